From an optimization exercise on the open Yosys and OpenROAD flow, aimed at small area; shortcuts taken in it are not production practice. The RTL was checked by simulation tests, not by an equivalence proof against the original design. The runs stand in the order in which they began. Some may have run side by side, so a run need not build on the results above it, and the first need not be the original design. Not every run is shown, and edits may drop behaviour that the tests do not exercise. Power and IR drop assume default switching activity.

[flow/config.mk]
export PLATFORM = sky130hd
export DESIGN_NAME = operand_fetch_rf
export DESIGN_NICKNAME = operand_fetch_rf
export VERILOG_FILES = /design/flow/design.v
export SDC_FILE = /design/flow/constraint.sdc
export NUM_CORES = 4
export LEC_CHECK = 0
export CAP_MARGIN = 20
export CORE_MARGIN = 2
export CORE_UTILIZATION = 25
export PLACE_DENSITY = 0.4
export SLEW_MARGIN = 20
[flow/constraint.sdc]
create_clock -name core_clock -period 7.0 [get_ports {clk}]
set_input_delay 1.4000 -clock core_clock [delete_from_list [all_inputs] [get_ports {clk}]]
set_output_delay 1.4000 -clock core_clock [all_outputs]
set_load 0.01 [all_outputs]
[flow/design.v]
package rf_pkg;
    localparam int unsigned XLEN_DEF   = 32;
    localparam int unsigned NREGS_DEF  = 32;
    localparam int unsigned MAX_WPORTS = 8;
    typedef enum logic [1:0] {
        FWD_RF  = 2'b00,
        FWD_MEM = 2'b01,
        FWD_ALU = 2'b10
    } fwd_sel_e;
    function automatic int highest_set(input logic [MAX_WPORTS-1:0] v);
        int idx;
        idx = -1;
        for (int unsigned k = 0; k < MAX_WPORTS; k++) begin
            if (v[k]) idx = k;
        end
        highest_set = idx;
    endfunction
endpackage
module rf_scoreboard
#(
    parameter  int unsigned NREGS         = rf_pkg::NREGS_DEF,
    parameter  int unsigned NREAD         = 3,
    parameter  int unsigned NWRITE        = 2,
    parameter  int unsigned HARDWIRE_ZERO = 1,
    localparam int unsigned AW            = $clog2(NREGS)
) (
    input  logic                   clk,
    input  logic                   reset,
    input  logic                   i_halt,
    input  logic                   i_dec_valid,
    input  logic [NREAD*AW-1:0]    i_rs_addr,
    input  logic [NREAD-1:0]       i_rs_used,
    input  logic [NREAD*2-1:0]     i_fwd_sel,
    input  logic                   i_rd_issue,
    input  logic [AW-1:0]          i_rd_addr,
    input  logic [NWRITE-1:0]      i_wb_en,
    input  logic [NWRITE*AW-1:0]   i_wb_addr,
    output logic                   o_stall,
    output logic                   o_accept,
    output logic [NREGS-1:0]       o_busy
);
    logic [NREGS-1:0] r_busy;
    logic [NREGS-1:0] w_clr;
    logic [NREGS-1:0] w_set;
    logic [NREGS-1:0] w_busy_next;
    logic [NREAD-1:0] w_raw;
    logic             w_rd_wb_hit;
    logic             w_waw;
    logic             w_rd_zero;
    for (genvar g = 0; g < NREAD; g++) begin : g_raw
        logic [AW-1:0] w_rs;
        logic [1:0]    w_sel;
        logic          w_wb_hit;
        assign w_rs  = i_rs_addr[g*AW +: AW];
        assign w_sel = i_fwd_sel[g*2 +: 2];
        always_comb begin
            w_wb_hit = 1'b0;
            for (int unsigned k = 0; k < NWRITE; k++) begin
                if (i_wb_en[k] && (i_wb_addr[k*AW +: AW] == w_rs)) w_wb_hit = 1'b1;
            end
        end
        assign w_raw[g] = i_dec_valid & i_rs_used[g] & r_busy[w_rs]
                        & (w_sel != rf_pkg::FWD_MEM) & (w_sel != rf_pkg::FWD_ALU) & ~w_wb_hit;
    end
    always_comb begin
        w_rd_wb_hit = 1'b0;
        for (int unsigned k = 0; k < NWRITE; k++) begin
            if (i_wb_en[k] && (i_wb_addr[k*AW +: AW] == i_rd_addr)) w_rd_wb_hit = 1'b1;
        end
    end
    assign w_waw     = i_dec_valid & i_rd_issue & r_busy[i_rd_addr] & ~w_rd_wb_hit;
    assign o_stall   = (|w_raw) | w_waw;
    assign o_accept  = i_dec_valid & ~o_stall & ~i_halt;
    assign w_rd_zero = (HARDWIRE_ZERO != 0) && (i_rd_addr == '0);
    always_comb begin
        w_clr = '0;
        w_set = '0;
        for (int unsigned k = 0; k < NWRITE; k++) begin
            if (i_wb_en[k]) w_clr[i_wb_addr[k*AW +: AW]] = 1'b1;
        end
        if (o_accept && i_rd_issue && !w_rd_zero) w_set[i_rd_addr] = 1'b1;
        w_busy_next = (r_busy & ~w_clr) | w_set;
    end
    always_ff @(posedge clk) begin
        if (reset) begin
            r_busy <= '0;
        end else if (!i_halt) begin
            r_busy <= w_busy_next;
        end
    end
    assign o_busy = r_busy;
endmodule
module operand_fetch_rf
#(
    parameter  int unsigned XLEN          = rf_pkg::XLEN_DEF,
    parameter  int unsigned NREGS         = rf_pkg::NREGS_DEF,
    parameter  int unsigned NREAD         = 3,
    parameter  int unsigned NWRITE        = 2,
    parameter  int unsigned HARDWIRE_ZERO = 1,
    localparam int unsigned AW            = $clog2(NREGS)
) (
    input  logic                     clk,
    input  logic                     reset,
    input  logic                     halt,
    input  logic                     dec_valid,
    input  logic [NREAD*AW-1:0]      rs_addr,
    input  logic [NREAD-1:0]         rs_used,
    input  logic [NREAD*2-1:0]       fwd_sel,
    input  logic [XLEN-1:0]          fwd_alu,
    input  logic [XLEN-1:0]          fwd_mem,
    input  logic                     rd_issue,
    input  logic [AW-1:0]            rd_addr,
    input  logic [NWRITE-1:0]        wb_en,
    input  logic [NWRITE*AW-1:0]     wb_addr,
    input  logic [NWRITE*XLEN-1:0]   wb_data,
    output logic                     stall,
    output logic                     op_valid,
    output logic [NREAD*XLEN-1:0]    op_data,
    output logic [NREGS-1:0]         busy
);
    logic [XLEN-1:0]       r_rf [NREGS];
    logic                  r_op_valid;
    logic [NREAD*XLEN-1:0] r_op_data;
    logic [NREAD*XLEN-1:0] w_rd_data;
    logic                  w_accept;
    logic                  w_stall;
    logic [NREGS-1:0]      w_busy;
    rf_scoreboard #(
        .NREGS         (NREGS),
        .NREAD         (NREAD),
        .NWRITE        (NWRITE),
        .HARDWIRE_ZERO (HARDWIRE_ZERO)
    ) u_scoreboard (
        .clk         (clk),
        .reset       (reset),
        .i_halt      (halt),
        .i_dec_valid (dec_valid),
        .i_rs_addr   (rs_addr),
        .i_rs_used   (rs_used),
        .i_fwd_sel   (fwd_sel),
        .i_rd_issue  (rd_issue),
        .i_rd_addr   (rd_addr),
        .i_wb_en     (wb_en),
        .i_wb_addr   (wb_addr),
        .o_stall     (w_stall),
        .o_accept    (w_accept),
        .o_busy      (w_busy)
    );
    always_ff @(posedge clk) begin
        if (reset) begin
            for (int unsigned r = 0; r < NREGS; r++) begin
                r_rf[r] <= '0;
            end
        end else if (!halt) begin
            for (int unsigned k = 0; k < NWRITE; k++) begin
                if (wb_en[k] && !((HARDWIRE_ZERO != 0) && (wb_addr[k*AW +: AW] == '0))) begin
                    r_rf[wb_addr[k*AW +: AW]] <= wb_data[k*XLEN +: XLEN];
                end
            end
        end
    end
    for (genvar g = 0; g < NREAD; g++) begin : g_read
        logic [AW-1:0]         w_rs;
        logic [1:0]            w_sel;
        logic [rf_pkg::MAX_WPORTS-1:0] w_hit;
        int                    w_idx;
        logic [XLEN-1:0]       w_val;
        assign w_rs  = rs_addr[g*AW +: AW];
        assign w_sel = fwd_sel[g*2 +: 2];
        always_comb begin
            w_hit = '0;
            for (int unsigned k = 0; k < NWRITE; k++) begin
                if (wb_en[k] && (wb_addr[k*AW +: AW] == w_rs)) w_hit[k] = 1'b1;
            end
        end
        assign w_idx = rf_pkg::highest_set(w_hit);
        always_comb begin
            w_val = r_rf[w_rs];
            if (|w_hit) w_val = wb_data[w_idx*XLEN +: XLEN];
            if (w_sel == rf_pkg::FWD_MEM) begin
                w_val = fwd_mem;
            end else if (w_sel == rf_pkg::FWD_ALU) begin
                w_val = fwd_alu;
            end
            if ((HARDWIRE_ZERO != 0) && (w_rs == '0)) w_val = '0;
        end
        assign w_rd_data[g*XLEN +: XLEN] = w_val;
    end
    always_ff @(posedge clk) begin
        if (reset) begin
            r_op_valid <= 1'b0;
            r_op_data  <= '0;
        end else if (!halt) begin
            r_op_valid <= w_accept;
            if (w_accept) r_op_data <= w_rd_data;
        end
    end
    assign stall    = w_stall;
    assign op_valid = r_op_valid;
    assign op_data  = r_op_data;
    assign busy     = w_busy;
endmodule
[flow/run.sh]
#!/bin/bash
# synth_recipe.tcl (not shown) runs the flow's synth.tcl, then flattens the netlist and writes it again
# the make line also repeats each setting of config.mk as NAME=value (left out here)
make -C /OpenROAD-flow-scripts/flow DESIGN_CONFIG=/design/flow/config.mk WORK_HOME=/design/flow/orfs CLKGATE_MAP_FILE= SYNTH_SCRIPT=/design/flow/synth_recipe.tcl finish
==> qor.txt, run 1 <==
status -> complete, no violations
Max-slew headroom -> 11.3%
WS Path Type -> input port to primary output
critical path cell sequence -> clkdlybuf4s50_1, xor2_1, nor4_1, a22o_2, a2111oi_1, a2111oi_4, inv_1, clkdlybuf4s50_1
DP Worst Slack -> 0.911 ns
YS warnings -> 2
Die Footprint -> 313000 um2
DRC Markers -> 0
Fin Clk Skew -> 0.0414 ns
Routed wire per std cell -> 41.3 um
post-synthesis mux area share -> 23.1%
Mapped Cells -> 6217
I/O Pins -> 304
Worst Tran Pin Value -> 1.32 ns
Starting Density -> 25.2%
Fin. Hold Viols -> 0
uppermost routed layer -> met5
vias in the first global route -> 64300
GR Overflow Total -> 0
Mapped Area -> 77100 um2
Metal-1 WL -> 171000 um
Crit path required time -> 5.60 ns
Crit path top cell by count -> clkdlybuf4s50_1
Max Fclk -> 0.163 GHz
P&R area growth vs syn -> 17.6%
R2R Path End -> r_op_data[52]$_SDFFE_PP0P_
MaxCap Viol Count -> 0
Leak -> 29.5 nW
main combinational cell family by area after synthesis -> multiplexers
Slew Viols, Final -> 0
Die Ht -> 559 um
peak supply drop -> 0.192 mV
pwr dens -> 218 nW/um2
GRT Total Usage -> 26.3%
Hold Path Stages -> 1
Seq cells post-synth -> 1153
simple-gate share of the synthesized area -> 6.74%
CP Data Arrival Time -> 4.73 ns
routed wire length -> 428000 um
row cnt -> 203
vias post-DR -> 66400
Synth Area per Inst -> 12.4 um2
clock tree buffer depth -> 4
Buffers on Ports -> 303
gpl congestion -> 0.905
first-pass GRT wire length -> 579000 um
H-Tree Depth -> 4
DRT antenna net count -> 0
complex-gate fraction of the synthesized area -> 21.4%
Reg2Reg Depth -> 9
Clock Sink Count -> 1153
Slowest-stage cell, CP -> clkdlybuf4s50_1
clock latency on the worst-skew pair -> 0.86 ns
TritonRoute pass-1 iters -> 6
nets -> 6337
crit path max fanout -> 12
initial antenna violation count -> 18
EDFF count, synth -> 1024
critical path startpoint category -> input port
setup tns final -> 0 ns
post-CTS setup buffers -> 0
hold buffers post-CTS -> 0
register area share after synthesis -> 43.2%
share of layout cells above drive strength 1 -> 24.4%
Most used DFF post-synth -> edfxtp_1
Worst Hold Path EP -> r_op_data[23]$_SDFFE_PP0P_
final period utilization -> 87.5%
Hold Crit Class -> flop to flop
CTS tree -> done
vias per std cell -> 6.42
cts bufs inserted -> 151
PostCTS Resize Cnt -> 0
Core Region -> 306000 um2
# setup viols final -> 0
post-synthesis xor/xnor area fraction -> 0.545%
Met2 Routed Length -> 193000 um
RSZ-0062 raised after global routing -> no
Starting DRT DRC Count -> 8016
CTS Root Cell -> clkbuf_16
worst reg2reg path startpoint -> u_scoreboard.r_busy[19]$_SDFFE_PP0N_
CP Capture Type -> primary output
largest net degree at the start of global routing -> 94
library cells used by synthesis -> 63
Fillers -> 30900
Post-DP HPWL -> 274000 um
minimum clock period -> 6.13 ns
FF-to-FF setup slack -> 3.19 ns
met3 wire length -> 44100 um
setup ws final -> 0.872 ns
die extent in x -> 559 um
Clock transition at path regs -> 0.06 ns
Hold Crit Start -> r_op_data[23]$_SDFFE_PP0P_
post-synthesis adder-cell area fraction -> 0.243%
crit-path max cell delay -> 0.96 ns
Synth async-reset ratio -> 0%
[synthesized netlist by cell type (all sizes together), types with 15 or more instances]
| cell type | number | share of area (%) |
|---|---|---|
| nand2b | 98 | 0.80 |
| a21oi | 77 | 0.50 |
| or3b | 23 | 0.26 |
| clkbuf | 701 | 3.4 |
| o31ai | 32 | 0.31 |
| mux4 | 603 | 18 |
| nor3 | 301 | 2.0 |
| a211o | 16 | 0.18 |
| nand2 | 177 | 0.86 |
| o21ai | 102 | 0.66 |
| o2bb2ai | 96 | 1.1 |
| a221o | 83 | 1.1 |
| nor3b | 50 | 0.49 |
| inv | 15 | 0.073 |
| a22o | 1026 | 12 |
| o221ai | 176 | 2.0 |
| a22oi | 30 | 0.29 |
| mux2 | 166 | 2.4 |
| o22ai | 164 | 1.3 |
| or3 | 16 | 0.13 |
| mux2i | 238 | 3.1 |
| ha | 15 | 0.24 |
| nor2b | 44 | 0.36 |
| xor2 | 34 | 0.39 |
| buf | 216 | 1.2 |
| nor2 | 267 | 1.3 |
| a31oi | 43 | 0.35 |
| edfxtp | 1024 | 40 |
| a221oi | 133 | 1.5 |
| dfxtp | 129 | 3.3 |
[where the power goes]
group	total, W	internal [W]	switching [W]
combinational	0.00378	0.00139	0.00238
clock	0.00784	0.00449	0.00336
sequential	0.00816	0.00786	0.000291
[cell families (layout without fill, tap and decap cells)]
kind of cell,count (synthesis),in the layout
mux,1007,1007
flops,1153,1153
compound gates,2018,2018
simple gates,1043,1043
buf+inv,933,963
other cells,0,7
xor+xnor,48,48
fa+ha+maj,15,15
[placed cells by master (no fill, tap or decap), drive strengths merged, types with 96 or more instances in the layout]
cell,Yosys,final
nor2,267,267
dfxtp,129,129
a22o,1026,1026
nand2,177,177
o221ai,176,176
a221oi,133,133
nor3,301,301
clkbuf,701,186
mux4,603,603
clkdlybuf4s50,0,285
mux2i,238,238
o22ai,164,164
mux2,166,166
o21ai,102,102
o2bb2ai,96,96
nand2b,98,98
edfxtp,1024,1024
buf,216,409
[worst max path at each step]
stage	startpoint	end	slack (ns)	depth (start not counted)
2_1_floorplan	wb_addr[5]	r_rf[0][0]$_DFFE_PP_	2.14	10
3_3_place_gp	wb_addr[5]	stall	0.88	8
3_5_place_dp	wb_addr[5]	stall	0.91	8
4_1_cts	wb_addr[5]	stall	0.90	8
5_1_grt	wb_addr[5]	stall	0.83	8
6_report	wb_addr[5]	stall	0.87	8
[sequential cells by signal, indices dropped and copies added, names as in the netlist]
register,flops
r_op_valid,1
r_op_data,96
u_scoreboard.r_busy,32
r_rf,1024
[through the flow]
step / utilization [%] / std cells / hold WS, ns / total power [W] / instance area [um2]
after floorplan: - / 6217 / 0.489 / 0.0102 / 77100
after global placement: 28.1 / 10100 / 0.448 / 0.0119 / 86000
after detailed placement: 28.1 / 10100 / 0.448 / 0.0120 / 86000
after CTS: 29.6 / 10300 / 0.466 / 0.0198 / 90600
after global routing: 29.6 / 10300 / 0.483 / 0.0202 / 90700
final: 29.6 / 10400 / 0.463 / 0.0198 / 90700
[layer usage]
layer  track usage [%]  vias up
li1                  -    25800
met1              34.2    35300
met2              41.7     4325
met3              7.10      948
met4              10.0       22
met5                 0        -
[area by class of cell]
type                            instances  area, um2  area share, %
Clock inverter                         67        628          0.693
Multi-Input combinational cell       4131      40900           45.0
Timing Repair Buffer                  695       6640           7.32
Sequential cell                      1153      33300           36.8
Antenna cell                            7       17.5         0.0193
Clock buffer                          185       4030           4.45
Inverter                               16       60.1         0.0662
Tap cell                             4100       5130           5.66
[worst max-delay path: cells and delay by family]
family          cells  cell delay [ns]
buf+inv             3             1.62
compound gates      3             1.33
xor+xnor            1             0.26
simple gates        1             0.11
==> inputs of run 2 (changes only) <==
==> flow/flow/run.sh (new file) <==
#!/bin/bash
# Layout flow: the standard flow (standard.sh, unchanged synthesis,
# floorplan, power grid, placement, routing) with two settings that ORFS
# reads from the environment:
#   * port buffers are the smallest buffer, buf_1, instead of the default
#     delay buffer (every input and output port still gets one);
#   * clock tree: clkbuf_8 only, sink clusters of at most 15 flip-flops
#     within 60 um, no dummy balancing loads.
# The whole make output goes to standard.log; each ORFS step also keeps its
# own log under orfs/logs/.
set -euo pipefail
export BUFFER_PORTS_ARGS="-buffer_cell sky130_fd_sc_hd__buf_1"
export CTS_ARGS="-sink_clustering_enable -repair_clock_nets -buf_list sky130_fd_sc_hd__clkbuf_8 -dont_use_dummy_load -sink_clustering_size 15 -sink_clustering_max_diameter 60"
bash standard.sh > standard.log 2>&1
==> flow/standard.sh (new file) <==
#!/bin/bash
# synth_recipe.tcl (not shown) runs the flow's synth.tcl, then flattens the netlist and writes it again
# the make line also repeats each setting of config.mk as NAME=value (left out here)
make -C /OpenROAD-flow-scripts/flow DESIGN_CONFIG=/design/flow/config.mk WORK_HOME=/design/flow/orfs CLKGATE_MAP_FILE= SYNTH_SCRIPT=/design/flow/synth_recipe.tcl "${@:-finish}"
removed: flow/run.sh
==> qor.txt, run 2 <==
status -> complete, no violations
row cnt -> 203 (unchanged)
CTS tree -> done
routed wire length -> 427000 um (-0.24%)
WS Path Type -> input port to primary output
max reg flops -> 1024 (unchanged)
final period utilization -> 82.2% (-5.4 points)
largest net degree at the start of global routing -> 98 (+4.3%)
library cells used by synthesis -> 63 (unchanged)
peak supply drop -> 0.148 mV (-23%)
first-pass GRT wire length -> 576000 um (-0.55%)
Fin Clk Skew -> 0.107 ns (+0.0657 ns)
Die Footprint -> 313000 um2 (unchanged)
post-CTS setup buffers -> 0 (unchanged)
YS warnings -> 2 (unchanged)
CP Capture Type -> primary output
GRT Total Usage -> 26.2% (-0.12 points)
vias per std cell -> 6.47 (+0.85%)
DRC Markers -> 0 (unchanged)
initial antenna violation count -> 28 (+10)
cts bufs inserted -> 141 (-6.6%)
Worst Tran Pin Value -> 1.26 ns (-0.0634 ns)
critical path startpoint category -> input port
most frequent cells in the layout -> a22o_1, edfxtp_1, mux4_2, buf_4, nor3_1
clock latency on the worst-skew pair -> 0.99 ns (+0.13 ns)
Buffers on Ports -> 303 (unchanged)
Max Fclk -> 0.174 GHz (+6.6%)
Clock Sink Count -> 1153 (unchanged)
DP Worst Slack -> 1.22 ns (+0.307 ns)
crit path max fanout -> 13 (+1)
die extent in x -> 559 um (unchanged)
setup tns final -> 0 ns (unchanged)
vias post-DR -> 66200 (-0.39%)
EDFF count, synth -> 1024 (unchanged)
DRT antenna net count -> 0 (unchanged)
Starting Density -> 25.2% (unchanged)
Slew Viols, Final -> 0 (unchanged)
Die Ht -> 559 um (unchanged)
Largest regs -> r_rf (1024), r_op_data (96), u_scoreboard.r_busy (32)
Synth async-reset ratio -> 0% (unchanged)
ranking of synthesized cells by area -> edfxtp_1, mux4_2, a22o_1
Yosys top cell by area -> edfxtp_1
Max-slew headroom -> 16.2% (+4.9 points)
MaxCap Viol Count -> 0 (unchanged)
Seq cells post-synth -> 1153 (unchanged)
TritonRoute pass-1 iters -> 6 (unchanged)
post-layout util -> 28.1% (-1.5 points)
Starting DRT DRC Count -> 9349 (+17%)
GR Overflow Total -> 0 (unchanged)
hold buffers post-CTS -> 0 (unchanged)
gpl congestion -> 0.896 (-0.91%)
share of layout cells above drive strength 1 -> 24.5% (+0.16 points)
PostCTS Resize Cnt -> 0 (unchanged)
count leader, synth -> a22o_1
Synth top cells by count -> a22o_1, edfxtp_1, clkbuf_1
Synth Area per Inst -> 12.4 um2 (unchanged)
Top reg by flops -> r_rf
Most used DFF post-synth -> edfxtp_1
CP Data Arrival Time -> 4.35 ns (-0.38 ns)
vias in the first global route -> 64300 (+0.037%)
# setup viols final -> 0 (unchanged)
Post-DP HPWL -> 277000 um (+1.0%)
Mapped Area -> 77100 um2 (unchanged)
clock tree buffer depth -> 4 (unchanged)
I/O Pins -> 304 (unchanged)
H-Tree Depth -> 4 (unchanged)
Leak -> 27.6 nW (-6.5%)
commonest non-fill, non-tap cell in the layout -> a22o_1
setup ws final -> 1.25 ns (+0.377 ns)
pwr dens -> 191 nW/um2 (-13%)
Crit path required time -> 5.60 ns (about the same)
Clock transition at path regs -> 0.04 ns (-0.02 ns)
P&R area growth vs syn -> 11.5%
Hold Slack -> 0.461 ns (-0.00134 ns)
Routed wire per std cell -> 41.7 um (+1.0%)
Core Region -> 306000 um2 (unchanged)
Mapped Cells -> 6217 (unchanged)
Fin. Hold Viols -> 0 (unchanged)
RSZ-0062 raised after global routing -> no
minimum clock period -> 5.75 ns (-0.377 ns)
Yosys top cell area share -> 39.9% (unchanged)
Hold Crit Class -> flop to flop
CTS Root Cell -> clkbuf_8
register area share after synthesis -> 43.2% (unchanged)
nets -> 6312 (-0.39%)
run 2: cells by family after synthesis:
family	synth area share (%)
fa+ha+maj	0.243
compound gates	21.4
flops	43.2
simple gates	6.74
mux	23.1
buf+inv	4.69
xor+xnor	0.545
run 2: cell type report:
| type | count | area (um2) |
|---|---|---|
| Fill cell | 31300 | 220000 |
| Timing Repair Buffer | 680 | 4690 |
| Antenna cell | 6 | 15.0 |
| Sequential cell | 1153 | 33300 |
| Inverter | 16 | 60.1 |
| Multi-Input combinational cell | 4131 | 40800 |
| Tap cell | 4100 | 5130 |
| Clock buffer | 141 | 1940 |
run 2: report_power, final:
part	total, W	switching, W	internal (W)
sequential	0.00816	0.000302	0.00786
combinational	0.00368	0.00239	0.00129
clock	0.00456	0.00276	0.00180
total	0.0164	0.00545	0.0109
run 2: critical path: stages:
cell and delay [ns]:
buf_1 0.89, xor2_1 0.14, nor4_1 0.83, a22o_2 0.33, a2111oi_1 0.08, a2111oi_4 0.40, inv_1 0.11, buf_1 0.16
run 2: path summary, 6_finish.rpt:
check / from / slack (ns) / endpoint / cells after the start
max: wb_addr[4] / 1.25 / stall / 8
min: r_op_data[73]$_SDFFE_PP0P_ / 0.46 / r_op_data[73]$_SDFFE_PP0P_ / 1
min reg2reg: r_op_data[73]$_SDFFE_PP0P_ / 0.46 / r_op_data[73]$_SDFFE_PP0P_ / 1
max reg2reg: u_scoreboard.r_busy[28]$_SDFFE_PP0N_ / 3.28 / r_op_data[79]$_SDFFE_PP0P_ / 9
run 2: through the flow:
stage / std cells / instance area (um2) / total power, W
2_1_floorplan: 6217 / 77100 / 0.0102
3_3_place_gp: 10100 / 84000 / 0.0118
3_5_place_dp: 10100 / 84000 / 0.0119
4_1_cts: 10200 / 86000 / 0.0163
5_1_grt: 10200 / 86000 / 0.0168
6_report: 10200 / 86000 / 0.0164
run 2: layer usage:
metal / track usage, % / vias up / part of all wire [%]
li1: - / 25600 / -
met1: 34.0 / 35200 / 40
met2: 41.3 / 4414 / 45
met3: 7.48 / 931 / 11
met4: 9.76 / 20 / 4.2
met5: 0 / - / 0.034
==> inputs of run 3 (changes only) <==
==> flow/design.v (replaced) <==
package rf_pkg;
    localparam int unsigned XLEN_DEF   = 32;
    localparam int unsigned NREGS_DEF  = 32;
    localparam int unsigned MAX_WPORTS = 8;
    typedef enum logic [1:0] {
        FWD_RF  = 2'b00,
        FWD_MEM = 2'b01,
        FWD_ALU = 2'b10
    } fwd_sel_e;
    function automatic int highest_set(input logic [MAX_WPORTS-1:0] v);
        int idx;
        idx = -1;
        for (int unsigned k = 0; k < MAX_WPORTS; k++) begin
            if (v[k]) idx = k;
        end
        highest_set = idx;
    endfunction
endpackage
module rf_scoreboard
#(
    parameter  int unsigned NREGS         = rf_pkg::NREGS_DEF,
    parameter  int unsigned NREAD         = 3,
    localparam int unsigned AW            = $clog2(NREGS)
) (
    input  logic                   i_halt,
    input  logic                   i_dec_valid,
    input  logic [NREAD*AW-1:0]    i_rs_addr,
    input  logic [NREAD-1:0]       i_rs_used,
    input  logic [NREAD*2-1:0]     i_fwd_sel,
    input  logic                   i_rd_issue,
    input  logic [AW-1:0]          i_rd_addr,
    input  logic [NREGS-1:0]       i_wait,
    output logic                   o_stall,
    output logic                   o_accept
);
    logic [NREAD-1:0] w_raw;
    logic             w_waw;
    for (genvar g = 0; g < NREAD; g++) begin : g_raw
        logic [1:0] w_sel;
        logic       w_w;
        assign w_sel = i_fwd_sel[g*2 +: 2];
        rf_mux32 u_mux (.d (i_wait), .s (i_rs_addr[g*AW +: AW]), .y (w_w));
        assign w_raw[g] = i_rs_used[g] & (w_sel[0] ~^ w_sel[1]) & w_w;
    end
    logic w_wd;
    rf_mux32 u_mux_rd (.d (i_wait), .s (i_rd_addr), .y (w_wd));
    assign w_waw    = i_rd_issue & w_wd;
    assign o_stall  = i_dec_valid & ((|w_raw) | w_waw);
    assign o_accept = i_dec_valid & ~o_stall & ~i_halt;
endmodule
module rf_mux4 (
    input  logic [3:0] d,
    input  logic [1:0] s,
    output logic       y
);
    assign y = d[s];
endmodule
module rf_mux32 (
    input  logic [31:0] d,
    input  logic [4:0]  s,
    output logic        y
);
    logic [7:0] w_l1;
    logic [1:0] w_l2;
    for (genvar i = 0; i < 8; i++) begin : g_l1
        rf_mux4 u (.d (d[4*i +: 4]), .s (s[1:0]), .y (w_l1[i]));
    end
    for (genvar i = 0; i < 2; i++) begin : g_l2
        rf_mux4 u (.d (w_l1[4*i +: 4]), .s (s[3:2]), .y (w_l2[i]));
    end
    assign y = s[4] ? w_l2[1] : w_l2[0];
endmodule
module rf_ao22 (
    input  logic a1, a2, b1, b2,
    output logic y
);
    assign y = (a1 & a2) | (b1 & b2);
endmodule
module rf_aoi22 (
    input  logic a1, a2, b1, b2,
    output logic y
);
    assign y = ~((a1 & a2) | (b1 & b2));
endmodule
module rf_nand17 (
    input  logic [16:0] a,
    output logic        y
);
    assign y = ~&a;
endmodule
module operand_fetch_rf
#(
    parameter  int unsigned XLEN          = rf_pkg::XLEN_DEF,
    parameter  int unsigned NREGS         = rf_pkg::NREGS_DEF,
    parameter  int unsigned NREAD         = 3,
    parameter  int unsigned NWRITE        = 2,
    parameter  int unsigned HARDWIRE_ZERO = 1,
    localparam int unsigned AW            = $clog2(NREGS)
) (
    input  logic                     clk,
    input  logic                     reset,
    input  logic                     halt,
    input  logic                     dec_valid,
    input  logic [NREAD*AW-1:0]      rs_addr,
    input  logic [NREAD-1:0]         rs_used,
    input  logic [NREAD*2-1:0]       fwd_sel,
    input  logic [XLEN-1:0]          fwd_alu,
    input  logic [XLEN-1:0]          fwd_mem,
    input  logic                     rd_issue,
    input  logic [AW-1:0]            rd_addr,
    input  logic [NWRITE-1:0]        wb_en,
    input  logic [NWRITE*AW-1:0]     wb_addr,
    input  logic [NWRITE*XLEN-1:0]   wb_data,
    output logic                     stall,
    output logic                     op_valid,
    output logic [NREAD*XLEN-1:0]    op_data,
    output logic [NREGS-1:0]         busy
);
    localparam int unsigned NIN = NREGS + 1;    
    localparam int unsigned NG  = NIN / 2;      
    logic             w_accept;
    logic [NREGS-1:0] r_busy;
    logic [NREGS-1:0] w_wait;
    rf_scoreboard #(
        .NREGS  (NREGS),
        .NREAD  (NREAD)
    ) u_scoreboard (
        .i_halt      (halt),
        .i_dec_valid (dec_valid),
        .i_rs_addr   (rs_addr),
        .i_rs_used   (rs_used),
        .i_fwd_sel   (fwd_sel),
        .i_rd_issue  (rd_issue),
        .i_rd_addr   (rd_addr),
        .i_wait      (w_wait),
        .o_stall     (stall),
        .o_accept    (w_accept)
    );
    logic w_set_en;
    assign w_set_en  = ~reset & w_accept & rd_issue;
    assign r_busy[0] = 1'b0;
    assign w_wait[0] = 1'b0;
    assign busy      = r_busy;
    logic [XLEN-1:0] r_rf [1:NREGS-1];
    logic [XLEN-1:0] w_wb0, w_wb1;
    logic            w_wr;
    assign w_wb0 = wb_data[0 +: XLEN];
    assign w_wb1 = wb_data[XLEN +: XLEN];
    assign w_wr  = ~reset & ~halt;
    for (genvar r = 1; r < NREGS; r++) begin : g_reg
        logic w_a0, w_a1, w_t1, w_t0, w_th, w_en;
        logic [XLEN-1:0] w_dat;
        assign w_a0 = wb_en[0] & (wb_addr[0  +: AW] == AW'(r));
        assign w_a1 = wb_en[1] & (wb_addr[AW +: AW] == AW'(r));
        assign w_t1 = w_wr & w_a1;
        assign w_t0 = w_wr & w_a0 & ~w_a1;
        assign w_th = ~reset & ~(w_wr & (w_a0 | w_a1));
        assign w_en = reset | w_t1 | w_t0;
        assign w_wait[r] = r_busy[r] & ~(w_a0 | w_a1);
        always_ff @(posedge clk)
            r_busy[r] <= (r_busy[r] & w_th) | (w_set_en & (rd_addr == AW'(r)));
        for (genvar b = 0; b < XLEN; b++) begin : g_bit
            rf_ao22 u_dat (
                .a1 (w_t1), .a2 (w_wb1[b]),
                .b1 (w_t0), .b2 (w_wb0[b]),
                .y  (w_dat[b])
            );
        end
        always_ff @(posedge clk) if (w_en) r_rf[r] <= w_dat;
    end
    logic             r_op_valid;
    logic [AW-1:0]    r_rs  [NREAD];
    logic [NREAD-1:0] r_mem, r_alu;
    logic [XLEN-1:0]  r_fmem, r_falu;
    always_ff @(posedge clk) begin
        if (reset) r_op_valid <= 1'b0;
        else if (!halt) r_op_valid <= w_accept;
    end
    always_ff @(posedge clk) begin
        if (!halt) begin
            for (int i = 0; i < NREAD; i++) begin
                r_rs[i]  <= rs_addr[i*AW +: AW];
                r_mem[i] <= (fwd_sel[i*2 +: 2] == 2'b01) & (rs_addr[i*AW +: AW] != '0);
                r_alu[i] <= (fwd_sel[i*2 +: 2] == 2'b10) & (rs_addr[i*AW +: AW] != '0);
            end
            r_fmem <= fwd_mem;
            r_falu <= fwd_alu;
        end
    end
    for (genvar g = 0; g < NREAD; g++) begin : g_read
        logic [NIN-1:0] w_sel;
        for (genvar r = 0; r < NIN; r++) begin : g_sel
            if (r == 0) begin : g_m
                assign w_sel[r] = r_mem[g];
            end else if (r == NREGS) begin : g_a
                assign w_sel[r] = r_alu[g];
            end else begin : g_r
                assign w_sel[r] = ~r_mem[g] & ~r_alu[g] & (r_rs[g] == AW'(r));
            end
        end
        for (genvar b = 0; b < XLEN; b++) begin : g_bit
            logic [NIN-1:0] w_in;
            logic [NG-1:0]  w_grp;
            for (genvar r = 0; r < NIN; r++) begin : g_in
                if (r == 0) begin : g_m
                    assign w_in[r] = r_fmem[b];
                end else if (r == NREGS) begin : g_a
                    assign w_in[r] = r_falu[b];
                end else begin : g_r
                    assign w_in[r] = r_rf[r][b];
                end
            end
            logic w_last;
            for (genvar j = 0; j < NG; j++) begin : g_grp
                rf_aoi22 u_aoi (
                    .a1 (w_sel[2*j]),   .a2 (w_in[2*j]),
                    .b1 (w_sel[2*j+1]), .b2 (w_in[2*j+1]),
                    .y  (w_grp[j])
                );
            end
            assign w_last = ~(w_sel[NIN-1] & w_in[NIN-1]);
            rf_nand17 u_or (.a ({w_last, w_grp}), .y (op_data[g*XLEN + b]));
        end
    end
    assign op_valid = r_op_valid;
endmodule
--- a/flow/config.mk
+++ b/flow/config.mk
@@ -12 +12,3 @@
 export SLEW_MARGIN = 20
+export SYNTH_HIERARCHICAL = 1
+export SYNTH_MINIMUM_KEEP_SIZE = 0
==> qor.txt, run 3 <==
vias per std cell -> 6.40 (-1.0%)
worst reg2reg path startpoint -> r_busy[15]$_DFF_P_
minimum clock period -> 6.83 ns (+1.07 ns)
ranking of synthesized cells by area -> edfxtp_1, a22oi_2, a22o_1
Die Footprint -> 280000 um2 (-11%)
Core Region -> 274000 um2 (-11%)
Max-slew headroom -> 19.7% (+3.4 points)
Clock Sink Count -> 1109 (-3.8%)
RSZ-0062 raised after global routing -> no
row cnt -> 192 (-5.4%)
nets -> 5774 (-8.5%)
Routed wire per std cell -> 44.2 um (+5.8%)
Mapped Cells -> 4921 (-21%)
max reg flops -> 992 (-3.1%)
GRT Total Usage -> 28.3% (+2.1 points)
WS Path Type -> flop to primary output
gpl congestion -> 1.01 (+12%)
cts bufs inserted -> 152 (+7.8%)
final period utilization -> 97.5% (+15 points)
GR met2 Demand/Resource -> 42.9% (+1.6 points)
Fin Clk Skew -> 0.0759 ns (-0.0312 ns)
critical path startpoint category -> flop
I/O Pins -> 304 (unchanged)
largest net degree at the start of global routing -> 42 (-57%)
CP Data Arrival Time -> 5.43 ns (+1.08 ns)
setup tns final -> 0 ns (unchanged)
clock latency on the worst-skew pair -> 0.96 ns (-0.03 ns)
DRC Markers -> 0 (unchanged)
Reg2Reg Depth -> 9 (unchanged)
Worst Tran Pin Value -> 1.20 ns (-0.0546 ns)
H-Tree Depth -> 4 (unchanged)
critical path cell sequence -> nor3_1, nand2_1, nor2_4, buf_4, a22oi_2, nand4_1, nor4_1, nand4_1, buf_1
GR peak layer -> met2
Clock transition at path regs -> 0.07 ns (+0.03 ns)
peak supply drop -> 0.111 mV (-25%)
Mapped Area -> 68900 um2 (-11%)
Leak -> 22.8 nW (-17%)
CTS tree -> done
Slew Viols, Final -> 0 (unchanged)
initial antenna violation count -> 19 (-32%)
CP Capture Type -> primary output
most frequent cells in the layout -> a22oi_2, edfxtp_1, a22o_1, nand4_1, buf_4
Post-DP HPWL -> 272000 um (-1.9%)
status -> complete, no violations
Slowest-stage cell, CP -> nor4_1
PostCTS Resize Cnt -> 0 (unchanged)
grt met1 use -> 36.8% (+2.8 points)
crit-path max cell delay -> 0.91 ns (+0.02 ns)
GR Overflow Total -> 0 (unchanged)
Yosys top cell by area -> edfxtp_1
register area share after synthesis -> 47.8% (+4.6 points)
crit path max fanout -> 14 (+1)
TritonRoute pass-1 iters -> 6 (unchanged)
vias post-DR -> 59500 (-10%)
Starting DRT DRC Count -> 6939 (-26%)
Hold Crit Start -> r_op_valid$_SDFFE_PP0N_
Max Fclk -> 0.146 GHz (-16%)
pwr dens -> 184 nW/um2 (-3.4%)
vias in the first global route -> 58200 (-9.4%)
Worst Hold Path EP -> r_op_valid$_SDFFE_PP0N_
FF-to-FF setup slack -> 3.36 ns (+0.08 ns)
DRT antenna net count -> 0 (unchanged)
placed insts -> 9132 (-9.4%)
hold buffers post-CTS -> 0 (unchanged)
clock tree buffer depth -> 4 (unchanged)
P&R area growth vs syn -> 17.4%
global-route met3 utilization -> 5.04% (-2.4 points)
post-placement cell area -> 78800 um2 (-6.2%)
post-CTS setup buffers -> 0 (unchanged)
YS warnings -> 9 (+7)
Die Ht -> 529 um (-5.4%)
Most used DFF post-synth -> edfxtp_1
CTS Root Cell -> clkbuf_8
Yosys top cell area share -> 46.9% (+7.0 points)
MaxCap Viol Count -> 0 (unchanged)
Fin. Hold Viols -> 0 (unchanged)
Hold Path Stages -> 2 (+1)
final instance area -> 80900 um2 (-5.9%)
Synth Area per Inst -> 14.0 um2 (+13%)
R2R Path End -> r_busy[5]$_DFF_P_
Seq cells post-synth -> 1109 (-3.8%)
CP startpoint -> r_mem[0]$_DFFE_PN_
Post-Layout Cell Count -> 9288 (-9.2%)
routed wire length -> 410000 um (-3.9%)
Crit path required time -> 5.60 ns (about the same)
die extent in x -> 529 um (-5.4%)
commonest non-fill, non-tap cell in the layout -> a22oi_2
Top reg by flops -> r_rf
Buffers on Ports -> 302 (-0.33%)
Crit path top cell by count -> nand4_1
# setup viols final -> 0 (unchanged)
EDFF count, synth -> 1077 (+5.2%)
count leader, synth -> a22oi_2
Hold Crit Class -> flop to flop
Largest regs -> r_rf (992), r_falu (32), r_fmem (32)
Starting Density -> 25.2% (about the same)
Synth top cells by count -> a22oi_2, edfxtp_1, a22o_1
overall power -> 0.0149 W (-9.1%)
library cells used by synthesis -> 46 (-27%)
Synth async-reset ratio -> 0% (unchanged)
first-pass GRT wire length -> 543000 um (-5.7%)
share of layout cells above drive strength 1 -> 41.1% (+17 points)
run 3: cell count changes after synthesis, sizes merged, moves of 102 or more:
cell	delta
mux2i	-237
clkbuf	-642
a221oi	-133
o22ai	-164
nor3	-263
o21ai	-102
nand4	+380
buf	-199
nor2	-157
mux2	-162
a22oi	+1518
o221ai	-165
mux4	-563
run 3: worst max-delay path by stage:
stage          cells past startpoint  slack [ns]     endpoint
2_1_floorplan                      7        1.59   op_data[0]
3_3_place_gp                      10        0.59        stall
3_5_place_dp                      10        0.52        stall
4_1_cts                           10        0.50        stall
5_1_grt                            9        0.15  op_data[24]
6_report                           9        0.17  op_data[24]
run 3: per-layer routing:
metal | wire length, um | vias to the layer above
li1 | - | 23700
met1 | 169000 | 31300
met3 | 31200 | 804
met5 | 24 | -
met2 | 179000 | 3632
met4 | 31600 | 4
run 3: stage by stage:
step	hold slack, ns	utilization, %	worst slack [ns]
5_1_grt	0.556	29.5	0.151
3_3_place_gp	0.570	28.7	0.594
4_1_cts	0.525	29.5	0.503
2_1_floorplan	0.529	-	1.59
3_5_place_dp	0.544	28.8	0.522
6_report	0.567	29.5	0.174
run 3: modules after synthesis, one instance, submodules excluded, a selection:
module	cells	area, um2	times used	flops+latches
operand_fetch_rf	1763	36700	1	1109
rf_nand17	6	35.0	96	0
rf_mux4	1	22.5	40	0
rf_mux32	1	15.0	4	0
rf_aoi22	1	12.5	1536	0
rf_ao22	1	8.76	992	0
run 3: cell type report:
type | instances | area, um2
timing repair buffer | 597 | 3940
multi-input combinational | 3738 | 37300
inverter | 2 | 10.0
clock buffer | 152 | 2090
antenna | 4 | 10.0
sequential | 1109 | 33000
tap | 3686 | 4610
fill | 27500 | 193000
run 3: cells by family (layout without fill, tap and decap cells):
| group | Yosys count | after routing | synth area share (%) |
|---|---|---|---|
| AO/OA/AOI/OAI | 2681 | 2681 | 42.3 |
| XOR/XNOR | 3 | 3 | 0.0381 |
| buffers and inverters | 78 | 751 | 0.455 |
| flip-flops | 1109 | 1109 | 47.8 |
| multiplexers | 45 | 45 | 1.41 |
| other | 1 | 9 | 0.00544 |
| AND/OR/NAND/NOR | 1004 | 1004 | 7.97 |
run 3: power breakdown:
group | total (W) | internal, W | switching, W
Sequential | 0.00819 | 0.00768 | 0.000506
Combinational | 0.00209 | 0.000513 | 0.00158
Clock | 0.00462 | 0.00193 | 0.00269
Total | 0.0149 | 0.0101 | 0.00478
run 3: worst max-delay path, delay by kind of cell, from the launching register on:
family | cells | cell delay [ns]
simple gates | 6 | 2.86
flops | 1 | 0.81
buf+inv | 2 | 0.57
compound gates | 1 | 0.20
==> inputs of run 4 (changes only) <==
--- a/flow/flow/run.sh
+++ b/flow/flow/run.sh
@@ -7,3 +7,6 @@
 #   * clock tree: clkbuf_8 only, sink clusters of at most 15 flip-flops
-#     within 60 um, no dummy balancing loads.
+#     within 60 um, no dummy balancing loads;
+#   * after synthesis (the unchanged standard synthesis), flow/downsize.tcl
+#     gives each combinational cell the smallest drive of its family; the
+#     placement and timing repairs size cells up again where needed.
 # The whole make output goes to standard.log; each ORFS step also keeps its
@@ -13,2 +16,3 @@
 export CTS_ARGS="-sink_clustering_enable -repair_clock_nets -buf_list sky130_fd_sc_hd__clkbuf_8 -dont_use_dummy_load -sink_clustering_size 15 -sink_clustering_max_diameter 60"
+export POST_SYNTH_TCL="$PWD/flow/downsize.tcl"
 bash standard.sh > standard.log 2>&1
==> flow/flow/downsize.tcl (new file) <==
# Post-synthesis hook (POST_SYNTH_TCL): give every combinational cell the
# smallest drive strength of its own family (same function and pins, for
# example a22oi_2 -> a22oi_1). Flip-flops, latches, clock cells, tie cells
# and don't-use cells are left alone. Placement's repair_design and the
# timing repairs size cells back up where loads or timing need it.
set ds_dont_use [split $::env(DONT_USE_CELLS)]
set ds_block [ord::get_db_block]
set ds_db [ord::get_db]
array set ds_best {}
foreach ds_lib [$ds_db getLibs] {
  foreach ds_m [$ds_lib getMasters] {
    set ds_n [$ds_m getName]
    if {![regexp {^(sky130_fd_sc_hd__[a-z0-9]+)_(\d+)$} $ds_n -> ds_fam ds_sz]} continue
    if {[lsearch -exact $ds_dont_use $ds_n] >= 0} continue
    set ds_a [expr {[$ds_m getWidth] * [$ds_m getHeight]}]
    if {![info exists ds_best($ds_fam)] || $ds_a < [lindex $ds_best($ds_fam) 1]} {
      set ds_best($ds_fam) [list $ds_n $ds_a]
    }
  }
}
set ds_count 0
foreach ds_inst [$ds_block getInsts] {
  set ds_n [[$ds_inst getMaster] getName]
  if {![regexp {^(sky130_fd_sc_hd__([a-z0-9]+))_(\d+)$} $ds_n -> ds_fam ds_base ds_sz]} continue
  if {[regexp {^(df|edf|sdf|sedf|dl|clk|conb|lpflow|probe|tap|fill|decap|buf|bufinv|bufbuf|einv|ebuf|macro)} $ds_base]} continue
  if {![info exists ds_best($ds_fam)]} continue
  set ds_to [lindex $ds_best($ds_fam) 0]
  if {$ds_to eq $ds_n} continue
  replace_cell [$ds_inst getName] $ds_to
  incr ds_count
}
puts "downsize: resized $ds_count instances to the smallest drive of their family"
==> qor.txt, run 4 <==
status -> complete, no violations
YS warnings -> 9 (unchanged)
P&R area growth vs syn -> 18.0%
critical path cell sequence -> buf_1, nand4b_1, o22a_1, and2_0, mux4_2, mux4_2, mux2_1, a32oi_1, a31oi_1, buf_1
cts bufs inserted -> 144 (-5.3%)
Largest regs -> r_rf (992), r_falu (32), r_fmem (32)
Post-DP HPWL -> 258000 um (-4.9%)
WS Path Type -> input port to primary output
placed insts -> 8655 (-5.2%)
Clock Sink Count -> 1109 (unchanged)
Core Region -> 243000 um2 (-11%)
MaxCap Viol Count -> 0 (unchanged)
Clock transition at path regs -> 0.05 ns (-0.02 ns)
crit path max fanout -> 15 (+1)
Slew Viols, Final -> 0 (unchanged)
Fin Clk Skew -> 0.0689 ns (-0.00698 ns)
Crit path required time -> 5.60 ns (about the same)
R2R Path End -> r_busy[5]$_DFF_P_
Hold Crit Class -> flop to flop
H-Tree Depth -> 4 (unchanged)
minimum clock period -> 6.64 ns (-0.185 ns)
Worst Tran Pin Value -> 1.24 ns (+0.0341 ns)
FF-to-FF setup slack -> 3.37 ns (about the same)
PostCTS Resize Cnt -> 0 (unchanged)
Routed wire per std cell -> 45.2 um (+2.4%)
Fin. Hold Viols -> 0 (unchanged)
Slowest-stage cell, CP -> nand4b_1
Starting Density -> 25.2% (about the same)
critical path startpoint category -> input port
Die Ht -> 499 um (-5.7%)
post-CTS setup buffers -> 0 (unchanged)
pwr dens -> 200 nW/um2 (+8.6%)
initial antenna violation count -> 19 (unchanged)
GRT Total Usage -> 30.6% (+2.3 points)
Starting DRT DRC Count -> 9713 (+40%)
peak supply drop -> 0.220 mV (+97%)
nets -> 5775 (+0.017%)
Synth Area per Inst -> 12.4 um2 (-11%)
share of layout cells above drive strength 1 -> 13.3% (-28 points)
hold buffers post-CTS -> 0 (unchanged)
CP top delay family -> multiplexers
Max Fclk -> 0.151 GHz (+2.8%)
row cnt -> 181 (-5.7%)
RSZ-0062 raised after global routing -> no
Hold Crit Start -> r_op_valid$_SDFFE_PP0N_
Leak -> 22.1 nW (-3.3%)
TritonRoute pass-1 iters -> 10 (+4)
I/O Pins -> 304 (unchanged)
final period utilization -> 94.9% (-2.6 points)
vias post-DR -> 60600 (+1.9%)
CP Capture Type -> primary output
gpl congestion -> 0.923 (-8.4%)
CP Data Arrival Time -> 5.24 ns (-0.19 ns)
CTS tree -> done
# setup viols final -> 0 (unchanged)
Crit path buffers/inverters -> 2 (unchanged)
DRC Markers -> 0 (unchanged)
CTS Root Cell -> clkbuf_8
clock tree buffer depth -> 3 (-1)
Die Footprint -> 249000 um2 (-11%)
Mapped Cells -> 4921 (unchanged)
die extent in x -> 499 um (-5.7%)
vias in the first global route -> 56800 (-2.5%)
largest net degree at the start of global routing -> 72 (+71%)
GR Overflow Total -> 0 (unchanged)
Hold Path Stages -> 2 (unchanged)
Worst Hold Path EP -> r_op_valid$_SDFFE_PP0N_
Buffers on Ports -> 302 (unchanged)
Top reg by flops -> r_rf
worst reg2reg path startpoint -> r_busy[15]$_DFF_P_
Post-Layout Cell Count -> 8815 (-5.1%)
routed wire length -> 399000 um (-2.8%)
max reg flops -> 992 (unchanged)
most frequent cells in the layout -> a22oi_1, edfxtp_1, a22o_1, nand4_1, buf_4
clock latency on the worst-skew pair -> 0.96 ns (about the same)
DRT antenna net count -> 0 (unchanged)
vias per std cell -> 6.88 (+7.4%)
setup tns final -> 0 ns (unchanged)
Reg2Reg Depth -> 9 (unchanged)
commonest non-fill, non-tap cell in the layout -> a22oi_1
Max-slew headroom -> 17.4% (-2.3 points)
crit-path max cell delay -> 0.62 ns (-0.29 ns)
first-pass GRT wire length -> 525000 um (-3.4%)
Mapped Area -> 61200 um2 (-11%)
-- run 4: cell types whose count changed in the layout (fill, tap and decap cells not counted), moves of 8 or more --
cell / previous run / this run
diode_2: 4 / 14
and2_0: 0 / 35
a22oi_1: 12 / 1548
and2_1: 35 / 0
clkbuf_8: 152 / 144
a22oi_2: 1536 / 0
buf_12: 39 / 12
buf_4: 255 / 288
-- run 4: worst min-delay path, cell delays in order (launching register included) --
cell and delay [ns]:
dfxtp_1 0.36, mux2i_1 0.09, nor2_1 0.07
-- run 4: report_power, final --
part	total (W)	switching [W]	internal, W
Clock	0.00445	0.00263	0.00182
Combinational	0.00198	0.00155	0.000433
Sequential	0.00802	0.000340	0.00768
Total	0.0145	0.00453	0.00993
-- run 4: final cells by class --
cell class                      count  area (um2)
Tap cell                         3202        4010
Fill cell                       24500      171000
Multi-Input combinational cell   3738       29600
Inverter                            2        10.0
Antenna cell                       14        35.0
Timing Repair Buffer              606        3720
Sequential cell                  1109       33000
Clock buffer                      144        1980
-- run 4: worst max path at each step --
| stage | from | to | slack [ns] | cells past startpoint |
|---|---|---|---|---|
| after floorplan | wb_addr[3] | stall | 1.62 | 9 |
| after global placement | wb_addr[7] | stall | 0.58 | 10 |
| after detailed placement | wb_addr[7] | stall | 0.46 | 10 |
| after CTS | wb_addr[7] | stall | 0.46 | 10 |
| after global routing | wb_addr[7] | stall | 0.24 | 10 |
| final | wb_addr[8] | stall | 0.36 | 10 |
-- run 4: per-stage QoR --
stage	utilization (%)	instance area, um2	setup slack (ns)	total power (W)	hold WS (ns)
2_1_floorplan	-	61300	1.62	0.00866	0.530
3_3_place_gp	28.8	70000	0.582	0.0101	0.572
3_5_place_dp	28.8	70200	0.465	0.0101	0.556
4_1_cts	29.7	72200	0.461	0.0144	0.520
5_1_grt	29.7	72300	0.244	0.0147	0.566
6_report	29.7	72300	0.359	0.0145	0.556
-- run 4: metal layers --
| layer | track usage (%) | vias to the layer above | share of wire [%] |
|---|---|---|---|
| li1 | - | 23700 | - |
| met1 | 39.2 | 31300 | 39 |
| met2 | 46.1 | 4670 | 44 |
| met3 | 6.30 | 922 | 9.5 |
| met4 | 20.8 | 14 | 7.9 |
| met5 | 0.656 | - | 0.077 |
==> inputs of run 5 (changes only) <==
--- a/flow/design.v
+++ b/flow/design.v
@@ -72,8 +72,2 @@
 endmodule
-module rf_ao22 (
-    input  logic a1, a2, b1, b2,
-    output logic y
-);
-    assign y = (a1 & a2) | (b1 & b2);
-endmodule
 module rf_aoi22 (
@@ -84,7 +78,26 @@
 endmodule
-module rf_nand17 (
-    input  logic [16:0] a,
+module rf_o21a (
+    input  logic a1, a2, b1,
+    output logic y
+);
+    assign y = (a1 | a2) & b1;
+endmodule
+module rf_oai22 (
+    input  logic a1, a2, b1, b2,
+    output logic y
+);
+    assign y = ~((a1 | a2) & (b1 | b2));
+endmodule
+module rf_nor2 (
+    input  logic a, b,
+    output logic y
+);
+    assign y = ~(a | b);
+endmodule
+module rf_orn (
+    input  logic [15:0] p,
+    input  logic        n,
     output logic        y
 );
-    assign y = ~&a;
+    assign y = (|p) | ~n;
 endmodule
@@ -118,4 +131,2 @@
 );
-    localparam int unsigned NIN = NREGS + 1;    
-    localparam int unsigned NG  = NIN / 2;      
     logic             w_accept;
@@ -143,3 +154,3 @@
     assign busy      = r_busy;
-    logic [XLEN-1:0] r_rf [1:NREGS-1];
+    logic [XLEN-1:0] r_rfn [1:NREGS-1];
     logic [XLEN-1:0] w_wb0, w_wb1;
@@ -150,10 +161,10 @@
     for (genvar r = 1; r < NREGS; r++) begin : g_reg
-        logic w_a0, w_a1, w_t1, w_t0, w_th, w_en;
-        logic [XLEN-1:0] w_dat;
-        assign w_a0 = wb_en[0] & (wb_addr[0  +: AW] == AW'(r));
-        assign w_a1 = wb_en[1] & (wb_addr[AW +: AW] == AW'(r));
-        assign w_t1 = w_wr & w_a1;
-        assign w_t0 = w_wr & w_a0 & ~w_a1;
-        assign w_th = ~reset & ~(w_wr & (w_a0 | w_a1));
-        assign w_en = reset | w_t1 | w_t0;
+        logic w_a0, w_a1, w_t1, w_t0, w_th, w_thn;
+        logic [XLEN-1:0] w_wn, w_nxt;
+        assign w_a0  = wb_en[0] & (wb_addr[0  +: AW] == AW'(r));
+        assign w_a1  = wb_en[1] & (wb_addr[AW +: AW] == AW'(r));
+        assign w_t1  = w_wr & w_a1;
+        assign w_t0  = w_wr & w_a0 & ~w_a1;
+        assign w_th  = ~reset & ~(w_wr & (w_a0 | w_a1));
+        assign w_thn = ~w_th;
         assign w_wait[r] = r_busy[r] & ~(w_a0 | w_a1);
@@ -162,9 +173,10 @@
         for (genvar b = 0; b < XLEN; b++) begin : g_bit
-            rf_ao22 u_dat (
+            rf_aoi22 u_wr (
                 .a1 (w_t1), .a2 (w_wb1[b]),
                 .b1 (w_t0), .b2 (w_wb0[b]),
-                .y  (w_dat[b])
+                .y  (w_wn[b])
             );
-        end
-        always_ff @(posedge clk) if (w_en) r_rf[r] <= w_dat;
+            rf_o21a u_upd (.a1 (w_thn), .a2 (r_rfn[r][b]), .b1 (w_wn[b]), .y (w_nxt[b]));
+        end
+        always_ff @(posedge clk) r_rfn[r] <= w_nxt;
     end
@@ -190,34 +202,24 @@
     for (genvar g = 0; g < NREAD; g++) begin : g_read
-        logic [NIN-1:0] w_sel;
-        for (genvar r = 0; r < NIN; r++) begin : g_sel
-            if (r == 0) begin : g_m
-                assign w_sel[r] = r_mem[g];
-            end else if (r == NREGS) begin : g_a
-                assign w_sel[r] = r_alu[g];
-            end else begin : g_r
-                assign w_sel[r] = ~r_mem[g] & ~r_alu[g] & (r_rs[g] == AW'(r));
-            end
-        end
+        logic [NREGS-1:0] w_seln;
+        for (genvar r = 1; r < NREGS; r++) begin : g_sel
+            assign w_seln[r] = r_mem[g] | r_alu[g] | (r_rs[g] != AW'(r));
+        end
+        assign w_seln[0] = 1'b1;
         for (genvar b = 0; b < XLEN; b++) begin : g_bit
-            logic [NIN-1:0] w_in;
-            logic [NG-1:0]  w_grp;
-            for (genvar r = 0; r < NIN; r++) begin : g_in
-                if (r == 0) begin : g_m
-                    assign w_in[r] = r_fmem[b];
-                end else if (r == NREGS) begin : g_a
-                    assign w_in[r] = r_falu[b];
-                end else begin : g_r
-                    assign w_in[r] = r_rf[r][b];
-                end
-            end
-            logic w_last;
-            for (genvar j = 0; j < NG; j++) begin : g_grp
-                rf_aoi22 u_aoi (
-                    .a1 (w_sel[2*j]),   .a2 (w_in[2*j]),
-                    .b1 (w_sel[2*j+1]), .b2 (w_in[2*j+1]),
-                    .y  (w_grp[j])
+            logic [15:0] w_p;
+            logic        w_n;
+            for (genvar j = 0; j < 15; j++) begin : g_pair
+                rf_oai22 u_oai (
+                    .a1 (w_seln[2*j+1]), .a2 (r_rfn[2*j+1][b]),
+                    .b1 (w_seln[2*j+2]), .b2 (r_rfn[2*j+2][b]),
+                    .y  (w_p[j])
                 );
             end
-            assign w_last = ~(w_sel[NIN-1] & w_in[NIN-1]);
-            rf_nand17 u_or (.a ({w_last, w_grp}), .y (op_data[g*XLEN + b]));
+            rf_nor2 u_last (.a (w_seln[NREGS-1]), .b (r_rfn[NREGS-1][b]), .y (w_p[15]));
+            rf_aoi22 u_fwd (
+                .a1 (r_mem[g]), .a2 (r_fmem[b]),
+                .b1 (r_alu[g]), .b2 (r_falu[b]),
+                .y  (w_n)
+            );
+            rf_orn u_or (.p (w_p), .n (w_n), .y (op_data[g*XLEN + b]));
         end
--- a/flow/flow/run.sh
+++ b/flow/flow/run.sh
@@ -2,3 +2,3 @@
 # Layout flow: the standard flow (standard.sh, unchanged synthesis,
-# floorplan, power grid, placement, routing) with two settings that ORFS
+# floorplan, power grid, placement, routing) with settings that ORFS
 # reads from the environment:
==> qor.txt, run 5 <==
Core Region -> 220000 um2 (-9.6%)
commonest non-fill, non-tap cell in the layout -> o22ai_1
DRC Markers -> 0 (unchanged)
crit path max fanout -> 25 (+10)
vias in the first global route -> 62500 (+10%)
DRT antenna net count -> 0 (unchanged)
Top reg by flops -> r_rfn
Clock transition at path regs -> 0.08 ns (+0.03 ns)
cts bufs inserted -> 136 (-5.6%)
nets -> 6813 (+18%)
Crit path buffers/inverters -> 2 (unchanged)
Comb pwr share -> 10.6% (-3.1 points)
clock latency on the worst-skew pair -> 0.93 ns (-0.03 ns)
switch share -> 30.5% (-0.79 points)
worst reg2reg path startpoint -> r_busy[15]$_DFF_P_
MaxCap Viol Count -> 0 (unchanged)
largest net degree at the start of global routing -> 56 (-22%)
CTS Root Cell -> clkbuf_8
Sw Pwr -> 0.00372 W (-18%)
Crit path top cell by count -> nor2_1
Die Ht -> 475 um (-4.8%)
Slowest-stage cell, CP -> nand2_2
P&R area growth vs syn -> 18.8%
Hold Crit Class -> flop to flop
max reg flops -> 992 (unchanged)
routed wire length -> 407000 um (+2.1%)
minimum clock period -> 6.90 ns (+0.256 ns)
CP Capture Type -> primary output
Hold Crit Start -> r_busy[19]$_DFF_P_
clock tree buffer depth -> 3 (unchanged)
CTS tree -> done
PostCTS Resize Cnt -> 0 (unchanged)
GRT Total Usage -> 34.5% (+3.9 points)
setup tns final -> 0 ns (unchanged)
Worst Tran Pin Value -> 1.29 ns (+0.0505 ns)
peak supply drop -> 0.186 mV (-15%)
vias post-DR -> 67400 (+11%)
Die Footprint -> 226000 um2 (-9.3%)
row cnt -> 172 (-5.0%)
most frequent cells in the layout -> o22ai_1, a22oi_1, dfxtp_1, o21a_1, buf_4
GR Overflow Total -> 0 (unchanged)
clock share of power -> 35.5% (+4.7 points)
post-layout util -> 30.0% (+0.27 points)
YS warnings -> 11 (+2)
final period utilization -> 98.5% (+3.7 points)
Routed wire per std cell -> 42.3 um (-6.3%)
Post-DP HPWL -> 262000 um (+1.4%)
status -> complete, no violations
Starting Density -> 25.2% (+0.060 points)
Synth Area per Inst -> 9.44 um2 (-24%)
Slew Viols, Final -> 0 (unchanged)
H-Tree Depth -> 4 (unchanged)
Leak -> 18.1 nW (-18%)
Max-slew headroom -> 13.9% (-3.5 points)
Fin. Hold Viols -> 0 (unchanged)
gpl congestion -> 0.991 (+7.4%)
CP Data Arrival Time -> 5.50 ns (+0.26 ns)
RSZ-0062 raised after global routing -> no
sequential share of power -> 53.9% (-1.6 points)
Fillers -> 23200 (-5.3%)
critical path startpoint category -> flop
hold buffers post-CTS -> 0 (unchanged)
Largest regs -> r_rfn (992), r_falu (32), r_fmem (32)
Pint -> 0.00847 W (-15%)
Mapped Area -> 55500 um2 (-9.4%)
Clock Sink Count -> 1109 (unchanged)
Crit path required time -> 5.60 ns (about the same)
Buffers on Ports -> 302 (unchanged)
pwr dens -> 185 nW/um2 (-7.6%)
crit-path max cell delay -> 0.92 ns (+0.30 ns)
die extent in x -> 475 um (-4.8%)
Max Fclk -> 0.145 GHz (-3.7%)
share of layout cells above drive strength 1 -> 11.5% (-1.8 points)
Fin Clk Skew -> 0.0623 ns (-0.00658 ns)
Mapped Cells -> 5883 (+20%)
# setup viols final -> 0 (unchanged)
TritonRoute pass-1 iters -> 7 (-3)
CP startpoint -> r_mem[0]$_DFFE_PN_
first-pass GRT wire length -> 546000 um (+4.1%)
critical path cell sequence -> nor2_1, nand2_1, nor2_1, nand2_2, buf_4, o22ai_1, nor4_1, nand4_1, or4b_1, buf_1
initial antenna violation count -> 41 (+22)
Starting DRT DRC Count -> 10000 (+3.2%)
CP top delay family -> simple AND/OR/NAND/NOR gates
I/O Pins -> 304 (unchanged)
WS Path Type -> flop to primary output
post-CTS setup buffers -> 0 (unchanged)
vias per std cell -> 7.01 (+2.0%)
==> run 5: area by class of cell <==
cell class | instances | area, um2 | area share [%]
Multi-Input combinational cell | 4703 | 33000 | 50.0
Sequential cell | 1109 | 23100 | 34.9
Timing Repair Buffer | 664 | 4200 | 6.37
Tap cell | 2958 | 3700 | 5.61
Clock buffer | 136 | 1870 | 2.84
Inverter | 25 | 96.3 | 0.146
Antenna cell | 19 | 47.5 | 0.0721
==> run 5: routing by layer <==
layer,GRT usage [%],share of wire [%],up-vias
li1,-,-,26900
met1,45.0,40,34100
met2,49.6,41,5181
met3,8.77,11,1222
met4,23.8,8.2,24
met5,0,0.037,-
==> run 5: worst register-to-register path, stage by stage, from the launching register on <==
cell      delay (ns)
dfxtp_1         0.37
inv_1           0.13
a221oi_1        0.10
mux4_2          0.54
mux4_2          0.48
mux2_1          0.31
a32oi_1         0.24
and4_1          0.24
nand2_1         0.09
nor3_1          0.53
nand2_1         0.24
o22ai_1         0.21
==> run 5: final timing paths <==
kind	endpoint	slack (ns)	cells past startpoint
worst max-delay path	op_data[29]	0.10	10
worst min-delay path	r_busy[19]$_DFF_P_	0.51	2
worst max register to register	r_busy[11]$_DFF_P_	3.42	11
worst min register to register	r_busy[19]$_DFF_P_	0.51	2
==> run 5: stage by stage <==
stage | worst slack, ns | power (W) | cells | hold WS (ns) | instance area (um2)
5_1_grt | 0.206 | 0.0125 | 9601 | 0.532 | 65900
3_3_place_gp | 0.772 | 0.00795 | 9453 | 0.494 | 63900
6_report | 0.103 | 0.0122 | 9614 | 0.505 | 66000
2_1_floorplan | 1.35 | 0.00710 | 5887 | 0.485 | 55500
3_5_place_dp | 0.821 | 0.00795 | 9455 | 0.498 | 64000
4_1_cts | 0.455 | 0.0122 | 9591 | 0.510 | 65800
==> run 5: power groups by stage <==
stage          Clock [W]  Sequential, W  Combinational, W
6_report         0.00433        0.00657           0.00129
5_1_grt          0.00460        0.00658           0.00129
4_1_cts          0.00438        0.00657           0.00124
3_5_place_dp           0        0.00671           0.00124
3_3_place_gp           0        0.00671           0.00124
2_1_floorplan          0        0.00670          0.000400
==> inputs of run 6 (changes only) <==
--- a/flow/config.mk
+++ b/flow/config.mk
@@ -9,4 +9,4 @@
 export CORE_MARGIN = 2
-export CORE_UTILIZATION = 25
-export PLACE_DENSITY = 0.4
+export CORE_UTILIZATION = 35
+export PLACE_DENSITY = 0.5
 export SLEW_MARGIN = 20
==> qor.txt, run 6 <==
initial antenna violation count -> 31 (-24%)
peak supply drop -> 0.155 mV (-16%)
Buffers on Ports -> 302 (unchanged)
Hold Crit Class -> flop to flop
switch share -> 29.7% (-0.77 points)
Post-DP HPWL -> 237000 um (-9.5%)
GRT Total Usage -> 42.5% (+8.0 points)
Routed wire per std cell -> 41.6 um (-1.8%)
status -> complete, but fails checks
I/O Pins -> 304 (unchanged)
cts bufs inserted -> 118 (-13%)
CTS tree -> done
Top reg by flops -> r_rfn
H-Tree Depth -> 3 (-1)
routed wire length -> 361000 um (-11%)
Die Footprint -> 162000 um2 (-28%)
WS Path Type -> flop to primary output
Synth Area per Inst -> 9.44 um2 (unchanged)
largest net degree at the start of global routing -> 65 (+16%)
Fin Clk Skew -> 0.0150 ns (-0.0473 ns)
met3 wire length -> 43300 um (-1.3%)
YS warnings -> 11 (unchanged)
Met2 Routed Length -> 148000 um (-12%)
vias per std cell -> 7.69 (+9.6%)
Largest regs -> r_rfn (992), r_falu (32), r_fmem (32)
DRT antenna net count -> 0 (unchanged)
Sw Pwr -> 0.00348 W (-6.4%)
post-layout util -> 40.6% (+11 points)
die extent in x -> 402 um (-15%)
hold buffers post-CTS -> 0 (unchanged)
max reg flops -> 992 (unchanged)
Clock transition at path regs -> 0.08 ns (about the same)
Slew Viols, Final -> 0 (unchanged)
row cnt -> 146 (-15%)
CP Capture Type -> primary output
final period utilization -> 103% (+4.0 points)
uppermost routed layer -> met5
setup ws final -> -0.178 ns (-0.281 ns)
clock tree buffer depth -> 3 (unchanged)
gpl congestion -> 1.03 (+3.7%)
clock share of power -> 33.5% (-2.0 points)
minimum clock period -> 7.18 ns (+0.281 ns)
first-pass GRT wire length -> 495000 um (-9.3%)
post-CTS setup buffers -> 0 (unchanged)
Metal-1 WL -> 132000 um (-18%)
overall power -> 0.0117 W (-4.0%)
CTS Root Cell -> clkbuf_8
GR Overflow Total -> 0 (unchanged)
Mapped Cells -> 5883 (unchanged)
P&R area growth vs syn -> 15.6%
CP Data Arrival Time -> 5.78 ns (+0.28 ns)
placed insts -> 8531 (-9.8%)
RSZ-0062 raised after global routing -> no
vias in the first global route -> 61500 (-1.7%)
Max Fclk -> 0.139 GHz (-3.9%)
Worst Tran Pin Value -> 1.30 ns (+0.0180 ns)
clock latency on the worst-skew pair -> 0.89 ns (-0.04 ns)
commonest non-fill, non-tap cell in the layout -> o22ai_1
vias post-DR -> 66700 (-1.1%)
PostCTS Resize Cnt -> 0 (unchanged)
TritonRoute pass-1 iters -> 13 (+6)
Post-Layout Cell Count -> 8671 (-9.8%)
Crit path required time -> 5.60 ns (about the same)
DRC Markers -> 0 (unchanged)
Max-slew headroom -> 12.2% (-1.7 points)
MaxCap Viol Count -> 0 (unchanged)
nets -> 6756 (-0.84%)
pwr dens -> 183 nW/um2 (-1.2%)
Hold Slack -> 0.519 ns (+0.0136 ns)
Pint -> 0.00823 W (-2.9%)
critical path startpoint category -> flop
most frequent cells in the layout -> o22ai_1, a22oi_1, dfxtp_1, o21a_1, buf_4
Fin. Hold Viols -> 0 (unchanged)
Starting DRT DRC Count -> 11100 (+11%)
Core Region -> 158000 um2 (-28%)
Comb pwr share -> 10.4% (-0.2 points)
sequential share of power -> 56.1% (+2.2 points)
Mapped Area -> 55500 um2 (unchanged)
Clock Sink Count -> 1109 (unchanged)
share of layout cells above drive strength 1 -> 10.1% (-1.4 points)
crit path max fanout -> 34 (+36%)
Die Ht -> 402 um (-15%)
Starting Density -> 35.1% (+9.9 points)
# setup viols final -> 4 (+4)
Layout Check Fails -> negative setup slack
Leak -> 17.8 nW (-1.9%)
run 6: changes by cell type in the layout (fill, tap and decap cells not counted), moves of 3 or more:
cell	change
nand2_1	+32
nand2_2	-31
nor2_4	-3
nor4_2	-6
nor2_2	+3
or2_4	-3
nor4_1	+6
clkbuf_8	-18
buf_4	-38
or2_2	+3
run 6: area by class of cell:
cell class | instances | area (um2)
well taps | 2072 | 2590
repair buffers | 625 | 3890
inverters | 25 | 96.3
fillers | 15900 | 93900
clock buffers | 118 | 1620
diodes | 19 | 47.5
multi-input cells | 4703 | 32900
flip-flops and latches | 1109 | 23100
run 6: critical path, stage by stage, from the launching register on:
cell,delay [ns]
edfxtp_1,0.33
buf_4,0.49
or3_1,0.46
nor3_1,0.15
nand2_1,0.55
buf_4,0.40
o22ai_1,0.12
nor4_1,1.01
nand4_1,0.51
or4b_1,0.63
buf_1,0.16
run 6: per-layer routing:
| layer | GRT usage (%) | vias to the layer above |
|---|---|---|
| li1 | - | 26800 |
| met1 | 52.8 | 32800 |
| met2 | 60.8 | 5574 |
| met3 | 12.0 | 1508 |
| met4 | 35.2 | 22 |
| met5 | 0.624 | - |
run 6: metrics by stage:
step | setup TNS [ns] | area [um2] | setup slack, ns
after global placement | 0 | 62400 | 0.966
after CTS | 0 | 64000 | 0.227
final | -0.629 | 64200 | -0.178
after detailed placement | 0 | 62400 | 0.919
after global routing | 0 | 64100 | 0.0757
after floorplan | 0 | 55500 | 1.35
run 6: final timing paths:
check                       startpoint              endpoint  slack (ns)  depth (start not counted)
setup reg to reg    r_busy[31]$_DFF_P_    r_busy[28]$_DFF_P_        3.29                         11
hold reg to reg   r_rfn[6][10]$_DFF_P_  r_rfn[6][10]$_DFF_P_        0.52                          1
setup / recovery    r_alu[1]$_DFFE_PN_           op_data[47]       -0.18                         10
hold / removal    r_rfn[6][10]$_DFF_P_  r_rfn[6][10]$_DFF_P_        0.52                          1
run 6: power by group through the flow:
stage	Combinational, W	Sequential (W)	Clock, W
floorplan	0.000400	0.00670	0
global placement	0.00116	0.00671	0
detailed placement	0.00116	0.00671	0
CTS	0.00116	0.00657	0.00392
global route	0.00122	0.00658	0.00415
finish	0.00122	0.00657	0.00392
==> inputs of run 7 (changes only) <==
--- a/flow/design.v
+++ b/flow/design.v
@@ -78,7 +78,7 @@
 endmodule
-module rf_o21a (
-    input  logic a1, a2, b1,
-    output logic y
-);
-    assign y = (a1 | a2) & b1;
+module rf_aoi221 (
+    input  logic a1, a2, b1, b2, c1,
+    output logic y
+);
+    assign y = ~((a1 & a2) | (b1 & b2) | c1);
 endmodule
@@ -162,3 +162,3 @@
         logic w_a0, w_a1, w_t1, w_t0, w_th, w_thn;
-        logic [XLEN-1:0] w_wn, w_nxt;
+        logic [XLEN-1:0] w_nxt;
         assign w_a0  = wb_en[0] & (wb_addr[0  +: AW] == AW'(r));
@@ -173,8 +173,10 @@
         for (genvar b = 0; b < XLEN; b++) begin : g_bit
-            rf_aoi22 u_wr (
+            logic w_keep;
+            rf_nor2 u_keep (.a (w_thn), .b (r_rfn[r][b]), .y (w_keep));
+            rf_aoi221 u_upd (
                 .a1 (w_t1), .a2 (w_wb1[b]),
                 .b1 (w_t0), .b2 (w_wb0[b]),
-                .y  (w_wn[b])
+                .c1 (w_keep),
+                .y  (w_nxt[b])
             );
-            rf_o21a u_upd (.a1 (w_thn), .a2 (r_rfn[r][b]), .b1 (w_wn[b]), .y (w_nxt[b]));
         end
--- a/flow/config.mk
+++ b/flow/config.mk
@@ -9,4 +9,4 @@
 export CORE_MARGIN = 2
-export CORE_UTILIZATION = 35
-export PLACE_DENSITY = 0.5
+export CORE_UTILIZATION = 25
+export PLACE_DENSITY = 0.4
 export SLEW_MARGIN = 20
==> qor.txt, run 7 <==
status -> complete, but fails checks
Layout Check Fails -> negative setup slack
# setup viols final -> 1 (-3)
Hold Crit Class -> flop to flop
WS Path Type -> flop to primary output
share of layout cells above drive strength 1 -> 11.1% (+1.0 points)
Post-DP HPWL -> 247000 um (+4.4%)
MaxCap Viol Count -> 0 (unchanged)
Slew Viols, Final -> 0 (unchanged)
DRC Markers -> 0 (unchanged)
hold buffers post-CTS -> 0 (unchanged)
CTS tree -> done
first-pass GRT wire length -> 516000 um (+4.2%)
Max-slew headroom -> 14.6% (+2.4 points)
Core Region -> 211000 um2 (+34%)
Fin Clk Skew -> 0.0850 ns (+0.0700 ns)
Routed wire per std cell -> 40.2 um (-3.4%)
Clock Sink Count -> 1109 (unchanged)
Worst Tran Pin Value -> 1.28 ns (-0.0239 ns)
initial antenna violation count -> 8 (-74%)
clock share of power -> 35.2% (+1.7 points)
routed wire length -> 381000 um (+5.8%)
Largest regs -> r_rfn (992), r_falu (32), r_fmem (32)
vias post-DR -> 66400 (-0.36%)
setup ws final -> -0.0116 ns (+0.167 ns)
Top reg by flops -> r_rfn
Synth Area per Inst -> 9.02 um2 (-4.5%)
Pint -> 0.00843 W (+2.4%)
Starting DRT DRC Count -> 10900 (-1.8%)
Crit path required time -> 5.60 ns (about the same)
Fillers -> 22500 (+41%)
post-layout util -> 30.0% (-11 points)
die extent in x -> 465 um (+15%)
Die Ht -> 465 um (+15%)
pwr dens -> 190 nW/um2 (+4.1%)
PostCTS Resize Cnt -> 0 (unchanged)
vias per std cell -> 7.00 (-9.0%)
Max Fclk -> 0.143 GHz (+2.4%)
Mapped Cells -> 5883 (unchanged)
peak supply drop -> 0.216 mV (+39%)
Die Footprint -> 216000 um2 (+33%)
Starting Density -> 25.1% (-10 points)
post-CTS setup buffers -> 0 (unchanged)
minimum clock period -> 7.01 ns (-0.167 ns)
clock tree buffer depth -> 3 (unchanged)
switch share -> 30.0% (+0.26 points)
Hold Slack -> 0.527 ns (+0.00785 ns)
cts bufs inserted -> 132 (+12%)
Buffers on Ports -> 302 (unchanged)
P&R area growth vs syn -> 19.5%
I/O Pins -> 304 (unchanged)
sequential share of power -> 54.6% (-1.5 points)
CTS Root Cell -> clkbuf_8
CP Data Arrival Time -> 5.61 ns (-0.17 ns)
max reg flops -> 992 (unchanged)
critical path startpoint category -> flop
Comb pwr share -> 10.2% (-0.2 points)
nets -> 6840 (+1.2%)
YS warnings -> 11 (unchanged)
largest net degree at the start of global routing -> 51 (-22%)
Sw Pwr -> 0.00361 W (+3.7%)
final period utilization -> 100% (-2.4 points)
Fin. Hold Viols -> 0 (unchanged)
TritonRoute pass-1 iters -> 6 (-7)
vias in the first global route -> 61900 (+0.72%)
H-Tree Depth -> 4 (+1)
row cnt -> 169 (+16%)
crit path max fanout -> 33 (-2.9%)
CP Capture Type -> primary output
Leak -> 18.2 nW (+2.7%)
Mapped Area -> 53000 um2 (-4.5%)
GRT Total Usage -> 33.4% (-9.1 points)
gpl congestion -> 0.938 (-8.7%)
GR Overflow Total -> 0 (unchanged)
setup tns final -> -0.0116 ns (+0.617 ns)
DRT antenna net count -> 0 (unchanged)
RSZ-0062 raised after global routing -> no
Clock transition at path regs -> 0.10 ns (+0.02 ns)
commonest non-fill, non-tap cell in the layout -> o22ai_1
clock latency on the worst-skew pair -> 0.92 ns (+0.03 ns)
most frequent cells in the layout -> o22ai_1, nor2_1, dfxtp_1, a221oi_1, buf_4
run 7: final cells by class:
type,instances,area [um2],area share (%)
Antenna cell,5,12.5,0.0197
Clock buffer,132,1820,2.87
Inverter,25,96.3,0.152
Multi-Input combinational cell,4703,30400,48.0
Sequential cell,1109,23100,36.4
Tap cell,2821,3530,5.57
Timing Repair Buffer,695,4410,6.96
run 7: metal layers:
| layer | vias to the layer above | global-route usage [%] | routed length, um |
|---|---|---|---|
| met3 | 1011 | 6.83 | 38800 |
| met4 | 2 | 23.6 | 31900 |
| li1 | 26900 | - | - |
| met1 | 33400 | 43.2 | 149000 |
| met2 | 5108 | 49.6 | 162000 |
| met5 | - | 0.178 | 19 |
run 7: critical path: stages, from the launching register on:
cell      delay, ns
edfxtp_1       0.36
buf_4          0.50
or3_1          0.31
nor3_1         0.18
nand2_2        0.48
buf_4          0.44
buf_4          0.22
o22ai_1        0.08
nor4_1         0.97
nand4_1        0.38
or4b_1         0.60
buf_1          0.15
run 7: through the flow:
stage	setup WS (ns)	cells	total power, W	cell area, um2
floorplan	1.34	5887	0.00710	53100
global placement	0.877	9349	0.00789	61400
detailed placement	0.794	9351	0.00790	61500
CTS	0.258	9483	0.0120	63300
global route	0.0944	9486	0.0123	63300
finish	-0.0116	9490	0.0120	63400
run 7: final timing paths:
kind | from | end | depth (start not counted) | slack [ns]
setup / recovery | r_alu[0]$_DFFE_PN_ | op_data[11] | 11 | -0.01
hold / removal | r_rfn[3][18]$_DFF_P_ | r_rfn[3][18]$_DFF_P_ | 2 | 0.53
setup reg to reg | r_busy[14]$_DFF_P_ | r_busy[29]$_DFF_P_ | 12 | 3.47
hold reg to reg | r_rfn[3][18]$_DFF_P_ | r_rfn[3][18]$_DFF_P_ | 2 | 0.53
run 7: power groups by stage:
stage / logic (W) / registers, W / clock network (W)
floorplan: 0.000398 / 0.00670 / 0
global placement: 0.00118 / 0.00671 / 0
detailed placement: 0.00119 / 0.00671 / 0
CTS: 0.00119 / 0.00657 / 0.00429
global route: 0.00124 / 0.00658 / 0.00451
finish: 0.00123 / 0.00657 / 0.00424
==> inputs of run 8 (changes only) <==
--- a/flow/config.mk
+++ b/flow/config.mk
@@ -11,2 +11,3 @@
 export PLACE_DENSITY = 0.4
+export SETUP_SLACK_MARGIN = 0.4
 export SLEW_MARGIN = 20
==> qor.txt, run 8 <==
status -> complete, no violations
vias in the first global route -> 61900 (-0.031%)
P&R area growth vs syn -> 19.6%
Sw Pwr -> 0.00361 W (about the same)
CTS Root Cell -> clkbuf_8
Fin. Hold Viols -> 0 (unchanged)
TritonRoute pass-1 iters -> 7 (+1)
FF/Latch Area -> 23100 um2 (unchanged)
clock share of power -> 35.2% (about the same)
Die Footprint -> 216000 um2 (unchanged)
Starting DRT DRC Count -> 10800 (-1.0%)
largest net degree at the start of global routing -> 51 (unchanged)
gpl congestion -> 0.938 (unchanged)
die extent in x -> 465 um (unchanged)
Post-DP HPWL -> 247000 um (unchanged)
GR met2 Demand/Resource -> 49.7% (+0.068 points)
Slew Viols, Final -> 0 (unchanged)
DP Worst Slack -> 0.794 ns (unchanged)
GRT Total Usage -> 33.4% (about the same)
crit path max fanout -> 32 (-3.0%)
commonest non-fill, non-tap cell in the layout -> o22ai_1
Worst Tran Pin Value -> 1.37 ns (+0.0906 ns)
Max Fclk -> 0.149 GHz (+4.3%)
post-CTS setup buffers -> 0 (unchanged)
YS warnings -> 11 (unchanged)
Mapped Cells -> 5883 (unchanged)
MaxCap Viol Count -> 0 (unchanged)
sequential share of power -> 54.6% (about the same)
vias post-DR -> 66500 (+0.17%)
overall power -> 0.0120 W (about the same)
minimum clock period -> 6.72 ns (-0.288 ns)
critical path startpoint category -> flop
final period utilization -> 96.1% (-4.1 points)
vias per std cell -> 7.01 (+0.16%)
Post-Layout Cell Count -> 9491 (+0.011%)
area of the multi-input gates -> 30500 um2 (+0.20%)
global-route met3 utilization -> 6.85% (+0.015 points)
Max-slew headroom -> 7.74% (-6.9 points)
Synth Area per Inst -> 9.02 um2 (unchanged)
Largest regs -> r_rfn (992), r_falu (32), r_fmem (32)
CP Data Arrival Time -> 5.32 ns (-0.29 ns)
Crit path required time -> 5.60 ns (about the same)
row cnt -> 169 (unchanged)
Die Ht -> 465 um (unchanged)
Core Region -> 211000 um2 (unchanged)
Fillers -> 22500 (-0.049%)
Starting Density -> 25.1% (unchanged)
Pint -> 0.00843 W (about the same)
cts bufs inserted -> 132 (unchanged)
max reg flops -> 992 (unchanged)
GR Overflow Total -> 0 (unchanged)
CTS tree -> done
WS Path Type -> flop to primary output
pwr dens -> 190 nW/um2 (-0.11%)
routed wire length -> 381000 um (about the same)
grt met1 use -> 43.1% (-0.057 points)
RSZ-0062 raised after global routing -> yes
setup tns final -> 0 ns (+0.0116 ns)
Comb pwr share -> 10.2% (about the same)
Fin Clk Skew -> 0.0866 ns (+0.00167 ns)
first-pass GRT wire length -> 516000 um (about the same)
Routed wire per std cell -> 40.2 um (about the same)
CP Capture Type -> primary output
Leak -> 18.3 nW (+0.15%)
Clock transition at path regs -> 0.09 ns (about the same)
clock latency on the worst-skew pair -> 0.92 ns (about the same)
DRT antenna net count -> 0 (unchanged)
share of layout cells above drive strength 1 -> 11.3% (+0.15 points)
Hold Crit Class -> flop to flop
# setup viols final -> 0 (-1)
I/O Pins -> 304 (unchanged)
Buffers on Ports -> 302 (unchanged)
switch share -> 30.0% (about the same)
setup ws final -> 0.276 ns (+0.288 ns)
Mapped Area -> 53000 um2 (unchanged)
Hold Path Stages -> 2 (unchanged)
placed insts -> 9351 (unchanged)
Top reg by flops -> r_rfn
initial antenna violation count -> 9 (+1)
Clock Sink Count -> 1109 (unchanged)
most frequent cells in the layout -> o22ai_1, nor2_1, dfxtp_1, a221oi_1, buf_4
clock tree buffer depth -> 3 (unchanged)
Reg2Reg Depth -> 12 (unchanged)
nets -> 6840 (unchanged)
peak supply drop -> 0.217 mV (+0.58%)
H-Tree Depth -> 4 (unchanged)
DRC Markers -> 0 (unchanged)
GR peak layer -> met2
==> run 8: cell type report <==
cell class | count | area share [%]
flip-flops and latches | 1109 | 36.3
inverters | 25 | 0.152
multi-input cells | 4703 | 48.1
clock buffers | 132 | 2.86
diodes | 6 | 0.0237
well taps | 2821 | 5.57
repair buffers | 695 | 6.96
==> run 8: through the flow <==
| stage | area [um2] | util, % | hold WS (ns) |
|---|---|---|---|
| 2_1_floorplan | 53100 | - | 0.501 |
| 3_3_place_gp | 61400 | 29.0 | 0.512 |
| 3_5_place_dp | 61500 | 29.1 | 0.514 |
| 4_1_cts | 63300 | 29.9 | 0.529 |
| 5_1_grt | 63400 | 30.0 | 0.547 |
| 6_report | 63400 | 30.0 | 0.530 |
==> run 8: critical path, cell delays in order (launching register included) <==
cell and delay, ns:
edfxtp_1 0.39, or3_1 0.35, nor3_1 0.18, nand2_1 0.09, buf_4 0.54, o22ai_1 0.17
nor4_1 1.16, nand4_1 0.66, or4b_1 0.66, buf_1 0.15
==> run 8: path summary, 6_finish.rpt <==
path                                            from                    to  slack, ns
worst min register to register  r_rfn[3][18]$_DFF_P_  r_rfn[3][18]$_DFF_P_       0.53
worst min-delay path            r_rfn[3][18]$_DFF_P_  r_rfn[3][18]$_DFF_P_       0.53
worst max register to register     r_busy[6]$_DFF_P_    r_busy[29]$_DFF_P_       3.49
worst max-delay path              r_alu[2]$_DFFE_PN_           op_data[92]       0.28
==> run 8: per-layer routing <==
layer | up-vias | share of wire (%)
met2 | 5181 | 42
met4 | 2 | 8.5
met1 | 33400 | 39
met3 | 1088 | 10
li1 | 26900 | -
met5 | - | 0.0050
==> run 8: power by group through the flow <==
stage / Combinational (W) / Sequential, W / Clock [W]
after floorplan: 0.000398 / 0.00670 / 0
after global placement: 0.00118 / 0.00671 / 0
after detailed placement: 0.00119 / 0.00671 / 0
after CTS: 0.00119 / 0.00657 / 0.00429
after global routing: 0.00124 / 0.00658 / 0.00451
final: 0.00123 / 0.00657 / 0.00424
==> run 8: repair_timing <==
action,in CTS,in global routing
gates resized for setup,4,8
endpoints found under the setup margin,4,9
pin swaps,0,0
hold buffers,0,0

## re-timing with driven ports
How much do the figures lean on ideal ports? The routed layouts below were timed once more, with nothing changed but the port constraints.
Step 1 sets driving cells, clkbuf_16 on the clock port and buf_2 on the other inputs (assumed; they add their load-dependent delay and slew).
Step 2 moves the port delays by t, midway between the first and last clock arrival at a register: inputs arrive t later, outputs are due t later. That takes back most of the time a late clock gives input paths.
Slacks: ideal ports / drivers / drivers and shift; pairs: ideal ports / drivers.
| run | shift t [ns] | setup slack, ns | worst setup path at the end | slew at the worst register clock pin (ns) |
|---|---|---|---|---|
| run 1 | 0.935 | 0.872 / 0.843 / 0.843 | input to output | 0.07 / 0.07 |
| run 2 | 1.043 | 1.249 / 1.207 / 1.138 | input to register | 0.11 / 0.11 |
| run 3 | 1.013 | 0.174 / 0.074 / 0.399 | input to output | 0.11 / 0.11 |
| run 4 | 1.030 | 0.359 / 0.328 / 0.331 | input to output | 0.11 / 0.11 |
| run 5 | 1.017 | 0.103 / 0.014 / 0.613 | input to output | 0.11 / 0.11 |
| run 6 | 0.984 | -0.178 / -0.265 / 0.719 | register to output | 0.11 / 0.11 |
| run 7 | 0.988 | -0.012 / -0.102 / 0.678 | input to output | 0.11 / 0.11 |
| run 8 | 0.994 | 0.276 / 0.182 / 0.705 | input to output | 0.11 / 0.11 |
The setup slack of run 2, which loses most, moves by -0.042 ns with the drivers and by -0.111 ns with both steps.
